Background: an optimization exercise with open tools, aiming at small area and few clock cycles per item. Do not read the settings as production practice. Function was checked by simulation only, so behaviour that the tests miss may differ from the original. Order is by start time. A run may have started before the one above it ended, and the first run may already hold edits. Not every run is shown, and edits may drop behaviour that the tests do not exercise. No activity file was given, so power comes from the tool's default toggle rates.

## config.mk

```make
export PLATFORM = sky130hd
export DESIGN_NAME = lse_add_top
export DESIGN_NICKNAME = lse_add_top
export VERILOG_FILES = /design/flow/design.v
export SDC_FILE = /design/flow/constraint.sdc
export NUM_CORES = 4
export LEC_CHECK = 0
export CAP_MARGIN = 20
export CORE_MARGIN = 2
export CORE_UTILIZATION = 40
export SLEW_MARGIN = 20
```

## constraint.sdc

```tcl
create_clock -name core_clock -period 5.0 [get_ports {clk}]
set_input_delay 1.0000 -clock core_clock [delete_from_list [all_inputs] [get_ports {clk}]]
set_output_delay 1.0000 -clock core_clock [all_outputs]
set_load 0.01 [all_outputs]
```

## design.v

```verilog
module lse_add_pipe #(
   parameter  int WIDTH         = 24,
   parameter  int LUT_SIZE      = 1024,
   parameter  int LUT_PRECISION = 10,
   parameter  int DIFF_SHIFT    = 0,
   parameter  int STAT_WIDTH    = 32,
   localparam int AW            = $clog2(LUT_SIZE)
) (
   input  logic                     clk,
   input  logic                     rst_n,
   input  logic                     in_valid,
   output logic                     in_ready,
   input  logic signed [WIDTH-1:0]  in_a,
   input  logic signed [WIDTH-1:0]  in_b,
   input  logic [1:0]               in_mode,
   output logic                     out_valid,
   input  logic                     out_ready,
   output logic signed [WIDTH-1:0]  out_result,
   input  logic                     lut_we,
   input  logic [AW-1:0]            lut_addr,
   input  logic [LUT_PRECISION-1:0] lut_wdata,
   output logic [STAT_WIDTH-1:0]    stat_ops,
   output logic [STAT_WIDTH-1:0]    stat_sat
);
   localparam logic [WIDTH-1:0] NEG_INF  = {1'b1, {(WIDTH-1){1'b0}}};
   localparam logic [WIDTH:0]   LUT_LIM  = (WIDTH+1)'(LUT_SIZE);
   localparam logic [AW:0]      ADDR_LIM = (AW+1)'(LUT_SIZE);
   function automatic logic [5:0] fld6_max(input logic [5:0] a, input logic [5:0] b);
      if (a == 6'h20)      fld6_max = b;
      else if (b == 6'h20) fld6_max = a;
      else                 fld6_max = ($signed(a) > $signed(b)) ? a : b;
   endfunction
   function automatic logic [11:0] fld12_max(input logic [11:0] a, input logic [11:0] b);
      if (a == 12'h800)      fld12_max = b;
      else if (b == 12'h800) fld12_max = a;
      else                   fld12_max = ($signed(a) > $signed(b)) ? a : b;
   endfunction
   function automatic logic [WIDTH-1:0] lane6_max(input logic [WIDTH-1:0] a, input logic [WIDTH-1:0] b);
      logic [WIDTH-1:0] r;
      r = '0;
      for (int l = 0; l < WIDTH/6; l++) r[l*6 +: 6] = fld6_max(a[l*6 +: 6], b[l*6 +: 6]);
      lane6_max = r;
   endfunction
   function automatic logic [WIDTH-1:0] lane12_max(input logic [WIDTH-1:0] a, input logic [WIDTH-1:0] b);
      logic [WIDTH-1:0] r;
      r = '0;
      for (int l = 0; l < WIDTH/12; l++) r[l*12 +: 12] = fld12_max(a[l*12 +: 12], b[l*12 +: 12]);
      lane12_max = r;
   endfunction
   function automatic logic sat_ovf(input logic signed [WIDTH:0] s);
      sat_ovf = !s[WIDTH] && s[WIDTH-1];
   endfunction
   function automatic logic signed [WIDTH-1:0] sat_pos(input logic signed [WIDTH:0] s);
      if (sat_ovf(s)) sat_pos = {1'b0, {(WIDTH-1){1'b1}}};
      else            sat_pos = s[WIDTH-1:0];
   endfunction
   logic                     r_vld_p1, r_vld_p2, r_vld_p3;
   logic signed [WIDTH-1:0]  r_mx_p1, r_mx_p2, r_res_p3;
   logic [AW-1:0]            r_idx_p1;
   logic                     r_cor_en_p1;
   logic [LUT_PRECISION-1:0] r_corr_p2;
   logic [LUT_PRECISION-1:0] r_lut [LUT_SIZE];
   logic w_s1_load, w_s1_adv, w_s2_load, w_s2_adv, w_s3_load;
   assign w_s3_load = !r_vld_p3 || out_ready;
   assign w_s2_adv  = r_vld_p2 && w_s3_load;
   assign w_s2_load = !r_vld_p2 || w_s2_adv;
   assign w_s1_adv  = r_vld_p1 && w_s2_load;
   assign w_s1_load = !r_vld_p1 || w_s1_adv;
   assign in_ready   = w_s1_load;
   assign out_valid  = r_vld_p3;
   assign out_result = r_res_p3;
   logic signed [WIDTH-1:0] w_a, w_b, w_mx, w_mn, w_sel;
   logic [WIDTH-1:0]        w_d, w_idx_full, w_pk;
   logic                    w_a_ninf, w_b_ninf, w_packed, w_cor_en;
   assign w_a        = in_a;
   assign w_b        = in_b;
   assign w_a_ninf   = (w_a == NEG_INF);
   assign w_b_ninf   = (w_b == NEG_INF);
   assign w_packed   = (in_mode == 2'b01) || (in_mode == 2'b10);
   assign w_mx       = (w_a >= w_b) ? w_a : w_b;
   assign w_mn       = (w_a >= w_b) ? w_b : w_a;
   assign w_d        = w_mx - w_mn;
   assign w_idx_full = w_d >> DIFF_SHIFT;
   assign w_pk       = (in_mode == 2'b01) ? lane6_max(w_a, w_b) : lane12_max(w_a, w_b);
   assign w_cor_en   = !w_packed && !w_a_ninf && !w_b_ninf && ({1'b0, w_idx_full} < LUT_LIM);
   always_comb begin
      w_sel = w_mx;
      if (w_packed)      w_sel = w_pk;
      else if (w_a_ninf) w_sel = w_b;
      else if (w_b_ninf) w_sel = w_a;
   end
   logic signed [WIDTH:0] w_sum;
   assign w_sum = {r_mx_p2[WIDTH-1], r_mx_p2} + {{(WIDTH+1-LUT_PRECISION){1'b0}}, r_corr_p2};
   always_ff @(posedge clk or negedge rst_n) begin
      if (!rst_n) begin
         r_vld_p1 <= 1'b0;
         r_vld_p2 <= 1'b0;
         r_vld_p3 <= 1'b0;
         r_res_p3 <= '0;
      end else begin
         if (w_s1_load) r_vld_p1 <= in_valid;
         if (w_s2_load) r_vld_p2 <= r_vld_p1;
         if (w_s3_load) r_vld_p3 <= r_vld_p2;
         if (w_s3_load && r_vld_p2) r_res_p3 <= sat_pos(w_sum);
      end
   end
   always_ff @(posedge clk) begin
      if (w_s1_load && in_valid) begin
         r_mx_p1     <= w_sel;
         r_idx_p1    <= w_idx_full[AW-1:0];
         r_cor_en_p1 <= w_cor_en;
      end
      if (w_s2_load && r_vld_p1) begin
         r_mx_p2   <= r_mx_p1;
         r_corr_p2 <= r_cor_en_p1 ? r_lut[r_idx_p1] : '0;
      end
   end
   always_ff @(posedge clk or negedge rst_n) begin
      if (!rst_n) begin
         for (int i = 0; i < LUT_SIZE; i++) r_lut[i] <= '0;
      end else if (lut_we && ({1'b0, lut_addr} < ADDR_LIM)) begin
         r_lut[lut_addr] <= lut_wdata;
      end
   end
   logic                  r_sat_p3;
   logic [STAT_WIDTH-1:0] r_stat_ops, r_stat_sat;
   always_ff @(posedge clk or negedge rst_n) begin
      if (!rst_n) begin
         r_sat_p3   <= 1'b0;
         r_stat_ops <= '0;
         r_stat_sat <= '0;
      end else begin
         if (w_s3_load && r_vld_p2) r_sat_p3 <= sat_ovf(w_sum);
         if (r_vld_p3 && out_ready) begin
            r_stat_ops <= r_stat_ops + 1'b1;
            if (r_sat_p3) r_stat_sat <= r_stat_sat + 1'b1;
         end
      end
   end
   assign stat_ops = r_stat_ops;
   assign stat_sat = r_stat_sat;
endmodule
module lse_add_top (
   input  logic        clk,
   input  logic        rst_n,
   input  logic        in_valid,
   output logic        in_ready,
   input  logic [23:0] in_a,
   input  logic [23:0] in_b,
   input  logic [1:0]  in_mode,
   output logic        out_valid,
   input  logic        out_ready,
   output logic [23:0] out_result,
   input  logic        lut_we,
   input  logic [6:0]  lut_addr,
   input  logic [9:0]  lut_wdata,
   output logic [31:0] stat_ops,
   output logic [31:0] stat_sat
);
   lse_add_pipe #(
      .WIDTH(24), .LUT_SIZE(128), .LUT_PRECISION(10), .DIFF_SHIFT(0), .STAT_WIDTH(32)
   ) u_pipe (
      .clk(clk), .rst_n(rst_n),
      .in_valid(in_valid), .in_ready(in_ready), .in_a(in_a), .in_b(in_b), .in_mode(in_mode),
      .out_valid(out_valid), .out_ready(out_ready), .out_result(out_result),
      .lut_we(lut_we), .lut_addr(lut_addr), .lut_wdata(lut_wdata),
      .stat_ops(stat_ops), .stat_sat(stat_sat)
   );
endmodule
```

## run.sh

```bash
#!/bin/bash
# synth_recipe.tcl (not shown) runs the flow's synth.tcl, then flattens the netlist and writes it again
# the make line also repeats each setting of config.mk as NAME=value (left out here)
make -C /OpenROAD-flow-scripts/flow DESIGN_CONFIG=/design/flow/config.mk WORK_HOME=/design/flow/orfs CLKGATE_MAP_FILE= SYNTH_SCRIPT=/design/flow/synth_recipe.tcl finish
```

==> results.txt, run 1 <==
Clock slew at reported path FFs: 60 ps
Rows: 147
Final setup skew: 31.5 ps
Gr busiest metal: met1
Largest net degree at the start of global routing: 130
DRT iter0 DRCs: 8383
DP Area: 73700 µm²
Post-synth top flop: dfrtp_1
Worst-path maximum fanout: 4
GRT Residual Overflow: 0
P_leak: 37.1 nW
First-pass GRT wire length: 446000 µm
Initial Utilization: 0.403
Clk latency of the worst-skew pair: 850 ps
DRC viols: 0
Path type of the worst min-delay path: input port to asynchronous set/reset pin
Slew Limit Fails: 0
Post-DRT Antenna Nets: 0
Fill cell count: 14400
Final hold vios: 0
Vias in the first global route: 50600
Num CTS Buffers: 159
Max_cap viols: 0
Die Y: 406 µm
Routed WL per cell: 41.7 µm
Worst setup path startpoint: in_b[10]
CP Class: input port to flop
Area added between synthesis and finish: 22.3%
Run status: finished clean
Total number of vias: 52900
Clock buffer depth: 3
Grt met3 use: 0.171
Worst rel slew slack: 0.181
Post-Synthesis Cells: 4992
Worst slew pin tran: 1230 ps
Synth area leaders: dfrtp_1 (53%), mux2_2 (22%), a22oi_1 (4.1%), edfxtp_1 (3.1%), a221oi_1 (1.9%)
Min cycle time layout: 4660 ps
Unrepaired setup endpoints after global routing: no
Post-synth EDFFs: 66
Final Instance Area: 79200 µm²
Post-synth top area share: 0.530
Post-Syn Area: 64800 µm²
First-pass DRT Iterations: 6
Overall power: 29.1 mW
Layout cell share with drive strength beyond 1: 0.395
Seq cells post-synth: 1438
GPL Wtd Cong: 1.08
Area leader, netlist: dfrtp_1
Count leader, synth: dfrtp_1
Post-synth top cells: dfrtp_1 (1372), mux2_2 (1284), a22oi_1 (353)
FF-to-FF Start: u_pipe.r_idx_p1[1]
Syn avg cell area: 13.0 µm²
Crit start category: input port
Worst path cell trace: clkdlybuf4s50_1 > inv_1 > ha_1 > and2_1 > a221oi_4 > nor2_2 > or3_1 > o21ai_0 > nor2_1 > ha_1 > a31o_2 > buf_4 > o21ai_1 > a21oi_1 > a211oi_2 > mux2_1 > o2111ai_1 > nor4b_2 > nor4b_2
Register Area: 36300 µm²
Wirelength, routed: 335000 µm
Power Density: 367 nW/µm²
Met1 usage: 0.536
Syn Nets: 5106
Core area: 161000 µm²
Hold Buf Count CTS: 0
Max IR drop VDD: 0.361 mV
Required @ worst endpoint: 5630 ps
# H-tree levels: 4
Die W: 406 µm
Crit path arrival time: 5290 ps
Final worst-path cycle share: 0.932
Synthesis Warnings: 2
Yosys cell types: 93
Routed vias/inst: 6.58
Critical path's slowest cell: clkdlybuf4s50_1
Layout Utilization: 0.493
Die area: 165000 µm²
Port bufs: 161
Root Driver: clkbuf_16
Final setup viols: 0
Fin nets: 5858
Clock net sink count: 1438
Async SR Flop Fraction: 0.954
Fmax achieved: 215 MHz
Crit end category: flop
Initial antenna violation count: 34
Met2 usage: 0.533
Total GRT Usage: 0.402
Sequential share of the synthesized area: 0.561
Top Ports: 162
CP max stage delay: 480 ps
Final TNS setup: 0 ps
TritonCTS clock tree: done
Detailed placer's ending HPWL: 240000 µm
Area occupied by multi-input gates: 27400 µm²
==> per-layer routing <==
metal  up-vias  part of all wire
met1     28000              0.40
met2      3580              0.39
met5         -           0.00088
li1      20400                 -
met4        24             0.074
met3       995              0.14
==> where the power goes <==
group | switching [mW] | internal (mW)
Clock | 5.24 | 7.17
Combinational | 1.92 | 1.42
Sequential | 0.613 | 12.7
Total | 7.77 | 21.3
==> sequential cells by signal, summed over array words and instances (netlist names), 7 cells and up <==
register and cells:
u_pipe.r_stat_ops 32, u_pipe.r_mx_p2 24, u_pipe.r_mx_p1 24, u_pipe.r_lut 1280, u_pipe.r_idx_p1 7, u_pipe.r_corr_p2 10, u_pipe.r_res_p3 24, u_pipe.r_stat_sat 32
==> path summary, 6_finish.rpt <==
path,endpoint,slack (ps),depth (start not counted)
setup reg to reg,u_pipe.r_corr_p2[8],420,9
min in group core_clock,u_pipe.r_mx_p2[23],420,0
hold / removal,u_pipe.r_lut[48][7],170,1
setup / recovery,u_pipe.r_cor_en_p1,340,19
hold reg to reg,u_pipe.r_mx_p2[23],420,0
max in group asynchronous,u_pipe.r_lut[116][0],3480,2
==> worst max-delay path, delay by kind of cell <==
kind	cells	cell delay, ps
AOI/OAI and AO/OA	7	1520
and+or+nand+nor	6	1360
buffers and inverters	3	670
adders and majority gates	2	530
muxes	1	200
==> area by class of cell <==
type / count / area share
inverter: 56 / 0.00265
multi-input combinational: 3243 / 0.346
clock inverter: 67 / 0.0113
timing repair buffer: 846 / 0.0900
sequential: 1438 / 0.458
antenna: 12 / 0.000379
tap: 2160 / 0.0341
clock buffer: 225 / 0.0578
==> cells in the final DEF (no fill, tap or decap), types with 40 or more instances in the layout <==
master and n:
dfrtp_1 1372, mux2_2 1284, buf_4 665, a22oi_1 353, nor2_1 247, nand2_1 194, clkbuf_16 160, clkdlybuf4s50_1 150
a221oi_1 141, a22o_1 136, nand3_1 114, nand4_1 110, a21oi_1 71, edfxtp_1 66, o21ai_0 62, xnor2_1 57
inv_1 55, nor4_1 41, ha_1 41, nor2_2 40
==> kinds of logic after synthesis <==
family,after synthesis,synth area share
flip-flops,1438,0.561
multiplexers,1295,0.225
AND/OR/NAND/NOR,921,0.0691
AO/OA/AOI/OAI,897,0.106
buffers and inverters,311,0.0188
XOR/XNOR,88,0.0119
adder cells (fa/ha/maj),42,0.00823
==> repair_timing <==
| action | 4_1_cts | 5_1_grt |
|---|---|---|
| gates resized for setup | 0 | 1 |
| endpoints found under the setup margin | 0 | 1 |
| setup buffers | 0 | 0 |
==> stage by stage <==
step	hold WS (ps)	instances	setup slack, ps
5_1_grt	187	8035	53.4
4_1_cts	171	8034	364
3_3_place_gp	403	7742	-414
6_report	171	8047	341
2_1_floorplan	400	4992	414
3_5_place_dp	405	7742	-496
Testbench counts, summed over its fixed seeds: cycles 16,024, items 16,000.
==> inputs of run 2 (changes only) <==
==> design.v (replaced) <==
module lse_add_pipe (
   input  logic        clk,
   input  logic        rst_n,
   input  logic        in_valid,
   output logic        in_ready,
   input  logic [23:0] in_a,
   input  logic [23:0] in_b,
   input  logic [1:0]  in_mode,
   output logic        out_valid,
   input  logic        out_ready,
   output logic [23:0] out_result,
   input  logic        lut_we,
   input  logic [6:0]  lut_addr,
   input  logic [9:0]  lut_wdata,
   output logic [31:0] stat_ops,
   output logic [31:0] stat_sat
);
   localparam logic [23:0] NEG_INF = 24'h800000;
   logic [24:0] w_diff;
   logic        w_a_ninf, w_b_ninf, w_full, w_small, w_cor_en, w_pick_full;
   logic [6:0]  w_idx;
   logic [3:0]  w_pick6, w_pick;
   logic [1:0]  w_pick12;
   logic [23:0] w_sel;
   assign w_diff   = {in_a[23], in_a} - {in_b[23], in_b};
   assign w_a_ninf = (in_a == NEG_INF);
   assign w_b_ninf = (in_b == NEG_INF);
   assign w_full   = (in_mode == 2'b00) || (in_mode == 2'b11);
   assign w_small  = (w_diff[24:7] == '0) || ((w_diff[24:7] == '1) && (w_diff[6:0] != '0));
   assign w_idx    = w_diff[24] ? 7'(-w_diff[6:0]) : w_diff[6:0];
   assign w_cor_en = w_full && !w_a_ninf && !w_b_ninf && w_small;
   assign w_pick_full = w_a_ninf ? 1'b1 : w_b_ninf ? 1'b0 : w_diff[24];
   logic [7:0]  w_ohi;
   logic [15:0] w_olo;
   assign w_ohi = w_cor_en ? 8'(1) << w_idx[6:4] : '0;
   assign w_olo = 16'(1) << w_idx[3:0];
   always_comb begin
      for (int l = 0; l < 4; l++) begin
         if (in_a[l*6 +: 6] == 6'h20)      w_pick6[l] = 1'b1;
         else if (in_b[l*6 +: 6] == 6'h20) w_pick6[l] = 1'b0;
         else w_pick6[l] = !($signed(in_a[l*6 +: 6]) > $signed(in_b[l*6 +: 6]));
      end
      for (int l = 0; l < 2; l++) begin
         if (in_a[l*12 +: 12] == 12'h800)      w_pick12[l] = 1'b1;
         else if (in_b[l*12 +: 12] == 12'h800) w_pick12[l] = 1'b0;
         else w_pick12[l] = !($signed(in_a[l*12 +: 12]) > $signed(in_b[l*12 +: 12]));
      end
      case (in_mode)
         2'b01:   w_pick = w_pick6;
         2'b10:   w_pick = {w_pick12[1], w_pick12[1], w_pick12[0], w_pick12[0]};
         default: w_pick = {4{w_pick_full}};
      endcase
      for (int c = 0; c < 4; c++) w_sel[c*6 +: 6] = w_pick[c] ? in_b[c*6 +: 6] : in_a[c*6 +: 6];
   end
   logic r_vld1, r_vld2;
   logic w_s2_load, w_s1_load;
   assign w_s2_load = !r_vld2 || out_ready;
   assign w_s1_load = !r_vld1 || w_s2_load;
   assign in_ready  = w_s1_load;
   assign out_valid = r_vld2;
   always_ff @(posedge clk or negedge rst_n) begin
      if (!rst_n) begin
         r_vld1 <= 1'b0;
         r_vld2 <= 1'b0;
      end else begin
         if (w_s1_load) r_vld1 <= in_valid;
         if (w_s2_load) r_vld2 <= r_vld1;
      end
   end
   logic [23:0] r_sel1;
   logic [7:0]  r_ohi;
   logic [15:0] r_olo;
   logic        r_cor_en;
   always_ff @(posedge clk) begin
      if (w_s1_load && in_valid) begin
         r_sel1   <= w_sel;
         r_ohi    <= w_ohi;
         r_olo    <= w_olo;
         r_cor_en <= w_cor_en;
      end
   end
   logic         r_g, r_clr;
   logic [9:0]   r_q [128];
   logic [127:0] w_w, w_wn;
   logic [9:0]   w_c;
   always_ff @(posedge clk or negedge rst_n) begin
      if (!rst_n) r_g <= 1'b1;
      else        r_g <= !r_g;
   end
   always_ff @(posedge clk or negedge rst_n) begin
      if (!rst_n) r_clr <= 1'b1;
      else        r_clr <= 1'b0;
   end
   logic [7:0]  w_whi, w_ahi;
   logic [15:0] w_wlo, w_alo;
   always_comb begin
      for (int i = 0; i < 8; i++) begin
         w_ahi[i] = (lut_addr[6:4] == 3'(i));
         w_whi[i] = r_clr || (lut_we && w_ahi[i]);
      end
      for (int i = 0; i < 16; i++) begin
         w_alo[i] = (lut_addr[3:0] == 4'(i));
         w_wlo[i] = r_clr || w_alo[i];
      end
      for (int k = 0; k < 128; k++) begin
         w_w[k]  = w_whi[k/16] && w_wlo[k%16];
         w_wn[k] = !(w_ahi[k/16] && w_alo[k%16]);
      end
      for (int j = 0; j < 10; j++)
         w_c[j] = r_clr ? r_g : lut_we ? (lut_wdata[j] ^ r_g) : 1'b1;
   end
   always_ff @(posedge clk) begin
      for (int k = 0; k < 128; k++)
         for (int j = 0; j < 10; j++)
            r_q[k][j] <= !((w_w[k] || r_q[k][j]) && (w_wn[k] || w_c[j]));
   end
   logic [9:0] w_grp [8];
   logic [9:0] w_or, w_corr;
   always_comb begin
      for (int i = 0; i < 8; i++) begin
         w_grp[i] = '0;
         for (int j = 0; j < 16; j++)
            w_grp[i] = w_grp[i] | ({10{r_olo[j]}} & r_q[i*16 + j]);
      end
      w_or = '0;
      for (int i = 0; i < 8; i++) w_or = w_or | ({10{r_ohi[i]}} & w_grp[i]);
      w_corr = w_or ^ {10{r_g & r_cor_en}};
   end
   logic [10:0] w_lo;
   logic        w_sat;
   always_comb begin
      logic [9:0] p, gg, pp, gg_n, pp_n;
      p  = r_sel1[9:0] ^ w_corr;
      gg = r_sel1[9:0] & w_corr;
      pp = p;
      for (int s = 1; s < 10; s = s * 2) begin
         gg_n = gg;
         pp_n = pp;
         for (int i = s; i < 10; i++) begin
            gg_n[i] = gg[i] | (pp[i] & gg[i-s]);
            pp_n[i] = pp[i] & pp[i-s];
         end
         gg = gg_n;
         pp = pp_n;
      end
      w_lo = {gg[9], p ^ {gg[8:0], 1'b0}};
   end
   assign w_sat = w_lo[10] && !r_sel1[23] && (&r_sel1[22:10]);
   logic [13:0] r_hi;
   logic [9:0]  r_lo;
   logic        r_c10, r_sat;
   always_ff @(posedge clk) begin
      if (w_s2_load && r_vld1) begin
         r_hi  <= r_sel1[23:10];
         r_lo  <= w_lo[9:0];
         r_c10 <= w_lo[10];
         r_sat <= w_sat;
      end
   end
   logic [13:0] w_hi;
   assign w_hi       = r_c10 ? r_hi + 1'b1 : r_hi;
   assign out_result = r_sat ? 24'h7FFFFF : {w_hi, r_lo};
   logic [31:0] r_ops, r_nsat;
   always_ff @(posedge clk or negedge rst_n) begin
      if (!rst_n) begin
         r_ops  <= '0;
         r_nsat <= '0;
      end else if (r_vld2 && out_ready) begin
         r_ops <= r_ops + 1'b1;
         if (r_sat) r_nsat <= r_nsat + 1'b1;
      end
   end
   assign stat_ops = r_ops;
   assign stat_sat = r_nsat;
endmodule
module lse_add_top (
   input  logic        clk,
   input  logic        rst_n,
   input  logic        in_valid,
   output logic        in_ready,
   input  logic [23:0] in_a,
   input  logic [23:0] in_b,
   input  logic [1:0]  in_mode,
   output logic        out_valid,
   input  logic        out_ready,
   output logic [23:0] out_result,
   input  logic        lut_we,
   input  logic [6:0]  lut_addr,
   input  logic [9:0]  lut_wdata,
   output logic [31:0] stat_ops,
   output logic [31:0] stat_sat
);
   lse_add_pipe u_pipe (
      .clk(clk), .rst_n(rst_n),
      .in_valid(in_valid), .in_ready(in_ready), .in_a(in_a), .in_b(in_b), .in_mode(in_mode),
      .out_valid(out_valid), .out_ready(out_ready), .out_result(out_result),
      .lut_we(lut_we), .lut_addr(lut_addr), .lut_wdata(lut_wdata),
      .stat_ops(stat_ops), .stat_sat(stat_sat)
   );
endmodule
==> results.txt, run 2 <==
Run status: finished clean (unchanged)
Post-placement cell count: 6720 (was 7742)
CP max stage delay: 460 ps (was 480 ps)
Area leader, netlist: dfxtp_1 (was dfrtp_1)
Core area: 129000 µm² (was 161000 µm²)
Switching power: 8.33 mW (was 7.77 mW)
Max reg flops: 1280 (unchanged)
R2R setup slack: 200 ps (was 420 ps)
Clk latency of the worst-skew pair: 790 ps (was 850 ps)
Internal: 21.1 mW (was 21.3 mW)
Post-synth top flop: dfxtp_1 (was dfrtp_1)
Count leader, synth: o22ai_1 (was dfrtp_1)
Post-Synthesis Cells: 4958 (was 4992)
Routed WL per cell: 31.0 µm (was 41.7 µm)
Sequential share of the synthesized area: 0.570 (was 0.561)
DRC viols: 0 (unchanged)
Final setup skew: 29.8 ps (was 31.5 ps)
Total number of vias: 47700 (was 52900)
Post-synth top area share: 0.494 (was 0.530)
DRT iter0 DRCs: 6945 (was 8383)
Clock slew at reported path FFs: 60 ps (about the same)
Clock net sink count: 1423 (was 1438)
Rows: 132 (was 147)
Initial Utilization: 0.402 (was 0.403)
Die W: 364 µm (was 406 µm)
Final TNS setup: 0 ps (unchanged)
Post-DRT Antenna Nets: 0 (unchanged)
Path type of the worst min-delay path: input port to asynchronous set/reset pin (unchanged)
Syn Nets: 5075 (was 5106)
Flop pwr share: 0.477 (was 0.459)
Unrepaired setup endpoints after global routing: no (unchanged)
Crit end category: flop (unchanged)
RR Endpoint: u_pipe.r_sat (was u_pipe.r_corr_p2[8])
Required @ worst endpoint: 5510 ps (was 5630 ps)
Min cycle time layout: 4800 ps (was 4660 ps)
Layout cell share with drive strength beyond 1: 0.101 (was 0.395)
Buffers and inverters on the worst path: 1 (was 3)
Critical path's slowest cell: edfxtp_1 (was clkdlybuf4s50_1)
# H-tree levels: 4 (unchanged)
Slew Limit Fails: 0 (unchanged)
Worst slew pin tran: 1210 ps (was 1230 ps)
Pre-CTS setup slack: 147 ps (was -496 ps)
Most flops, register: u_pipe.r_q (was u_pipe.r_lut)
Die area: 133000 µm² (was 165000 µm²)
Top Ports: 162 (unchanged)
Synthesis Warnings: 3 (was 2)
Post-synth EDFFs: 75 (was 66)
GPL Wtd Cong: 0.949 (was 1.08)
CP Class: flop to flop (was input port to flop)
Post-synth top cells: o22ai_1 (1281), dfxtp_1 (1280), clkbuf_1 (302) (was dfrtp_1 (1372), mux2_2 (1284), a22oi_1 (353))
FF-to-FF Start: u_pipe.r_olo[1] (was u_pipe.r_idx_p1[1])
Worst-path maximum fanout: 40 (was 4)
Clock buffer depth: 3 (unchanged)
TritonCTS clock tree: done (unchanged)
Most used cell, CP: a21oi_1
Wirelength, routed: 216000 µm (was 335000 µm)
Synth area leaders: dfxtp_1 (49%), o22ai_1 (15%), a221oi_1 (4.9%), a22o_1 (4.8%), edfxtp_1 (4.3%) (was dfrtp_1 (53%), mux2_2 (22%), a22oi_1 (4.1%), edfxtp_1 (3.1%), a221oi_1 (1.9%))
Worst rel slew slack: 0.192 (was 0.181)
Initial antenna violation count: 9 (was 34)
P_leak: 22.5 nW (was 37.1 nW)
Final setup viols: 0 (unchanged)
Seq cells post-synth: 1423 (was 1438)
Async SR Flop Fraction: 0.0478 (was 0.954)
Non-Filler Instances: 6985 (was 8047)
Hold Buf Count CTS: 0 (unchanged)
Most common cell after layout, fill and taps aside: o22ai_1 (was dfrtp_1)
Area added between synthesis and finish: 18.2% (was 22.3%)
Crit path arrival time: 5310 ps (was 5290 ps)
Final hold vios: 0 (unchanged)
Most frequent cells in the layout: o22ai_1 (1281), dfxtp_1 (1280), a22o_1 (286), a221oi_1 (286), nor2_1 (246) (was dfrtp_1 (1372), mux2_2 (1284), buf_4 (665))
Max IR drop VDD: 0.360 mV (was 0.361 mV)
Largest net degree at the start of global routing: 129 (was 130)
GRT Residual Overflow: 0 (unchanged)
First-pass GRT wire length: 312000 µm (was 446000 µm)
Fmax achieved: 209 MHz (was 215 MHz)
Num CTS Buffers: 144 (was 159)
Root Driver: clkbuf_16 (unchanged)
Gate power share: 0.152 (was 0.115)
Die Y: 364 µm (was 406 µm)
Worst path cell trace: buf_4 > a22o_1 > a221oi_1 > nand4_1 > a22oi_2 > nand4_1 > xnor2_1 > ha_1 > a21oi_1 > nor2_1 > nor2_1 > o21bai_1 > a21oi_1 > o21bai_1 > a21oi_1 > o21ai_0 > nor4b_1 (was clkdlybuf4s50_1 > inv_1 > ha_1 > and2_1 > a221oi_4 > nor2_2 > or3_1 > o21ai_0 > nor2_1 > ha_1 > a31o_2 > buf_4 > o21ai_1 > a21oi_1 > a211oi_2 > mux2_1 > o2111ai_1 > nor4b_2 > nor4b_2)
Port bufs: 161 (unchanged)
Post-Syn Area: 51900 µm² (was 64800 µm²)
First-pass DRT Iterations: 6 (unchanged)
Power Density: 480 nW/µm² (was 367 nW/µm²)
Sw Share: 0.283 (was 0.267)
Final worst-path cycle share: 0.959 (was 0.932)
Fin nets: 5242 (was 5858)
Regs by FF count: u_pipe.r_q (1280), u_pipe.r_nsat (32), u_pipe.r_ops (32) (was u_pipe.r_lut (1280), u_pipe.r_stat_ops (32), u_pipe.r_stat_sat (32))
Crit start category: flop (was input port)
Detailed placer's ending HPWL: 136000 µm (was 240000 µm)
Total GRT Usage: 0.315 (was 0.402)
CP delay by family, top: compound AO/OA/AOI/OAI gates (unchanged)
Clock power frac: 0.371 (was 0.426)
Vias in the first global route: 45100 (was 50600)
Yosys cell types: 86 (was 93)
Routed vias/inst: 6.84 (was 6.58)
Syn avg cell area: 10.5 µm² (was 13.0 µm²)
Worst Reg2Reg Path Length in Cells: 17 (was 9)
Max_cap viols: 0 (unchanged)
Final WS setup: 205 ps (was 341 ps)
-- run 2: area by class of cell --
cell class / instances / area [µm²]
Tap cell: 1742 / 2180
Fill cell: 11900 / 67800
Antenna cell: 11 / 27.5
Timing Repair Buffer: 375 / 3660
Multi-Input combinational cell: 3125 / 21000
Sequential cell: 1423 / 29600
Clock inverter: 36 / 440
Clock buffer: 217 / 4290
Inverter: 56 / 210
-- run 2: layer usage --
metal	wire length [µm]	vias up	track usage
met4	10500	6	0.150
li1	-	20200	-
met5	47	-	0
met1	88300	23600	0.429
met3	25200	636	0.0857
met2	92200	3266	0.459
-- run 2: stage by stage --
step	hold slack, ps	instance area, µm²	utilization	total power [mW]
after floorplan	412	51900	-	16.6
after global placement	417	56500	0.438	18.4
after detailed placement	426	56500	0.438	18.5
after CTS	358	61300	0.474	29.2
after global routing	414	61300	0.475	30.3
final	352	61300	0.475	29.4
-- run 2: worst register-to-register path: stages, from the launching register on --
cell	delay [ps]
edfxtp_1	460
buf_4	370
a22o_1	340
a221oi_1	440
nand4_1	290
a22oi_2	400
nand4_1	330
xnor2_1	230
ha_1	350
a21oi_1	170
nor2_1	50
nor2_1	160
o21bai_1	80
a21oi_1	230
o21bai_1	90
a21oi_1	210
o21ai_0	160
nor4b_1	160
-- run 2: logic make-up (layout without fill, tap and decap cells) --
group	Yosys count	in the layout	synth area share
AOI/OAI and AO/OA	2171	2171	0.294
DFF	1423	1423	0.570
and+or+nand+nor	772	772	0.0703
buffers and inverters	410	684	0.0300
xor gates and xnor gates	107	107	0.0181
adders and majority gates	45	45	0.0111
muxes	29	29	0.00615
other	1	12	0.0000723
-- run 2: worst max-delay path by stage --
stage / slack, ps / start / cells after the start / to
after floorplan: 1020 / in_a[0] / 12 / u_pipe.r_sel1[10]
after global placement: 190 / in_b[0] / 15 / u_pipe.r_ohi[5]
after detailed placement: 150 / in_b[0] / 14 / u_pipe.r_ohi[6]
after CTS: 220 / u_pipe.r_olo[7] / 17 / u_pipe.r_sat
after global routing: 20 / u_pipe.r_olo[7] / 19 / u_pipe.r_sat
final: 200 / u_pipe.r_olo[1] / 17 / u_pipe.r_sat
-- run 2: repair_timing --
action / in CTS / in global routing
resized for setup: 0 / 6
setup endpoints to repair: 0 / 3
setup buffers: 0 / 1
endpoints found under the hold margin: 0 / 0
-- run 2: power by group through the flow --
stage	registers (mW)	logic (mW)	clock network, mW
finish	14.1	4.47	10.9
global route	14.2	4.69	11.4
CTS	14.0	4.32	10.9
detailed placement	14.2	4.31	0
global placement	14.2	4.23	0
floorplan	13.9	2.63	0
Testbench counts for the RTL of run 2, summed over its fixed seeds: cycles 16,016, items 16,000.
==> inputs of run 3 (changes only) <==
--- a/design.v
+++ b/design.v
@@ -115,35 +115,50 @@
             r_q[k][j] <= !((w_w[k] || r_q[k][j]) && (w_wn[k] || w_c[j]));
    end
+   logic [4:0] w_gn [8][10];    
    logic [9:0] w_grp [8];
+   logic [1:0] w_hn [10];       
    logic [9:0] w_or, w_corr;
-   always_comb begin
-      for (int i = 0; i < 8; i++) begin
-         w_grp[i] = '0;
-         for (int j = 0; j < 16; j++)
-            w_grp[i] = w_grp[i] | ({10{r_olo[j]}} & r_q[i*16 + j]);
-      end
-      w_or = '0;
-      for (int i = 0; i < 8; i++) w_or = w_or | ({10{r_ohi[i]}} & w_grp[i]);
-      w_corr = w_or ^ {10{r_g & r_cor_en}};
-   end
+   for (genvar i = 0; i < 8; i++) begin : g_grp
+      for (genvar b = 0; b < 10; b++) begin : g_bit
+         for (genvar t = 0; t < 5; t++) begin : g_t3
+            lse_aoi222 u_t (
+               .a0(r_olo[3*t]),   .b0(r_q[i*16 + 3*t][b]),
+               .a1(r_olo[3*t+1]), .b1(r_q[i*16 + 3*t + 1][b]),
+               .a2(r_olo[3*t+2]), .b2(r_q[i*16 + 3*t + 2][b]),
+               .y(w_gn[i][b][t]));
+         end
+         assign w_grp[i][b] = !(&w_gn[i][b]) || (r_olo[15] && r_q[i*16 + 15][b]);
+      end
+   end
+   for (genvar b = 0; b < 10; b++) begin : g_hsel
+      for (genvar t = 0; t < 2; t++) begin : g_t3
+         lse_aoi222 u_t (
+            .a0(r_ohi[3*t]),   .b0(w_grp[3*t][b]),
+            .a1(r_ohi[3*t+1]), .b1(w_grp[3*t+1][b]),
+            .a2(r_ohi[3*t+2]), .b2(w_grp[3*t+2][b]),
+            .y(w_hn[b][t]));
+      end
+      assign w_or[b] = !(&w_hn[b]) || (r_ohi[6] && w_grp[6][b]) || (r_ohi[7] && w_grp[7][b]);
+   end
+   assign w_corr = w_or ^ {10{r_g & r_cor_en}};
    logic [10:0] w_lo;
    logic        w_sat;
-   always_comb begin
-      logic [9:0] p, gg, pp, gg_n, pp_n;
-      p  = r_sel1[9:0] ^ w_corr;
-      gg = r_sel1[9:0] & w_corr;
-      pp = p;
-      for (int s = 1; s < 10; s = s * 2) begin
-         gg_n = gg;
-         pp_n = pp;
-         for (int i = s; i < 10; i++) begin
-            gg_n[i] = gg[i] | (pp[i] & gg[i-s]);
-            pp_n[i] = pp[i] & pp[i-s];
+   logic [9:0] w_p, w_g [5], w_pp [5];
+   assign w_p     = r_sel1[9:0] ^ w_corr;
+   assign w_g[0]  = r_sel1[9:0] & w_corr;
+   assign w_pp[0] = w_p;
+   for (genvar l = 0; l < 4; l++) begin : g_pfx
+      localparam int S = 1 << l;
+      for (genvar i = 0; i < 10; i++) begin : g_b
+         if (i >= S) begin : g_op
+            lse_ao21 u_g (.a(w_g[l][i]), .b(w_pp[l][i]), .c(w_g[l][i-S]), .y(w_g[l+1][i]));
+            assign w_pp[l+1][i] = w_pp[l][i] & w_pp[l][i-S];
+         end else begin : g_pass
+            assign w_g[l+1][i]  = w_g[l][i];
+            assign w_pp[l+1][i] = w_pp[l][i];
          end
-         gg = gg_n;
-         pp = pp_n;
-      end
-      w_lo = {gg[9], p ^ {gg[8:0], 1'b0}};
-   end
+      end
+   end
+   assign w_lo = {w_g[4][9], w_p ^ {w_g[4][8:0], 1'b0}};
    assign w_sat = w_lo[10] && !r_sel1[23] && (&r_sel1[22:10]);
    logic [13:0] r_hi;
@@ -173,4 +188,16 @@
    assign stat_ops = r_ops;
    assign stat_sat = r_nsat;
+endmodule
+module lse_aoi222 (
+   input  logic a0, b0, a1, b1, a2, b2,
+   output logic y
+);
+   assign y = !((a0 && b0) || (a1 && b1) || (a2 && b2));
+endmodule
+module lse_ao21 (
+   input  logic a, b, c,
+   output logic y
+);
+   assign y = a || (b && c);
 endmodule
 module lse_add_top (
==> flow/run.sh (new file) <==
#!/bin/bash
# The standard ORFS layout (standard.sh), with two placement/CTS arguments changed:
#  - port buffers use the smallest buffer cell (repair_design still resizes them as needed);
#  - clock tree: clkbuf_8 sink clusters and no dummy loads.
# Every ORFS step keeps its own log under orfs/logs; the make output goes to standard.log.
set -euo pipefail
export BUFFER_PORTS_ARGS="-buffer_cell sky130_fd_sc_hd__buf_1"
export CTS_ARGS="-sink_clustering_enable -repair_clock_nets -sink_clustering_size 18 -sink_clustering_max_diameter 45 -buf_list sky130_fd_sc_hd__clkbuf_8 -dont_use_dummy_load"
bash standard.sh > standard.log 2>&1
==> standard.sh (new file) <==
#!/bin/bash
# synth_recipe.tcl (not shown) runs the flow's synth.tcl, then flattens the netlist and writes it again
# the make line also repeats each setting of config.mk as NAME=value (left out here)
make -C /OpenROAD-flow-scripts/flow DESIGN_CONFIG=/design/flow/config.mk WORK_HOME=/design/flow/orfs CLKGATE_MAP_FILE= SYNTH_SCRIPT=/design/flow/synth_recipe.tcl "${@:-finish}"
--- a/config.mk
+++ b/config.mk
@@ -6,6 +6,11 @@
 export NUM_CORES = 4
 export LEC_CHECK = 0
-export CAP_MARGIN = 20
+export CAP_MARGIN = 10
 export CORE_MARGIN = 2
-export CORE_UTILIZATION = 40
-export SLEW_MARGIN = 20
+export CORE_UTILIZATION = 52
+export CTS_BUF_LIST = sky130_fd_sc_hd__clkbuf_8
+export CTS_CLUSTER_DIAMETER = 45
+export CTS_CLUSTER_SIZE = 18
+export SLEW_MARGIN = 10
+export SYNTH_HIERARCHICAL = 1
+export SYNTH_MINIMUM_KEEP_SIZE = 0
removed: run.sh
==> results.txt, run 3 <==
Post-synth top cells: o22ai_1 (1281), dfxtp_1 (1280), a222oi_1 (420) (was o22ai_1 (1281), dfxtp_1 (1280), clkbuf_1 (302))
Layout cell share with drive strength beyond 1: 0.0702 (was 0.101)
Post-synth EDFFs: 75 (unchanged)
Final setup skew: 114 ps (was 29.8 ps)
Non-Filler Instances: 6195 (was 6985)
Most flops, register: u_pipe.r_q (unchanged)
TritonCTS clock tree: done (unchanged)
Most common cell after layout, fill and taps aside: o22ai_1 (unchanged)
Post-synthesis adder-cell area fraction: 0.0110 (was 0.0111)
Syn avg cell area: 10.7 µm² (was 10.5 µm²)
Die area: 99800 µm² (was 133000 µm²)
CP Class: flop to flop (unchanged)
PostCTS Resize Cnt: 0 (unchanged)
Crit end category: flop (unchanged)
Post-synthesis xor/xnor area fraction: 0.0190 (was 0.0181)
Run status: finished clean (unchanged)
R2R setup slack: 200 ps (about the same)
Final WS setup: 203 ps (was 205 ps)
Clock buffer depth: 3 (unchanged)
Wirelength, routed: 188000 µm (was 216000 µm)
Port bufs: 161 (unchanged)
Die Y: 316 µm (was 364 µm)
Die W: 316 µm (was 364 µm)
Routed vias/inst: 7.31 (was 6.84)
Post-placement cell count: 6050 (was 6720)
First-pass GRT wire length: 277000 µm (was 312000 µm)
# H-tree levels: 4 (unchanged)
GPL Wtd Cong: 0.931 (was 0.949)
Compound-Gate Fraction of Synth Area: 0.279 (was 0.294)
Routed WL per cell: 30.3 µm (was 31.0 µm)
Detailed placer's ending HPWL: 117000 µm (was 136000 µm)
Clock net sink count: 1423 (unchanged)
Mux cell area share after synthesis: 0.00628 (was 0.00615)
Final hold vios: 0 (unchanged)
Largest net degree at the start of global routing: 129 (unchanged)
Post-Syn Area: 50600 µm² (was 51900 µm²)
Unrepaired setup endpoints after global routing: no (unchanged)
Fill cell count: 8508 (was 11900)
Pre-CTS setup slack: 489 ps (was 147 ps)
Min cycle time layout: 4800 ps (about the same)
Clock slew at reported path FFs: 90 ps (was 60 ps)
Fmax achieved: 208 MHz (was 209 MHz)
Top Ports: 162 (unchanged)
Area leader, netlist: dfxtp_1 (unchanged)
Crit start category: flop (unchanged)
Post-Synthesis Cells: 4715 (was 4958)
Initial antenna violation count: 6 (was 9)
Crit path arrival time: 5440 ps (was 5310 ps)
Sequential share of the synthesized area: 0.585 (was 0.570)
Final setup viols: 0 (unchanged)
Path type of the worst min-delay path: input port to asynchronous set/reset pin (unchanged)
Core area: 96600 µm² (was 129000 µm²)
Total number of vias: 45300 (was 47700)
Main combinational cell family by area after synthesis: compound AO/OA/AOI/OAI gates (unchanged)
Max_cap viols: 0 (unchanged)
GRT Residual Overflow: 0 (unchanged)
Required @ worst endpoint: 5640 ps (was 5510 ps)
Max IR drop VDD: 0.248 mV (was 0.360 mV)
Post-synth top area share: 0.507 (was 0.494)
Vias in the first global route: 42100 (was 45100)
Power Density: 439 nW/µm² (was 480 nW/µm²)
P_leak: 19.9 nW (was 22.5 nW)
Worst slew pin tran: 1420 ps (was 1210 ps)
Final TNS setup: 0 ps (unchanged)
Num CTS Buffers: 141 (was 144)
Total GRT Usage: 0.366 (was 0.315)
Fin nets: 5034 (was 5242)
Slew Limit Fails: 0 (unchanged)
Final worst-path cycle share: 0.959 (about the same)
Initial Utilization: 0.524 (was 0.402)
Simple-gate share of the synthesized area: 0.0783 (was 0.0703)
Regs by FF count: u_pipe.r_q (1280), u_pipe.r_nsat (32), u_pipe.r_ops (32) (unchanged)
DRT iter0 DRCs: 7812 (was 6945)
Clk latency of the worst-skew pair: 880 ps (was 790 ps)
DRC viols: 0 (unchanged)
Post-synth top flop: dfxtp_1 (unchanged)
Area added between synthesis and finish: 9.19% (was 18.2%)
Most frequent cells in the layout: o22ai_1 (1281), dfxtp_1 (1280), a222oi_1 (420) (was o22ai_1 (1281), dfxtp_1 (1280), a22o_1 (286), a221oi_1 (286), nor2_1 (246))
Hold Buf Count CTS: 0 (unchanged)
Seq cells post-synth: 1423 (unchanged)
Root Driver: clkbuf_8 (was clkbuf_16)
Post-CTS setup buffers: 0 (unchanged)
Worst-path maximum fanout: 80 (was 40)
Synthesis Warnings: 17 (was 3)
Async SR Flop Fraction: 0.0478 (unchanged)
Syn Nets: 4831 (was 5075)
Synth area leaders: dfxtp_1 (51%), o22ai_1 (16%), a222oi_1 (8.3%), edfxtp_1 (4.5%), dfrtp_1 (3.3%) (was dfxtp_1 (49%), o22ai_1 (15%), a221oi_1 (4.9%), a22o_1 (4.8%), edfxtp_1 (4.3%))
Worst rel slew slack: 0.0533 (was 0.192)
Count leader, synth: o22ai_1 (unchanged)
Post-DRT Antenna Nets: 0 (unchanged)
First-pass DRT Iterations: 10 (was 6)
Max reg flops: 1280 (unchanged)
Rows: 114 (was 132)
Yosys cell types: 89 (was 86)
[run 3: worst max-delay path, cell delays in order (launching register included)]
cell and delay (ps):
edfxtp_1 420, buf_12 200, a222oi_1 460, nand2_1 110
a21oi_1 230, nand4_1 270, a222oi_1 600, buf_4 230
nand2_1 70, a221oi_1 360, xor2_1 140, ha_1 360
and2_1 170, and2_1 150, and2_1 120, a21o_1 130
nand4b_1 100, nor4_1 280
[run 3: worst paths after layout]
check | startpoint | endpoint | cells after the start
max | u_pipe.r_olo[12] | u_pipe.r_sat | 17
min | rst_n | u_pipe.r_ops[1] | 1
max reg2reg | u_pipe.r_olo[12] | u_pipe.r_sat | 17
min reg2reg | u_pipe.r_sel1[23] | u_pipe.r_hi[13] | 0
max in group asynchronous | rst_n | u_pipe.r_nsat[3] | 2
min in group core_clock | in_valid | u_pipe.r_vld1 | 2
[run 3: logic make-up after synthesis]
logic type               count (synthesis)
AO/OA/AOI/OAI                         2003
XOR/XNOR                               110
adder cells (fa/ha/maj)                 44
buffers and inverters                  269
flip-flops                            1423
multiplexers                            29
other                                    1
AND/OR/NAND/NOR                        836
[run 3: layer usage]
metal | global-route usage | routed length [µm] | vias to the layer above
li1 | - | - | 19600
met1 | 0.518 | 77000 | 22400
met2 | 0.530 | 80700 | 2837
met3 | 0.0937 | 22100 | 432
met4 | 0.152 | 8220 | 2
met5 | 0 | 13 | -
[run 3: cell type report]
cell class / count / area, µm² / area share
Antenna cell: 3 / 7.51 / 0.000136
Multi-Input combinational cell: 3023 / 20100 / 0.365
Tap cell: 1276 / 1600 / 0.0289
Timing Repair Buffer: 279 / 1770 / 0.0321
Inverter: 50 / 188 / 0.00340
Sequential cell: 1423 / 29600 / 0.536
Clock buffer: 141 / 1940 / 0.0351
[run 3: stage by stage]
stage | total power, mW | util | instance area (µm²) | hold WS (ps)
finish | 24.2 | 0.572 | 55200 | 336
global route | 25.1 | 0.572 | 55200 | 369
CTS | 24.1 | 0.572 | 55200 | 301
detailed placement | 18.1 | 0.552 | 53300 | 426
global placement | 18.0 | 0.552 | 53300 | 417
floorplan | 16.4 | - | 50600 | 411
[run 3: report_power, final]
group | internal [mW] | switching, mW
logic | 1.47 | 2.56
clock network | 2.51 | 3.70
registers | 13.1 | 0.950
total | 17.0 | 7.21
[run 3: modules after synthesis (local to each module, per instance), excerpt]
module,times used,area (µm²),cells inside,flip-flops and latches
lse_add_pipe,1,46200,4270,1423
lse_aoi222,420,10.0,1,0
lse_ao21,25,7.51,1,0
Testbench counts for the RTL of run 3, summed over its fixed seeds: cycles 16,016, items 16,000.
==> inputs of run 4 (changes only) <==
--- a/design.v
+++ b/design.v
@@ -31,8 +31,4 @@
    assign w_cor_en = w_full && !w_a_ninf && !w_b_ninf && w_small;
    assign w_pick_full = w_a_ninf ? 1'b1 : w_b_ninf ? 1'b0 : w_diff[24];
-   logic [7:0]  w_ohi;
-   logic [15:0] w_olo;
-   assign w_ohi = w_cor_en ? 8'(1) << w_idx[6:4] : '0;
-   assign w_olo = 16'(1) << w_idx[3:0];
    always_comb begin
       for (int l = 0; l < 4; l++) begin
@@ -69,15 +65,17 @@
    end
    logic [23:0] r_sel1;
-   logic [7:0]  r_ohi;
-   logic [15:0] r_olo;
+   logic [6:0]  r_idx;
    logic        r_cor_en;
    always_ff @(posedge clk) begin
       if (w_s1_load && in_valid) begin
          r_sel1   <= w_sel;
-         r_ohi    <= w_ohi;
-         r_olo    <= w_olo;
+         r_idx    <= w_idx;
          r_cor_en <= w_cor_en;
       end
    end
+   logic [7:0]  r_ohi;
+   logic [15:0] r_olo;
+   assign r_ohi = r_cor_en ? 8'(1) << r_idx[6:4] : '0;
+   assign r_olo = 16'(1) << r_idx[3:0];
    logic         r_g, r_clr;
    logic [9:0]   r_q [128];
@@ -143,5 +141,4 @@
    assign w_corr = w_or ^ {10{r_g & r_cor_en}};
    logic [10:0] w_lo;
-   logic        w_sat;
    logic [9:0] w_p, w_g [5], w_pp [5];
    assign w_p     = r_sel1[9:0] ^ w_corr;
@@ -152,6 +149,6 @@
       for (genvar i = 0; i < 10; i++) begin : g_b
          if (i >= S) begin : g_op
-            lse_ao21 u_g (.a(w_g[l][i]), .b(w_pp[l][i]), .c(w_g[l][i-S]), .y(w_g[l+1][i]));
-            assign w_pp[l+1][i] = w_pp[l][i] & w_pp[l][i-S];
+            lse_pg u_pg (.gh(w_g[l][i]), .ph(w_pp[l][i]), .gl(w_g[l][i-S]), .pl(w_pp[l][i-S]),
+                         .go(w_g[l+1][i]), .po(w_pp[l+1][i]));
          end else begin : g_pass
             assign w_g[l+1][i]  = w_g[l][i];
@@ -161,8 +158,7 @@
    end
    assign w_lo = {w_g[4][9], w_p ^ {w_g[4][8:0], 1'b0}};
-   assign w_sat = w_lo[10] && !r_sel1[23] && (&r_sel1[22:10]);
    logic [13:0] r_hi;
    logic [9:0]  r_lo;
-   logic        r_c10, r_sat;
+   logic        r_c10;
    always_ff @(posedge clk) begin
       if (w_s2_load && r_vld1) begin
@@ -170,10 +166,11 @@
          r_lo  <= w_lo[9:0];
          r_c10 <= w_lo[10];
-         r_sat <= w_sat;
       end
    end
    logic [13:0] w_hi;
+   logic        w_sat;
+   assign w_sat      = r_c10 && !r_hi[13] && (&r_hi[12:0]);
    assign w_hi       = r_c10 ? r_hi + 1'b1 : r_hi;
-   assign out_result = r_sat ? 24'h7FFFFF : {w_hi, r_lo};
+   assign out_result = w_sat ? 24'h7FFFFF : {w_hi, r_lo};
    logic [31:0] r_ops, r_nsat;
    always_ff @(posedge clk or negedge rst_n) begin
@@ -183,5 +180,5 @@
       end else if (r_vld2 && out_ready) begin
          r_ops <= r_ops + 1'b1;
-         if (r_sat) r_nsat <= r_nsat + 1'b1;
+         if (w_sat) r_nsat <= r_nsat + 1'b1;
       end
    end
@@ -195,9 +192,10 @@
    assign y = !((a0 && b0) || (a1 && b1) || (a2 && b2));
 endmodule
-module lse_ao21 (
-   input  logic a, b, c,
-   output logic y
-);
-   assign y = a || (b && c);
+module lse_pg (
+   input  logic gh, ph, gl, pl,
+   output logic go, po
+);
+   assign go = gh || (ph && gl);
+   assign po = ph && pl;
 endmodule
 module lse_add_top (
==> results.txt, run 4 <==
Clock buffer depth: 3 (unchanged)
Initial antenna violation count: 2 (was 6)
Num CTS Buffers: 138 (was 141)
Top Ports: 162 (unchanged)
Die W: 313 µm (was 316 µm)
Final worst-path cycle share: 1.02 (was 0.959)
GRT Residual Overflow: 0 (unchanged)
Root Driver: clkbuf_8 (unchanged)
Final Instance Area: 54600 µm² (was 55200 µm²)
Die area: 98000 µm² (was 99800 µm²)
Routed vias/inst: 7.17 (was 7.31)
Clock slew at reported path FFs: 70 ps (was 90 ps)
Power Density: 438 nW/µm² (was 439 nW/µm²)
Critical Path End: u_pipe.r_lo[9] (was u_pipe.r_sat)
Syn Nets: 4738 (was 4831)
Layout cell share with drive strength beyond 1: 0.0759 (was 0.0702)
Non-Filler Instances: 6127 (was 6195)
Routed WL per cell: 29.7 µm (was 30.3 µm)
Area added between synthesis and finish: 9.98% (was 9.19%)
Final setup skew: 85.6 ps (was 114 ps)
Detailed placer's ending HPWL: 114000 µm (was 117000 µm)
Initial Utilization: 0.524 (about the same)
DP Area: 52600 µm² (was 53300 µm²)
Core area: 94900 µm² (was 96600 µm²)
Post-DRT Antenna Nets: 0 (unchanged)
FF-to-FF Start: u_pipe.r_idx[3] (was u_pipe.r_olo[12])
Max reg flops: 1280 (unchanged)
Rows: 113 (was 114)
Vias in the first global route: 40800 (was 42100)
Clk latency of the worst-skew pair: 840 ps (was 880 ps)
CP Class: flop to flop (unchanged)
Synthesis Warnings: 17 (unchanged)
Max_cap viols: 0 (unchanged)
# H-tree levels: 4 (unchanged)
Crit start category: flop (unchanged)
RR Endpoint: u_pipe.r_lo[9] (was u_pipe.r_sat)
Layout Utilization: 0.576 (was 0.572)
Final setup viols: 1 (was 0)
Fmax achieved: 196 MHz (was 208 MHz)
GPL Wtd Cong: 0.976 (was 0.931)
Final WS setup: -93.6 ps (was 203 ps)
Syn avg cell area: 10.7 µm² (about the same)
Path type of the worst min-delay path: input port to asynchronous set/reset pin (unchanged)
Most common cell after layout, fill and taps aside: o22ai_1 (unchanged)
Worst setup path startpoint: u_pipe.r_idx[3] (was u_pipe.r_olo[12])
Hold slack: 342 ps (was 336 ps)
TritonCTS clock tree: done (unchanged)
DRT iter0 DRCs: 8553 (was 7812)
First-pass DRT Iterations: 9 (was 10)
Overall power: 23.9 mW (was 24.2 mW)
Total GRT Usage: 0.354 (was 0.366)
Die Y: 313 µm (was 316 µm)
Total number of vias: 43900 (was 45300)
Port bufs: 161 (unchanged)
Min cycle time layout: 5090 ps (was 4800 ps)
Crit path arrival time: 5640 ps (was 5440 ps)
First-pass GRT wire length: 265000 µm (was 277000 µm)
Worst slew pin tran: 1270 ps (was 1420 ps)
Required @ worst endpoint: 5550 ps (was 5640 ps)
R2R setup slack: -90 ps (was 200 ps)
Run status: complete, but fails checks (was finished clean)
Most frequent cells in the layout: o22ai_1 (1281), dfxtp_1 (1280), a222oi_1 (420) (unchanged)
Layout check faults: setup timing
Fin nets: 4969 (was 5034)
P_leak: 19.5 nW (was 19.9 nW)
Slew Limit Fails: 0 (unchanged)
Clock net sink count: 1405 (was 1423)
Crit end category: flop (unchanged)
Worst Reg2Reg Path Length in Cells: 16 (was 17)
Post-placement cell count: 5972 (was 6050)
Post-Synthesis Cells: 4622 (was 4715)
Post-Syn Area: 49700 µm² (was 50600 µm²)
Final hold vios: 0 (unchanged)
Most flops, register: u_pipe.r_q (unchanged)
Pre-CTS setup slack: -19.3 ps (was 489 ps)
Regs by FF count: u_pipe.r_q (1280), u_pipe.r_nsat (32), u_pipe.r_ops (32) (unchanged)
Worst-path maximum fanout: 14 (was 80)
Largest net degree at the start of global routing: 129 (unchanged)
Max IR drop VDD: 0.259 mV (was 0.248 mV)
Worst rel slew slack: 0.156 (was 0.0533)
DRC viols: 0 (unchanged)
Wirelength, routed: 182000 µm (was 188000 µm)
Final TNS setup: -93.6 ps (was 0 ps)
==> run 4: cell type report <==
class,count,area [µm²]
Clock buffer,138,1900
Inverter,51,191
Sequential cell,1405,29000
Antenna cell,11,27.5
Multi-Input combinational cell,2960,20000
Tap cell,1265,1580
Timing Repair Buffer,297,1870
Fill cell,8357,40200
==> run 4: per-layer routing <==
metal  wire length (µm)  vias to the layer above  global-route usage  part of all wire
li1                   -                    19400                   -                 -
met1              75800                    21500               0.495              0.42
met2              77300                     2549               0.511              0.43
met3              19300                      467              0.0846              0.11
met4               9440                        0               0.180             0.052
met5                  0                        -                   0                 0
==> run 4: repair_timing <==
action | 4_1_cts | 5_1_grt
setup endpoints to repair | 1 | 1
setup buffers | 0 | 4
gates cloned | 0 | 2
hold buffers | 0 | 0
pin swaps | 1 | 15
resized for setup | 2 | 7
==> run 4: how the worst min path moves through the flow <==
stage	end	slack [ps]
after floorplan	u_pipe.r_hi[0]	400
after global placement	u_pipe.r_hi[10]	400
after detailed placement	u_pipe.r_hi[11]	410
after CTS	u_pipe.r_ops[13]	330
after global routing	u_pipe.r_ops[13]	390
final	u_pipe.r_ops[13]	340
==> run 4: worst max-delay path: stages (launching register included) <==
cell and delay (ps):
edfxtp_1 470, nand2b_1 110, buf_4 210, nor2_4 170, buf_4 240, a222oi_1 500, and3_1 280, nand4_1 260
a222oi_1 910, o2111ai_2 320, xnor2_1 210, ha_1 350, and2_1 190, and2_1 160, a21o_1 150, a21o_1 160
xor2_1 140
==> run 4: where the power goes <==
part | total, mW | switching [mW] | internal (mW)
Clock | 6.14 | 3.68 | 2.46
Combinational | 3.97 | 2.50 | 1.48
Sequential | 13.8 | 0.912 | 12.9
Testbench counts for the RTL of run 4, summed over its fixed seeds: cycles 16,016, items 16,000.
==> inputs of run 5 (changes only) <==
--- a/design.v
+++ b/design.v
@@ -31,4 +31,8 @@
    assign w_cor_en = w_full && !w_a_ninf && !w_b_ninf && w_small;
    assign w_pick_full = w_a_ninf ? 1'b1 : w_b_ninf ? 1'b0 : w_diff[24];
+   logic [7:0]  w_ohi;
+   logic [15:0] w_olo;
+   assign w_ohi = w_cor_en ? 8'(1) << w_idx[6:4] : '0;
+   assign w_olo = 16'(1) << w_idx[3:0];
    always_comb begin
       for (int l = 0; l < 4; l++) begin
@@ -65,17 +69,15 @@
    end
    logic [23:0] r_sel1;
-   logic [6:0]  r_idx;
+   logic [7:0]  r_ohi;
+   logic [15:0] r_olo;
    logic        r_cor_en;
    always_ff @(posedge clk) begin
       if (w_s1_load && in_valid) begin
          r_sel1   <= w_sel;
-         r_idx    <= w_idx;
+         r_ohi    <= w_ohi;
+         r_olo    <= w_olo;
          r_cor_en <= w_cor_en;
       end
    end
-   logic [7:0]  r_ohi;
-   logic [15:0] r_olo;
-   assign r_ohi = r_cor_en ? 8'(1) << r_idx[6:4] : '0;
-   assign r_olo = 16'(1) << r_idx[3:0];
    logic         r_g, r_clr;
    logic [9:0]   r_q [128];
==> results.txt, run 5 <==
TritonCTS clock tree: done (unchanged)
Path type of the worst min-delay path: input port to asynchronous set/reset pin (unchanged)
DRC viols: 0 (unchanged)
Fmax achieved: 205 MHz (was 196 MHz)
Post-Syn Area: 50300 µm² (was 49700 µm²)
Min cycle time layout: 4870 ps (was 5090 ps)
Routed vias/inst: 7.26 (was 7.17)
First-pass GRT wire length: 272000 µm (was 265000 µm)
RR Endpoint: u_pipe.r_lo[8] (was u_pipe.r_lo[9])
Worst rel slew slack: 0.106 (was 0.156)
CP delay by family, top: compound AO/OA/AOI/OAI gates (unchanged)
Most flops, register: u_pipe.r_q (unchanged)
Worst-path maximum fanout: 80 (was 14)
Register Area: 29600 µm² (was 29000 µm²)
Worst path cell trace: buf_12 > a222oi_1 > nand2_1 > a21oi_1 > nand4_1 > a222oi_1 > buf_4 > nand2_1 > a221oi_1 > xor2_1 > ha_1 > a21o_1 > a21o_1 > a21o_1 > xor2_1 (was nand2b_1 > buf_4 > nor2_4 > buf_4 > a222oi_1 > and3_1 > nand4_1 > a222oi_1 > o2111ai_2 > xnor2_1 > ha_1 > and2_1 > and2_1 > a21o_1 > a21o_1 > xor2_1)
Core area: 96300 µm² (was 94900 µm²)
Clk latency of the worst-skew pair: 890 ps (was 840 ps)
Worst Reg2Reg Path Length in Cells: 15 (was 16)
Regs by FF count: u_pipe.r_q (1280), u_pipe.r_nsat (32), u_pipe.r_ops (32) (unchanged)
Largest net degree at the start of global routing: 129 (unchanged)
Num CTS Buffers: 140 (was 138)
Run status: finished clean (was complete, but fails checks)
Crit end category: flop (unchanged)
Final worst-path cycle share: 0.974 (was 1.02)
Wirelength, routed: 184000 µm (was 182000 µm)
Worst setup path startpoint: u_pipe.r_olo[3] (was u_pipe.r_idx[3])
Hold Buf Count CTS: 0 (unchanged)
Layout cell share with drive strength beyond 1: 0.0674 (was 0.0759)
Clock buffer depth: 3 (unchanged)
Final hold vios: 0 (unchanged)
CP max stage delay: 710 ps (was 910 ps)
Port bufs: 161 (unchanged)
Max IR drop VDD: 0.356 mV (was 0.259 mV)
# H-tree levels: 4 (unchanged)
Initial Utilization: 0.522 (was 0.524)
Rows: 114 (was 113)
Routed WL per cell: 29.8 µm (was 29.7 µm)
Worst slew pin tran: 1340 ps (was 1270 ps)
Critical path's slowest cell: a222oi_1 (unchanged)
Detailed placer's ending HPWL: 114000 µm (about the same)
Max reg flops: 1280 (unchanged)
DRT iter0 DRCs: 7564 (was 8553)
P_leak: 19.8 nW (was 19.5 nW)
Initial antenna violation count: 6 (was 2)
Buffers and inverters on the worst path: 2 (unchanged)
Crit start category: flop (unchanged)
Required @ worst endpoint: 5610 ps (was 5550 ps)
Post-Synthesis Cells: 4701 (was 4622)
Area occupied by multi-input gates: 20000 µm² (about the same)
Area added between synthesis and finish: 9.33% (was 9.98%)
Slew Limit Fails: 0 (unchanged)
R2R setup slack: 130 ps (was -90 ps)
Final TNS setup: 0 ps (was -93.6 ps)
FF-to-FF Start: u_pipe.r_olo[3] (was u_pipe.r_idx[3])
Most common cell after layout, fill and taps aside: o22ai_1 (unchanged)
Die W: 315 µm (was 313 µm)
Root Driver: clkbuf_8 (unchanged)
Most used cell, CP: a21o_1
GPL Wtd Cong: 0.942 (was 0.976)
Fin nets: 5017 (was 4969)
Crit path depth: 15 (was 16)
First-pass DRT Iterations: 10 (was 9)
Layout Utilization: 0.571 (was 0.576)
Max_cap viols: 0 (unchanged)
Critical Path End: u_pipe.r_lo[8] (was u_pipe.r_lo[9])
Clock slew at reported path FFs: 90 ps (was 70 ps)
Most frequent cells in the layout: o22ai_1 (1282), dfxtp_1 (1280), a222oi_1 (420) (was o22ai_1 (1281), dfxtp_1 (1280), a222oi_1 (420))
Crit path arrival time: 5480 ps (was 5640 ps)
Vias in the first global route: 41800 (was 40800)
Final setup skew: 60.3 ps (was 85.6 ps)
Final setup viols: 0 (was 1)
Total number of vias: 44800 (was 43900)
CP Class: flop to flop (unchanged)
Post-DRT Antenna Nets: 0 (unchanged)
GRT Residual Overflow: 0 (unchanged)
Synthesis Warnings: 17 (unchanged)
Total GRT Usage: 0.358 (was 0.354)
Syn avg cell area: 10.7 µm² (about the same)
Die Y: 315 µm (was 313 µm)
Fill cell count: 8513 (was 8357)
Die area: 99200 µm² (was 98000 µm²)
Unrepaired setup endpoints after global routing: no
Clock net sink count: 1422 (was 1405)
Power Density: 439 nW/µm² (was 438 nW/µm²)
Syn Nets: 4817 (was 4738)
Top Ports: 162 (unchanged)
-- run 5: worst min-delay path by stage --
stage	startpoint	end	cells after the start
4_1_cts	rst_n	u_pipe.r_ops[10]	1
3_5_place_dp	u_pipe.r_sel1[11]	u_pipe.r_hi[1]	0
2_1_floorplan	u_pipe.r_sel1[10]	u_pipe.r_hi[0]	0
3_3_place_gp	u_pipe.r_sel1[11]	u_pipe.r_hi[1]	0
5_1_grt	rst_n	u_pipe.r_ops[11]	1
6_report	rst_n	u_pipe.r_ops[10]	1
-- run 5: metal layers --
| metal | vias to the layer above | track usage | routed length [µm] |
|---|---|---|---|
| met4 | 14 | 0.159 | 8170 |
| met1 | 22100 | 0.503 | 76300 |
| li1 | 19600 | - | - |
| met3 | 458 | 0.0901 | 20400 |
| met2 | 2621 | 0.520 | 78900 |
| met5 | - | 0 | 95 |
-- run 5: repair_timing --
action / in CTS / in global routing
setup buffers: 0 / 0
endpoints found under the setup margin: 0 / 1
gates resized for setup: 0 / 1
-- run 5: metrics by stage --
step | cells | hold WS (ps) | cell area (µm²) | power (mW) | setup WS (ps)
after floorplan | 4701 | 400 | 50300 | 16.3 | 1040
after global placement | 6035 | 401 | 53100 | 18.0 | 273
after detailed placement | 6035 | 406 | 53100 | 18.0 | 295
after CTS | 6175 | 265 | 55000 | 24.0 | 242
after global routing | 6176 | 346 | 55000 | 25.0 | 47.0
final | 6176 | 290 | 55000 | 24.1 | 130
-- run 5: layout make-up --
type,instances,share of cell area
inverters,51,0.00348
diodes,1,0.0000455
multi-input cells,3014,0.363
repair buffers,272,0.0323
well taps,1276,0.0290
flip-flops and latches,1422,0.537
clock buffers,140,0.0350
-- run 5: report_power, final --
group / total, mW / leakage (nW) / internal [mW] / switching (mW)
logic: 4.02 / 6.39 / 1.46 / 2.55
registers: 13.9 / 12.4 / 13.0 / 0.900
clock network: 6.20 / 1.01 / 2.49 / 3.71
total: 24.1 / 19.8 / 17.0 / 7.16
Testbench counts for the RTL of run 5, summed over its fixed seeds: cycles 16,016, items 16,000.
==> inputs of run 6 (changes only) <==
--- a/design.v
+++ b/design.v
@@ -31,8 +31,4 @@
    assign w_cor_en = w_full && !w_a_ninf && !w_b_ninf && w_small;
    assign w_pick_full = w_a_ninf ? 1'b1 : w_b_ninf ? 1'b0 : w_diff[24];
-   logic [7:0]  w_ohi;
-   logic [15:0] w_olo;
-   assign w_ohi = w_cor_en ? 8'(1) << w_idx[6:4] : '0;
-   assign w_olo = 16'(1) << w_idx[3:0];
    always_comb begin
       for (int l = 0; l < 4; l++) begin
@@ -69,15 +65,17 @@
    end
    logic [23:0] r_sel1;
-   logic [7:0]  r_ohi;
-   logic [15:0] r_olo;
+   logic [6:0]  r_idx;
    logic        r_cor_en;
    always_ff @(posedge clk) begin
       if (w_s1_load && in_valid) begin
          r_sel1   <= w_sel;
-         r_ohi    <= w_ohi;
-         r_olo    <= w_olo;
+         r_idx    <= w_idx;
          r_cor_en <= w_cor_en;
       end
    end
+   logic [7:0]  r_ohi;
+   logic [15:0] r_olo;
+   assign r_ohi = r_cor_en ? 8'(1) << r_idx[6:4] : '0;
+   assign r_olo = 16'(1) << r_idx[3:0];
    logic         r_g, r_clr;
    logic [9:0]   r_q [128];
@@ -117,5 +115,4 @@
    logic [4:0] w_gn [8][10];    
    logic [9:0] w_grp [8];
-   logic [1:0] w_hn [10];       
    logic [9:0] w_or, w_corr;
    for (genvar i = 0; i < 8; i++) begin : g_grp
@@ -131,13 +128,7 @@
       end
    end
-   for (genvar b = 0; b < 10; b++) begin : g_hsel
-      for (genvar t = 0; t < 2; t++) begin : g_t3
-         lse_aoi222 u_t (
-            .a0(r_ohi[3*t]),   .b0(w_grp[3*t][b]),
-            .a1(r_ohi[3*t+1]), .b1(w_grp[3*t+1][b]),
-            .a2(r_ohi[3*t+2]), .b2(w_grp[3*t+2][b]),
-            .y(w_hn[b][t]));
-      end
-      assign w_or[b] = !(&w_hn[b]) || (r_ohi[6] && w_grp[6][b]) || (r_ohi[7] && w_grp[7][b]);
+   always_comb begin
+      w_or = '0;
+      for (int i = 0; i < 8; i++) w_or = w_or | ({10{r_ohi[i]}} & w_grp[i]);
    end
    assign w_corr = w_or ^ {10{r_g & r_cor_en}};
--- a/flow/run.sh
+++ b/flow/run.sh
@@ -6,4 +6,4 @@
 set -euo pipefail
 export BUFFER_PORTS_ARGS="-buffer_cell sky130_fd_sc_hd__buf_1"
-export CTS_ARGS="-sink_clustering_enable -repair_clock_nets -sink_clustering_size 18 -sink_clustering_max_diameter 45 -buf_list sky130_fd_sc_hd__clkbuf_8 -dont_use_dummy_load"
+export CTS_ARGS="-sink_clustering_enable -repair_clock_nets -sink_clustering_size 22 -sink_clustering_max_diameter 50 -buf_list sky130_fd_sc_hd__clkbuf_8 -dont_use_dummy_load"
 bash standard.sh > standard.log 2>&1
--- a/config.mk
+++ b/config.mk
@@ -10,6 +10,7 @@
 export CORE_UTILIZATION = 52
 export CTS_BUF_LIST = sky130_fd_sc_hd__clkbuf_8
-export CTS_CLUSTER_DIAMETER = 45
-export CTS_CLUSTER_SIZE = 18
+export CTS_CLUSTER_DIAMETER = 50
+export CTS_CLUSTER_SIZE = 22
+export SETUP_SLACK_MARGIN = 0.2
 export SLEW_MARGIN = 10
 export SYNTH_HIERARCHICAL = 1
==> results.txt, run 6 <==
Run status: finished clean (unchanged)
Post-Syn Area: 49600 µm² (was 50300 µm²)
Final setup viols: 0 (unchanged)
Worst-path maximum fanout: 50 (was 80)
Worst slew pin tran: 1370 ps (was 1340 ps)
GPL Wtd Cong: 0.963 (was 0.942)
CP Class: flop to flop (unchanged)
Min cycle time layout: 4780 ps (was 4870 ps)
Largest net degree at the start of global routing: 129 (unchanged)
CP max stage delay: 530 ps (was 710 ps)
GRT Residual Overflow: 0 (unchanged)
Final worst-path cycle share: 0.955 (was 0.974)
Initial antenna violation count: 9 (was 6)
Fmax achieved: 209 MHz (was 205 MHz)
Fill cell count: 8262 (was 8513)
Die W: 313 µm (was 315 µm)
DRT iter0 DRCs: 7542 (was 7564)
Routed WL per cell: 29.2 µm (was 29.8 µm)
Flop pwr share: 0.573 (was 0.577)
Clock power frac: 0.249 (was 0.257)
Sw Share: 0.297 (about the same)
Fin nets: 5031 (was 5017)
Core area: 94900 µm² (was 96300 µm²)
Worst rel slew slack: 0.0856 (was 0.106)
Overall power: 24.0 mW (was 24.1 mW)
Crit path arrival time: 5350 ps (was 5480 ps)
Clock buffer depth: 3 (unchanged)
Regs by FF count: u_pipe.r_q (1280), u_pipe.r_nsat (32), u_pipe.r_ops (32) (unchanged)
Syn Nets: 4766 (was 4817)
Clk latency of the worst-skew pair: 860 ps (was 890 ps)
Most flops, register: u_pipe.r_q (unchanged)
Root Driver: clkbuf_8 (unchanged)
Post-DRT Antenna Nets: 0 (unchanged)
Slew Limit Fails: 0 (unchanged)
Layout Utilization: 0.581 (was 0.571)
Vias in the first global route: 41200 (was 41800)
Max IR drop VDD: 0.304 mV (was 0.356 mV)
Rows: 113 (was 114)
Die area: 97900 µm² (was 99200 µm²)
Layout cell share with drive strength beyond 1: 0.0857 (was 0.0674)
Final setup skew: 78.7 ps (was 60.3 ps)
Synthesis Warnings: 16 (was 17)
First-pass DRT Iterations: 8 (was 10)
Num CTS Buffers: 131 (was 140)
Die Y: 313 µm (was 315 µm)
DRC viols: 0 (unchanged)
Clock slew at reported path FFs: 90 ps (about the same)
Top Ports: 162 (unchanged)
Crit start category: flop (unchanged)
Worst path cell trace: nand2b_4 > nor2_4 > buf_12 > a222oi_1 > and3_1 > nand3_1 > a21oi_1 > o22ai_1 > nor4_4 > xor2_1 > buf_4 > ha_1 > and2_1 > a21o_1 > a21o_1 > a21o_1 > xor2_1 (was buf_12 > a222oi_1 > nand2_1 > a21oi_1 > nand4_1 > a222oi_1 > buf_4 > nand2_1 > a221oi_1 > xor2_1 > ha_1 > a21o_1 > a21o_1 > a21o_1 > xor2_1)
Internal: 16.8 mW (was 17.0 mW)
P_leak: 19.8 nW (about the same)
Switching power: 7.13 mW (was 7.16 mW)
Post-placement cell count: 6027 (was 6035)
Required @ worst endpoint: 5570 ps (was 5610 ps)
Routed vias/inst: 7.22 (was 7.26)
First-pass GRT wire length: 264000 µm (was 272000 µm)
Gate power share: 0.178 (was 0.166)
Max reg flops: 1280 (unchanged)
TritonCTS clock tree: done (unchanged)
Path type of the worst min-delay path: input port to asynchronous set/reset pin (unchanged)
Total number of vias: 44700 (was 44800)
Post-Synthesis Cells: 4650 (was 4701)
Most frequent cells in the layout: o22ai_1 (1321), dfxtp_1 (1280), a222oi_1 (400) (was o22ai_1 (1282), dfxtp_1 (1280), a222oi_1 (420))
# H-tree levels: 4 (unchanged)
Most used cell, CP: a21o_1 (unchanged)
Initial Utilization: 0.523 (was 0.522)
Area occupied by multi-input gates: 20100 µm² (was 20000 µm²)
Unrepaired setup endpoints after global routing: no (unchanged)
Max_cap viols: 0 (unchanged)
Wirelength, routed: 181000 µm (was 184000 µm)
Critical path's slowest cell: edfxtp_1 (was a222oi_1)
Final TNS setup: 0 ps (unchanged)
Area added between synthesis and finish: 11.0% (was 9.33%)
Final hold vios: 0 (unchanged)
Most common cell after layout, fill and taps aside: o22ai_1 (unchanged)
Register Area: 29000 µm² (was 29600 µm²)
Non-Filler Instances: 6189 (was 6176)
Detailed placer's ending HPWL: 112000 µm (was 114000 µm)
Crit end category: flop (unchanged)
Power Density: 435 nW/µm² (was 439 nW/µm²)
Syn avg cell area: 10.7 µm² (about the same)
Total GRT Usage: 0.351 (was 0.358)
Port bufs: 161 (unchanged)
Clock net sink count: 1405 (was 1422)
## run 6: power groups by stage
stage	registers [mW]	logic [mW]	clock network (mW)
after floorplan	13.7	2.48	0
after global routing	13.9	4.51	6.45
after CTS	13.7	4.09	6.04
final	13.8	4.27	5.96
after detailed placement	13.9	4.07	0
after global placement	13.9	4.00	0
## run 6: cell type report
type | count | area share
Timing Repair Buffer | 340 | 0.0425
Clock buffer | 131 | 0.0327
Tap cell | 1265 | 0.0287
Sequential cell | 1405 | 0.527
Multi-Input combinational cell | 2984 | 0.365
Antenna cell | 11 | 0.000500
Inverter | 53 | 0.00361
## run 6: stage by stage
stage | hold slack, ps | area [µm²] | worst slack, ps
6_report | 289 | 55100 | 225
5_1_grt | 345 | 55100 | 191
4_1_cts | 269 | 54900 | 217
3_5_place_dp | 405 | 53000 | 79.8
3_3_place_gp | 403 | 53000 | 20.8
2_1_floorplan | 400 | 49700 | 116
## run 6: critical path: cells and delay by family, from the launching register on
kind                       cells  cell delay [ps]
buffers and inverters          2              330
AOI/OAI and AO/OA              6             1590
adders and majority gates      1              250
and+or+nand+nor                6             1330
DFF                            1              530
xor gates and xnor gates       2              380
## run 6: final timing paths
path                                        start                end  slack [ps]  cells after the start
max in group asynchronous                   rst_n  u_pipe.r_nsat[10]        3770                      2
min in group core_clock                  in_valid      u_pipe.r_vld1         400                      2
worst max register to register    u_pipe.r_idx[1]     u_pipe.r_lo[9]         220                     17
worst min register to register  u_pipe.r_sel1[20]    u_pipe.r_hi[10]         420                      0
worst min-delay path                        rst_n  u_pipe.r_nsat[27]         290                      1
worst max-delay path              u_pipe.r_idx[1]     u_pipe.r_lo[9]         220                     17
## run 6: timing repair
action | 4_1_cts | 5_1_grt
setup buffers | 12 | 5
gates cloned | 1 | 2
hold buffers | 0 | 0
endpoints found under the setup margin | 5 | 6
pin swaps | 7 | 12
resized for setup | 5 | 23
## run 6: per-layer routing
metal,part of all wire,wire length [µm],up-vias,global-route usage
met5,0.000072,13,-,0
met4,0.050,9060,2,0.159
met3,0.11,19800,456,0.0801
met2,0.43,77700,2731,0.516
met1,0.41,74400,22000,0.493
li1,-,-,19500,-
Testbench counts for the RTL of run 6, summed over its fixed seeds: cycles 16,016, items 16,000.
==> inputs of run 7 (changes only) <==
--- a/design.v
+++ b/design.v
@@ -31,4 +31,8 @@
    assign w_cor_en = w_full && !w_a_ninf && !w_b_ninf && w_small;
    assign w_pick_full = w_a_ninf ? 1'b1 : w_b_ninf ? 1'b0 : w_diff[24];
+   logic [7:0]  w_ohi;
+   logic [15:0] w_olo;
+   assign w_ohi = w_cor_en ? 8'(1) << w_idx[6:4] : '0;
+   assign w_olo = 16'(1) << w_idx[3:0];
    always_comb begin
       for (int l = 0; l < 4; l++) begin
@@ -65,17 +69,15 @@
    end
    logic [23:0] r_sel1;
-   logic [6:0]  r_idx;
+   logic [7:0]  r_ohi;
+   logic [15:0] r_olo;
    logic        r_cor_en;
    always_ff @(posedge clk) begin
       if (w_s1_load && in_valid) begin
          r_sel1   <= w_sel;
-         r_idx    <= w_idx;
+         r_ohi    <= w_ohi;
+         r_olo    <= w_olo;
          r_cor_en <= w_cor_en;
       end
    end
-   logic [7:0]  r_ohi;
-   logic [15:0] r_olo;
-   assign r_ohi = r_cor_en ? 8'(1) << r_idx[6:4] : '0;
-   assign r_olo = 16'(1) << r_idx[3:0];
    logic         r_g, r_clr;
    logic [9:0]   r_q [128];
@@ -115,4 +117,5 @@
    logic [4:0] w_gn [8][10];    
    logic [9:0] w_grp [8];
+   logic [1:0] w_hn [10];       
    logic [9:0] w_or, w_corr;
    for (genvar i = 0; i < 8; i++) begin : g_grp
@@ -128,7 +131,13 @@
       end
    end
-   always_comb begin
-      w_or = '0;
-      for (int i = 0; i < 8; i++) w_or = w_or | ({10{r_ohi[i]}} & w_grp[i]);
+   for (genvar b = 0; b < 10; b++) begin : g_hsel
+      for (genvar t = 0; t < 2; t++) begin : g_t3
+         lse_aoi222 u_t (
+            .a0(r_ohi[3*t]),   .b0(w_grp[3*t][b]),
+            .a1(r_ohi[3*t+1]), .b1(w_grp[3*t+1][b]),
+            .a2(r_ohi[3*t+2]), .b2(w_grp[3*t+2][b]),
+            .y(w_hn[b][t]));
+      end
+      assign w_or[b] = !(&w_hn[b]) || (r_ohi[6] && w_grp[6][b]) || (r_ohi[7] && w_grp[7][b]);
    end
    assign w_corr = w_or ^ {10{r_g & r_cor_en}};
--- a/flow/run.sh
+++ b/flow/run.sh
@@ -6,4 +6,4 @@
 set -euo pipefail
 export BUFFER_PORTS_ARGS="-buffer_cell sky130_fd_sc_hd__buf_1"
-export CTS_ARGS="-sink_clustering_enable -repair_clock_nets -sink_clustering_size 22 -sink_clustering_max_diameter 50 -buf_list sky130_fd_sc_hd__clkbuf_8 -dont_use_dummy_load"
+export CTS_ARGS="-sink_clustering_enable -repair_clock_nets -sink_clustering_size 18 -sink_clustering_max_diameter 45 -buf_list sky130_fd_sc_hd__clkbuf_8 -dont_use_dummy_load"
 bash standard.sh > standard.log 2>&1
==> config.mk (replaced) <==
export PLATFORM = sky130hd
export DESIGN_NAME = lse_add_top
export DESIGN_NICKNAME = lse_add_top
export VERILOG_FILES = /design/flow/design.v
export SDC_FILE = /design/flow/constraint.sdc
export NUM_CORES = 4
export LEC_CHECK = 0
export CAP_MARGIN = 5
export CORE_MARGIN = 2
export CORE_UTILIZATION = 55
export CTS_BUF_LIST = sky130_fd_sc_hd__clkbuf_8
export CTS_CLUSTER_DIAMETER = 45
export CTS_CLUSTER_SIZE = 18
export SLEW_MARGIN = 5
export SYNTH_HIERARCHICAL = 1
export SYNTH_MINIMUM_KEEP_SIZE = 0
==> results.txt, run 7 <==
Run status: finished clean (unchanged)
Most flops, register: u_pipe.r_q (unchanged)
Max reg flops: 1280 (unchanged)
Die W: 306 µm (was 313 µm)
Final setup viols: 0 (unchanged)
Layout cell share with drive strength beyond 1: 0.0672 (was 0.0857)
Die area: 93900 µm² (was 97900 µm²)
Post-placement cell count: 5934 (was 6027)
Buffers and inverters on the worst path: 2 (unchanged)
Most frequent cells in the layout: o22ai_1 (1282), dfxtp_1 (1280), a222oi_1 (420) (was o22ai_1 (1321), dfxtp_1 (1280), a222oi_1 (400))
Power Density: 438 nW/µm² (was 435 nW/µm²)
Synthesis Warnings: 17 (was 16)
GRT Residual Overflow: 0 (unchanged)
Fin nets: 5016 (was 5031)
Most common cell after layout, fill and taps aside: o22ai_1 (unchanged)
Root Driver: clkbuf_8 (unchanged)
Worst path cell trace: buf_12 > a222oi_1 > nand2_1 > a21oi_1 > nand4_1 > a222oi_1 > buf_4 > nand2_1 > a221oi_1 > xor2_1 > ha_1 > and2_1 > and2_1 > and2_1 > a21o_1 > xor2_1 (was nand2b_4 > nor2_4 > buf_12 > a222oi_1 > and3_1 > nand3_1 > a21oi_1 > o22ai_1 > nor4_4 > xor2_1 > buf_4 > ha_1 > and2_1 > a21o_1 > a21o_1 > a21o_1 > xor2_1)
TritonCTS clock tree: done (unchanged)
Non-Filler Instances: 6079 (was 6189)
GPL Wtd Cong: 0.922 (was 0.963)
Total number of vias: 44700 (about the same)
Core area: 90300 µm² (was 94900 µm²)
Regs by FF count: u_pipe.r_q (1280), u_pipe.r_nsat (32), u_pipe.r_ops (32) (unchanged)
Total GRT Usage: 0.370 (was 0.351)
Most used cell, CP: and2_1 (was a21o_1)
Num CTS Buffers: 140 (was 131)
Post-DRT Antenna Nets: 0 (unchanged)
Largest net degree at the start of global routing: 129 (unchanged)
Vias in the first global route: 41800 (was 41200)
Final TNS setup: 0 ps (unchanged)
Area added between synthesis and finish: 9.14% (was 11.0%)
CP max stage delay: 600 ps (was 530 ps)
Syn avg cell area: 10.7 µm² (about the same)
Top Ports: 162 (unchanged)
CP delay by family, top: compound AO/OA/AOI/OAI gates (unchanged)
Worst-path maximum fanout: 80 (was 50)
DRC viols: 0 (unchanged)
Initial Utilization: 0.557 (was 0.523)
Critical path's slowest cell: a222oi_1 (was edfxtp_1)
Worst slew pin tran: 1420 ps (was 1370 ps)
First-pass DRT Iterations: 9 (was 8)
Crit end category: flop (unchanged)
Slew Limit Fails: 0 (unchanged)
Max IR drop VDD: 0.283 mV (was 0.304 mV)
Worst rel slew slack: 0.0528 (was 0.0856)
Min cycle time layout: 4680 ps (was 4780 ps)
Port bufs: 161 (unchanged)
Final worst-path cycle share: 0.936 (was 0.955)
Crit path arrival time: 5240 ps (was 5350 ps)
Routed vias/inst: 7.35 (was 7.22)
Post-CTS setup buffers: 0 (was 12)
CP Class: flop to flop (unchanged)
Overall power: 24.1 mW (was 24.0 mW)
Rows: 110 (was 113)
Die Y: 306 µm (was 313 µm)
Clock slew at reported path FFs: 70 ps (was 90 ps)
Final setup skew: 67.4 ps (was 78.7 ps)
Final hold vios: 0 (unchanged)
Pre-CTS setup slack: 552 ps (was 79.8 ps)
Post-Syn Area: 50300 µm² (was 49600 µm²)
Path type of the worst min-delay path: input port to asynchronous set/reset pin (unchanged)
Clk latency of the worst-skew pair: 880 ps (was 860 ps)
Clock buffer depth: 3 (unchanged)
First-pass GRT wire length: 266000 µm (was 264000 µm)
Fmax achieved: 214 MHz (was 209 MHz)
Clock net sink count: 1422 (was 1405)
PostCTS Resize Cnt: 0 (was 5)
Hold Buf Count CTS: 0 (unchanged)
Layout Utilization: 0.608 (was 0.581)
P_leak: 19.8 nW (about the same)
Routed WL per cell: 29.7 µm (was 29.2 µm)
Max_cap viols: 0 (unchanged)
Syn Nets: 4817 (was 4766)
Wirelength, routed: 180000 µm (was 181000 µm)
Required @ worst endpoint: 5560 ps (was 5570 ps)
Unrepaired setup endpoints after global routing: no (unchanged)
# H-tree levels: 4 (unchanged)
Fill cell count: 7695 (was 8262)
Detailed placer's ending HPWL: 110000 µm (was 112000 µm)
DRT iter0 DRCs: 8380 (was 7542)
Crit start category: flop (unchanged)
Initial antenna violation count: 4 (was 9)
Final WS setup: 321 ps (was 225 ps)
Post-Synthesis Cells: 4701 (was 4650)
## run 7: final timing paths
path / cells after the start / to / slack (ps) / start
worst min-delay path: 2 / u_pipe.r_ops[18] / 370 / rst_n
max in group asynchronous: 2 / u_pipe.r_nsat[2] / 4020 / rst_n
worst min register to register: 0 / u_pipe.r_hi[0] / 430 / u_pipe.r_sel1[10]
min in group core_clock: 2 / u_pipe.r_vld1 / 380 / in_valid
worst max-delay path: 16 / u_pipe.r_lo[9] / 320 / u_pipe.r_olo[3]
worst max register to register: 16 / u_pipe.r_lo[9] / 320 / u_pipe.r_olo[3]
## run 7: final cells by class
class,count,area (µm²),area share
sequential,1422,29600,0.538
multi-input combinational,3014,19900,0.363
clock buffer,140,1930,0.0351
timing repair buffer,271,1810,0.0329
tap,1176,1470,0.0268
inverter,51,191,0.00349
antenna,5,12.5,0.000228
## run 7: power by group
group,total [mW],leakage (nW),internal (mW),switching [mW]
clock network,6.19,1.01,2.49,3.70
registers,13.9,12.4,13.0,0.865
logic,3.97,6.40,1.46,2.51
## run 7: per-stage QoR
step / hold slack (ps) / cell area (µm²)
2_1_floorplan: 400 / 50300
3_3_place_gp: 401 / 53000
3_5_place_dp: 412 / 53000
4_1_cts: 329 / 54900
5_1_grt: 405 / 54900
6_report: 369 / 54900
## run 7: metal layers
metal / wire length (µm) / GRT usage / part of all wire
met3: 20900 / 0.0845 / 0.12
met2: 76900 / 0.535 / 0.43
met5: 0 / 0 / 0
met1: 74300 / 0.525 / 0.41
met4: 8190 / 0.171 / 0.045
Testbench counts for the RTL of run 7, summed over its fixed seeds: cycles 16,016, items 16,000.

## re-timing with driven ports
Ports are ideal in the flow. The routed layouts listed here were re-timed in OpenROAD.
Step 1, drivers: a clkbuf_16 drives clk and a buf_2 each remaining input, both assumed.
Step 2 moves the port delays by t, midway between the first and last clock arrival at a register: inputs arrive t later, outputs are due t later. That takes back most of the time a late clock gives input paths.
Slacks: no drivers / after step 1 / after step 2; pairs: no drivers / after step 1.
run | t, ns | setup WS [ns] | worst hold slack (ns) | worst slew at a driven data input, ns
run 1 | 0.919 | 0.341 / 0.408 / -0.512 | 0.171 / 0.165 / 0.417 | 0.08
run 2 | 0.846 | 0.205 / 0.205 / 0.049 | 0.352 / 0.299 / 0.434 | 0.13
run 3 | 0.899 | 0.203 / 0.203 / 0.203 | 0.336 / 0.293 / 0.409 | 0.12
run 4 | 0.883 | -0.094 / -0.094 / -0.094 | 0.342 / 0.300 / 0.389 | 0.10
run 5 | 0.910 | 0.130 / 0.130 / 0.130 | 0.290 / 0.246 / 0.418 | 0.12
run 6 | 0.877 | 0.225 / 0.225 / 0.225 | 0.289 / 0.249 / 0.422 | 0.15
run 7 | 0.892 | 0.321 / 0.321 / 0.321 | 0.369 / 0.324 / 0.427 | 0.06
Met with ideal ports but missed after step 2: setup timing in run 1. For run 1, which loses most, drivers alone change the setup slack by +0.067 ns; drivers and shift together by -0.853 ns.
